What follows belongs to an exercise in optimizing a design on an open flow for small area, a short achievable clock period and few clock cycles per item; a production flow would make more cautious choices. Only simulation tests tie the RTL to the original design; equivalence was not proved. The runs stand in the order in which they began. Some may have run side by side, so a run need not build on the results above it, and the first need not be the original design. The series may have gaps, and a smaller design here may also do less where the tests do not look. Power is estimated from default activity; no workload was simulated.

==> flow/constraint.sdc <==
create_clock -name core_clock -period 7.5 [get_ports {clk}]
set_input_delay 1.5000 -clock core_clock [delete_from_list [all_inputs] [get_ports {clk}]]
set_output_delay 1.5000 -clock core_clock [all_outputs]
set_load 0.01 [all_outputs]
==> flow/design.v <==
module twiddle_rom (
    input  logic        clk,
    input  logic        rstn,
    input  logic [2:0]  blk,
    output logic [35:0] tw_re,    
    output logic [35:0] tw_im
);
    logic [17:0] entry [4];
    always_comb begin
        for (int l = 0; l < 4; l++) begin
            case (5'(blk * 4 + l))
                5'd0:  entry[l] = {9'sd128,   9'sd0};
                5'd1:  entry[l] = {9'sd127,  -9'sd13};
                5'd2:  entry[l] = {9'sd126,  -9'sd25};
                5'd3:  entry[l] = {9'sd122,  -9'sd37};
                5'd4:  entry[l] = {9'sd118,  -9'sd49};
                5'd5:  entry[l] = {9'sd113,  -9'sd60};
                5'd6:  entry[l] = {9'sd106,  -9'sd71};
                5'd7:  entry[l] = {9'sd99,   -9'sd81};
                5'd8:  entry[l] = {9'sd91,   -9'sd91};
                5'd9:  entry[l] = {9'sd81,   -9'sd99};
                5'd10: entry[l] = {9'sd71,   -9'sd106};
                5'd11: entry[l] = {9'sd60,   -9'sd113};
                5'd12: entry[l] = {9'sd49,   -9'sd118};
                5'd13: entry[l] = {9'sd37,   -9'sd122};
                5'd14: entry[l] = {9'sd25,   -9'sd126};
                5'd15: entry[l] = {9'sd13,   -9'sd127};
                5'd16: entry[l] = {9'sd0,    -9'sd128};
                5'd17: entry[l] = {-9'sd13,  -9'sd127};
                5'd18: entry[l] = {-9'sd25,  -9'sd126};
                5'd19: entry[l] = {-9'sd37,  -9'sd122};
                5'd20: entry[l] = {-9'sd49,  -9'sd118};
                5'd21: entry[l] = {-9'sd60,  -9'sd113};
                5'd22: entry[l] = {-9'sd71,  -9'sd106};
                5'd23: entry[l] = {-9'sd81,  -9'sd99};
                5'd24: entry[l] = {-9'sd91,  -9'sd91};
                5'd25: entry[l] = {-9'sd99,  -9'sd81};
                5'd26: entry[l] = {-9'sd106, -9'sd71};
                5'd27: entry[l] = {-9'sd113, -9'sd60};
                5'd28: entry[l] = {-9'sd118, -9'sd49};
                5'd29: entry[l] = {-9'sd122, -9'sd37};
                5'd30: entry[l] = {-9'sd126, -9'sd25};
                default: entry[l] = {-9'sd127, -9'sd13};
            endcase
        end
    end
    always_ff @(posedge clk or negedge rstn) begin
        if (!rstn) begin
            tw_re <= '0;
            tw_im <= '0;
        end else begin
            for (int l = 0; l < 4; l++) begin
                tw_re[l*9 +: 9] <= entry[l][17:9];
                tw_im[l*9 +: 9] <= entry[l][8:0];
            end
        end
    end
endmodule
module twiddle_mul (
    input  logic [55:0] d_re,     
    input  logic [55:0] d_im,
    input  logic [35:0] w_re,     
    input  logic [35:0] w_im,
    output logic [91:0] p_re,     
    output logic [91:0] p_im
);
    always_comb begin
        for (int i = 0; i < 4; i++) begin
            logic signed [22:0] dr, di, wr, wi;
            dr = 23'($signed(d_re[i*14 +: 14]));
            di = 23'($signed(d_im[i*14 +: 14]));
            wr = 23'($signed(w_re[i*9 +: 9]));
            wi = 23'($signed(w_im[i*9 +: 9]));
            p_re[i*23 +: 23] = dr * wr - di * wi;
            p_im[i*23 +: 23] = dr * wi + di * wr;
        end
    end
endmodule
module butterfly_stage (
    input  logic        clk,
    input  logic        rstn,
    input  logic        pair_valid,
    input  logic [51:0] pair_a_re,    
    input  logic [51:0] pair_a_im,
    input  logic [51:0] pair_b_re,
    input  logic [51:0] pair_b_im,
    output logic        res_valid,
    output logic [91:0] res_add_re,   
    output logic [91:0] res_add_im,
    output logic [91:0] res_diff_re,
    output logic [91:0] res_diff_im
);
    logic [55:0] sum_re, sum_im, dif_re, dif_im;
    logic [35:0] tw_re, tw_im;
    logic [91:0] add_re_p, add_im_p, diff_re_p, diff_im_p;
    logic [2:0]  blk_idx;
    logic        valid_d1;
    twiddle_rom u_rom (
        .clk   (clk),
        .rstn  (rstn),
        .blk   (blk_idx),
        .tw_re (tw_re),
        .tw_im (tw_im)
    );
    twiddle_mul u_mul_add (
        .d_re (sum_re),
        .d_im (sum_im),
        .w_re (tw_re),
        .w_im (tw_im),
        .p_re (add_re_p),
        .p_im (add_im_p)
    );
    twiddle_mul u_mul_diff (
        .d_re (dif_re),
        .d_im (dif_im),
        .w_re (tw_re),
        .w_im (tw_im),
        .p_re (diff_re_p),
        .p_im (diff_im_p)
    );
    always_ff @(posedge clk or negedge rstn) begin
        if (!rstn) begin
            blk_idx   <= '0;
            valid_d1  <= 1'b0;
            res_valid <= 1'b0;
        end else begin
            valid_d1  <= pair_valid;
            res_valid <= valid_d1;
            if (pair_valid) begin
                blk_idx <= blk_idx + 3'd1;
            end
        end
    end
    always_ff @(posedge clk) begin
        if (pair_valid) begin
            for (int i = 0; i < 4; i++) begin
                sum_re[i*14 +: 14] <= 14'($signed(pair_a_re[i*13 +: 13])) + 14'($signed(pair_b_re[i*13 +: 13]));
                sum_im[i*14 +: 14] <= 14'($signed(pair_a_im[i*13 +: 13])) + 14'($signed(pair_b_im[i*13 +: 13]));
                dif_re[i*14 +: 14] <= 14'($signed(pair_a_re[i*13 +: 13])) - 14'($signed(pair_b_re[i*13 +: 13]));
                dif_im[i*14 +: 14] <= 14'($signed(pair_a_im[i*13 +: 13])) - 14'($signed(pair_b_im[i*13 +: 13]));
            end
        end
    end
    always_ff @(posedge clk) begin
        if (valid_d1) begin
            res_add_re  <= add_re_p;
            res_add_im  <= add_im_p;
            res_diff_re <= diff_re_p;
            res_diff_im <= diff_im_p;
        end
    end
endmodule
module input_credit_buffer (
    input  logic         clk,
    input  logic         rstn,
    input  logic         in_valid,
    input  logic [207:0] in_block,     
    output logic         in_credit,
    input  logic         slot_free,
    output logic         pair_valid,
    output logic [207:0] pair_block
);
    logic [207:0] mem [4];
    logic [1:0]   wr_ptr;
    logic [1:0]   rd_ptr;
    logic [2:0]   count;
    logic [2:0]   slot_cnt;
    logic         pop;
    assign pop = (count != '0) && (slot_cnt != '0);
    assign pair_valid = pop;
    assign pair_block = mem[rd_ptr];
    assign in_credit = pop;
    always_ff @(posedge clk) begin
        if (in_valid) begin
            mem[wr_ptr] <= in_block;
        end
    end
    always_ff @(posedge clk or negedge rstn) begin
        if (!rstn) begin
            wr_ptr   <= '0;
            rd_ptr   <= '0;
            count    <= '0;
            slot_cnt <= 3'd4;
        end else begin
            if (in_valid) begin
                wr_ptr <= wr_ptr + 2'd1;
            end
            if (pop) begin
                rd_ptr <= rd_ptr + 2'd1;
            end
            case ({in_valid, pop})
                2'b10:   count <= count + 3'd1;
                2'b01:   count <= count - 3'd1;
                default: count <= count;
            endcase
            case ({slot_free, pop})
                2'b10:   slot_cnt <= slot_cnt + 3'd1;
                2'b01:   slot_cnt <= slot_cnt - 3'd1;
                default: slot_cnt <= slot_cnt;
            endcase
        end
    end
endmodule
module output_credit_queue (
    input  logic         clk,
    input  logic         rstn,
    input  logic         res_valid,
    input  logic [367:0] res_block,    
    input  logic         out_credit,
    output logic         out_valid,
    output logic [367:0] out_block,
    output logic         slot_free
);
    logic [367:0] mem [4];
    logic [1:0]   wr_ptr;
    logic [1:0]   rd_ptr;
    logic [2:0]   count;
    logic [2:0]   credit_cnt;
    logic         send;
    assign send = (count != '0) && (credit_cnt != '0);
    assign out_valid = send;
    assign out_block = mem[rd_ptr];
    assign slot_free = send;
    always_ff @(posedge clk) begin
        if (res_valid) begin
            mem[wr_ptr] <= res_block;
        end
    end
    always_ff @(posedge clk or negedge rstn) begin
        if (!rstn) begin
            wr_ptr     <= '0;
            rd_ptr     <= '0;
            count      <= '0;
            credit_cnt <= '0;
        end else begin
            if (res_valid) begin
                wr_ptr <= wr_ptr + 2'd1;
            end
            if (send) begin
                rd_ptr <= rd_ptr + 2'd1;
            end
            case ({res_valid, send})
                2'b10:   count <= count + 3'd1;
                2'b01:   count <= count - 3'd1;
                default: count <= count;
            endcase
            case ({out_credit, send})
                2'b10:   credit_cnt <= (credit_cnt == 3'd7) ? credit_cnt : credit_cnt + 3'd1;
                2'b01:   credit_cnt <= credit_cnt - 3'd1;
                default: credit_cnt <= credit_cnt;
            endcase
        end
    end
endmodule
module fft_stage_top (
    input  logic        clk,
    input  logic        rstn,
    input  logic        in_valid,
    input  logic [51:0] in_a_re,
    input  logic [51:0] in_a_im,
    input  logic [51:0] in_b_re,
    input  logic [51:0] in_b_im,
    input  logic        out_credit,
    output logic        in_credit,
    output logic        out_valid,
    output logic [91:0] out_add_re,
    output logic [91:0] out_add_im,
    output logic [91:0] out_diff_re,
    output logic [91:0] out_diff_im
);
    logic         pair_valid;
    logic [207:0] pair_block;
    logic         res_valid;
    logic [91:0]  res_add_re, res_add_im, res_diff_re, res_diff_im;
    logic         slot_free;
    input_credit_buffer u_in_buf (
        .clk        (clk),
        .rstn       (rstn),
        .in_valid   (in_valid),
        .in_block   ({in_b_im, in_b_re, in_a_im, in_a_re}),
        .in_credit  (in_credit),
        .slot_free  (slot_free),
        .pair_valid (pair_valid),
        .pair_block (pair_block)
    );
    butterfly_stage u_bfly (
        .clk         (clk),
        .rstn        (rstn),
        .pair_valid  (pair_valid),
        .pair_a_re   (pair_block[51:0]),
        .pair_a_im   (pair_block[103:52]),
        .pair_b_re   (pair_block[155:104]),
        .pair_b_im   (pair_block[207:156]),
        .res_valid   (res_valid),
        .res_add_re  (res_add_re),
        .res_add_im  (res_add_im),
        .res_diff_re (res_diff_re),
        .res_diff_im (res_diff_im)
    );
    output_credit_queue u_out_q (
        .clk        (clk),
        .rstn       (rstn),
        .res_valid  (res_valid),
        .res_block  ({res_diff_im, res_diff_re, res_add_im, res_add_re}),
        .out_credit (out_credit),
        .out_valid  (out_valid),
        .out_block  ({out_diff_im, out_diff_re, out_add_im, out_add_re}),
        .slot_free  (slot_free)
    );
endmodule
==> flow/run.sh <==
#!/bin/bash
# synth_recipe.tcl (not shown) runs the flow's synth.tcl, then flattens the netlist and writes it again
# the make line also repeats each setting of config.mk as NAME=value (left out here)
make -C /OpenROAD-flow-scripts/flow DESIGN_CONFIG=/design/flow/config.mk WORK_HOME=/design/flow/orfs CLKGATE_MAP_FILE= SYNTH_SCRIPT=/design/flow/synth_recipe.tcl finish
==> flow/config.mk <==
export PLATFORM = sky130hd
export DESIGN_NAME = fft_stage_top
export DESIGN_NICKNAME = fft_stage_top
export VERILOG_FILES = /design/flow/design.v
export SDC_FILE = /design/flow/constraint.sdc
export NUM_CORES = 4
export LEC_CHECK = 0
export CAP_MARGIN = 20
export CORE_MARGIN = 2
export CORE_UTILIZATION = 40
export SETUP_SLACK_MARGIN = 0.2
export SLEW_MARGIN = 20
==> results.json, run 1 <==
{
  "final_common_cell": "inv_1",
  "crit_fanout": 19,
  "synth.avg_cell_area_um2": 12.5,
  "htreeDepth": 5,
  "maxSlewHeadroom": 0.269,
  "synth_top_area_cell": "edfxtp_1",
  "io_buffer_count": 581,
  "cts_tree": "done",
  "num_vias": 150000,
  "slowest_stage": "dfrtp_4",
  "p_total_uw": 46600,
  "p_leak_uw": 0.121,
  "clock_path_buffers": 4,
  "hp-class": "flip-flop to flip-flop",
  "fin_tns_setup_ns": 0,
  "crit_type": "flip-flop to flip-flop",
  "grtUsageMet2": 0.352,
  "dpl.cell_count": 29200,
  "ys_ff_latch": 2925,
  "synth_cells": 20400,
  "yosys-top-cells-area": "edfxtp_1, fa_1, ha_1",
  "cap_violations": 0,
  "drc": 0,
  "clock_sinks": 2925,
  "nets": 27000,
  "cp_slowest_stage_delay_ns": 0.61,
  "crit_required_ns": 8.22,
  "area_growth_pct": 12.0,
  "initial_utilization": 0.401,
  "crit_arrival_ns": 7.83,
  "dp_hpwl_um": 526000,
  "end_kind": "flip-flop",
  "finalCritPeriodShare": 0.948,
  "cts_buffers": 331,
  "gp_congestion": 0.894,
  "layout_common_cells": "inv_1, fa_1, edfxtp_1, nand2_1, ha_1",
  "fin_cells": 29900,
  "ir_drop_mv": 0.198,
  "yosysTopAreaCellShare": 0.336,
  "synth_nets": 26300,
  "layout-drive-gt1-share": 0.0831,
  "grt_usage": 0.212,
  "rows": 293,
  "die_h_um": 802,
  "p_per_area_nw_per_um2": 164,
  "avgRoutedWirePerCell_um": 22.7,
  "final.fill_count": 57800,
  "overflow": 0,
  "fin_crit_ns": 7.11,
  "clk_latency_ns": 1.03,
  "final-setup-viol-count": 0,
  "drt-initial-drc-count": 10900,
  "yosysWarnings": 6,
  "grt_pass1_wl_um": 1030000,
  "synth_edf_count": 2848,
  "ys_types": 85,
  "status": "finished clean",
  "drv_slew": 0,
  "antenna_left": 0,
  "worstPathCellList": "buf_4 > and2_1 > fa_1 > fa_1 > inv_1 > fa_1 > inv_1 > fa_1 > fa_1 > fa_1 > fa_1 > ha_1 > nor4_2 > o21ai_1 > a41oi_2 > o21ai_2 > or4b_1 > o2111a_1 > a311oi_2 > xnor2_1",
  "drt-vias-per-instance": 5.01,
  "cp_common_cell": "fa_1",
  "grt_max_degree": 116,
  "root_buffer": "clkbuf_16",
  "async_reset_ff_frac": 0.0263,
  "preCtsSetupSlack_ns": 0.0964,
  "dr.pass1.iters": 6,
  "clock_skew_ns": 0.0891,
  "ys_seq_area_frac": 0.343,
  "grt-busiest-layer": "met2",
  "finalHoldViolations": 0,
  "grt_setup_unrepaired": "yes",
  "ioPinCount": 582,
  "core_um2": 635000,
  "gr-usage-met1": 0.291,
  "clk_pin_slew_ns": 0.06,
  "timing.final.ws_setup_ns": 0.392,
  "antenna_found_initial": 99,
  "grt_pass1_vias": 162000,
  "met3_usage": 0.0378,
  "synth_ff_type": "edfxtp_1",
  "synth_area_um2": 255000,
  "utilization": 0.449,
  "wirelength_um": 678000,
  "die_x_um": 802,
  "fmax_ghz": 0.141,
  "die_area_um2": 643000,
  "crit_path_start_kind": "flip-flop",
  "tightest_slew_ns": 1.10
}
-- cell type report --
type                       count  area, um2  area share
timing repair buffer        1190      11700      0.0410
clock buffer                 398       8560      0.0300
inverter                    4309      16200      0.0568
multi-input combinational  12400     148000       0.520
sequential                  2925      87600       0.307
clock inverter               202       2300     0.00808
tap                         8407      10500      0.0369
antenna                       49        123    0.000430
-- stage by stage --
step | instance area, um2 | hold WS [ns]
finish | 285000 | 0.471
global route | 285000 | 0.491
CTS | 284000 | 0.439
detailed placement | 273000 | 0.460
global placement | 273000 | 0.460
floorplan | 255000 | 0.443
-- state kept, by name, summed over array words and instances, names as in the netlist, 56 cells and up --
name,cells
u_bfly.res_diff_re,92
u_bfly.res_diff_im,90
u_bfly.res_add_im,90
u_in_buf.mem,832
u_bfly.dif_re,56
u_bfly.res_add_re,88
u_bfly.dif_im,56
u_out_q.mem,1440
-- final timing paths --
| kind | from | end | slack [ns] | cells past startpoint |
|---|---|---|---|---|
| max in group asynchronous | rstn | u_bfly.u_rom.tw_re[19]$_DFF_PN0_ | 5.95 | 2 |
| min | u_out_q.count[2]$_DFFE_PN0P_ | u_out_q.count[2]$_DFFE_PN0P_ | 0.47 | 1 |
| max | u_bfly.u_rom.tw_re[4]$_DFF_PN0_ | u_bfly.res_diff_re[21]$_DFFE_PP_ | 0.39 | 20 |
| min reg2reg | u_out_q.count[2]$_DFFE_PN0P_ | u_out_q.count[2]$_DFFE_PN0P_ | 0.47 | 1 |
| min in group asynchronous | rstn | u_out_q.wr_ptr[0]$_DFFE_PN0P_ | 0.52 | 1 |
| max reg2reg | u_bfly.u_rom.tw_re[4]$_DFF_PN0_ | u_bfly.res_diff_re[21]$_DFFE_PP_ | 0.39 | 20 |
-- routing by layer --
metal  share of wire  vias to the layer above
met5         0.00046                        -
met4           0.030                       48
li1                -                    66200
met3           0.066                      865
met2            0.48                     4141
met1            0.42                    78500
-- timing repair --
action                     CTS  global route
setup buffers                0            62
pin swaps                    0             2
gates resized for setup      2            44
hold endpoints to repair     0             0
hold buffers                 0             0
gates cloned                 0             1
setup endpoints to repair    3            49
-- Yosys cell counts, drive strengths merged (42+ instances only) --
library cell	instances
or3	42
fa	3941
buf	89
a21o	71
nor2	399
clkbuf	691
and2	1514
o21a	52
a211oi	66
xnor2	567
dfrtp	76
ha	1707
nand2b	205
nand2	1783
o21ai	212
and3	48
nand3	81
inv	4309
mux4	568
o21bai	48
nor3	110
edfxtp	2848
a21oi	333
xor2	150
nor2b	221
-- critical path, delay by kind of cell, from the launching register on --
family / cells / cell delay (ns)
buffers and inverters: 3 / 0.38
DFF: 1 / 0.61
and+or+nand+nor: 3 / 0.89
adders and majority gates: 8 / 3.69
AOI/OAI and AO/OA: 5 / 1.16
xor gates and xnor gates: 1 / 0.09
-- cell families after synthesis --
family          synth area share
mux                       0.0506
other cells            0.0000147
compound gates            0.0249
fa+ha+maj                  0.394
buf+inv                   0.0751
simple gates              0.0874
flops                      0.343
xor+xnor                  0.0247
-- power breakdown --
group,leakage (uW),total [uW],internal (uW),switching (uW)
registers,0.0262,19500,19300,166
logic,0.0893,10800,4280,6480
clock network,0.00525,16400,9400,7000
Testbench counts, summed over its fixed seeds: cycles 3,232, blocks 3,200.
--- run 2: outline of the changes from run 1 ---
flow/design.v: 310 -> 2881 lines; modules unchanged: 0
  twiddle_rom_l0: new, 19 lines
  twiddle_rom_l1: new, 19 lines
  twiddle_rom_l2: new, 19 lines
  twiddle_rom_l3: new, 19 lines
  twiddle_mul_l0: new, 658 lines, shown in part
  twiddle_mul_l1: new, 658 lines, not shown
  twiddle_mul_l2: new, 654 lines, not shown
  twiddle_mul_l3: new, 658 lines, not shown
  butterfly_stage: edited, 74 -> 68 lines
  input_credit_buffer: edited, 51 -> 36 lines
  output_credit_queue: edited, 51 -> 20 lines
  fft_stage_top: edited, 56 -> 53 lines
  removed: twiddle_rom, twiddle_mul
==> module twiddle_rom_l0 as of run 2 <==
module twiddle_rom_l0 (
    input  logic [2:0]  blk,
    output logic [11:0] sel_re,    
    output logic [11:0] sel_im,
    output logic [11:0] sel_nim    
);
    always_comb begin
        case (blk)
            3'd0: begin sel_re = 12'b010000000000; sel_im = 12'b000000000000; sel_nim = 12'b000000000000; end   
            3'd1: begin sel_re = 12'b010101001010; sel_im = 12'b101001000101; sel_nim = 12'b001101000001; end   
            3'd2: begin sel_re = 12'b010110101101; sel_im = 12'b110010001001; sel_nim = 12'b010110101101; end   
            3'd3: begin sel_re = 12'b001101000001; sel_im = 12'b110000010010; sel_nim = 12'b010000110110; end   
            3'd4: begin sel_re = 12'b000000000000; sel_im = 12'b110000000000; sel_nim = 12'b010000000000; end   
            3'd5: begin sel_re = 12'b101001000101; sel_im = 12'b110000010010; sel_nim = 12'b010000110110; end   
            3'd6: begin sel_re = 12'b101110001001; sel_im = 12'b110010001001; sel_nim = 12'b010110101101; end   
            3'd7: begin sel_re = 12'b110001101110; sel_im = 12'b101001000101; sel_nim = 12'b001101000001; end   
        endcase
    end
endmodule
==> module twiddle_rom_l1 as of run 2 <==
module twiddle_rom_l1 (
    input  logic [2:0]  blk,
    output logic [11:0] sel_re,    
    output logic [11:0] sel_im,
    output logic [11:0] sel_nim    
);
    always_comb begin
        case (blk)
            3'd0: begin sel_re = 12'b010000000101; sel_im = 12'b000101001101; sel_nim = 12'b000001101001; end   
            3'd1: begin sel_re = 12'b010101000001; sel_im = 12'b101000001000; sel_nim = 12'b001000101000; end   
            3'd2: begin sel_re = 12'b001001000001; sel_im = 12'b101110101001; sel_nim = 12'b001010001101; end   
            3'd3: begin sel_re = 12'b001110001001; sel_im = 12'b110000001010; sel_nim = 12'b010000101110; end   
            3'd4: begin sel_re = 12'b000101001101; sel_im = 12'b110000000001; sel_nim = 12'b010000000101; end   
            3'd5: begin sel_re = 12'b101000001000; sel_im = 12'b110001000101; sel_nim = 12'b010101000001; end   
            3'd6: begin sel_re = 12'b101110101001; sel_im = 12'b101101000101; sel_nim = 12'b001001000001; end   
            3'd7: begin sel_re = 12'b110000001010; sel_im = 12'b000110101101; sel_nim = 12'b000010001001; end   
        endcase
    end
endmodule
==> module twiddle_rom_l2 as of run 2 <==
module twiddle_rom_l2 (
    input  logic [2:0]  blk,
    output logic [11:0] sel_re,    
    output logic [11:0] sel_im,
    output logic [11:0] sel_nim    
);
    always_comb begin
        case (blk)
            3'd0: begin sel_re = 12'b010000000110; sel_im = 12'b101010010101; sel_nim = 12'b001110110001; end   
            3'd1: begin sel_re = 12'b001010010010; sel_im = 12'b101000110001; sel_nim = 12'b001000010101; end   
            3'd2: begin sel_re = 12'b001000010101; sel_im = 12'b110010110110; sel_nim = 12'b010110010010; end   
            3'd3: begin sel_re = 12'b000010110001; sel_im = 12'b110000000010; sel_nim = 12'b010000000110; end   
            3'd4: begin sel_re = 12'b101010010101; sel_im = 12'b110000000010; sel_nim = 12'b010000000110; end   
            3'd5: begin sel_re = 12'b101000110001; sel_im = 12'b110010110110; sel_nim = 12'b010110010010; end   
            3'd6: begin sel_re = 12'b110010110110; sel_im = 12'b101000110001; sel_nim = 12'b001000010101; end   
            3'd7: begin sel_re = 12'b110000000010; sel_im = 12'b101010010101; sel_nim = 12'b001110110001; end   
        endcase
    end
endmodule
==> module twiddle_rom_l3 as of run 2 <==
module twiddle_rom_l3 (
    input  logic [2:0]  blk,
    output logic [11:0] sel_re,    
    output logic [11:0] sel_im,
    output logic [11:0] sel_nim    
);
    always_comb begin
        case (blk)
            3'd0: begin sel_re = 12'b010000101110; sel_im = 12'b000110101101; sel_nim = 12'b000010001001; end   
            3'd1: begin sel_re = 12'b010110001101; sel_im = 12'b101101000101; sel_nim = 12'b001001000001; end   
            3'd2: begin sel_re = 12'b001000101000; sel_im = 12'b110001000101; sel_nim = 12'b010101000001; end   
            3'd3: begin sel_re = 12'b000001101001; sel_im = 12'b110000000001; sel_nim = 12'b010000000101; end   
            3'd4: begin sel_re = 12'b000110101101; sel_im = 12'b110000001010; sel_nim = 12'b010000101110; end   
            3'd5: begin sel_re = 12'b101101000101; sel_im = 12'b101110101001; sel_nim = 12'b001010001101; end   
            3'd6: begin sel_re = 12'b110001000101; sel_im = 12'b101000001000; sel_nim = 12'b001000101000; end   
            3'd7: begin sel_re = 12'b110000000001; sel_im = 12'b000101001101; sel_nim = 12'b000001101001; end   
        endcase
    end
endmodule
==> module twiddle_mul_l0 as of run 2, first 32 of 658 lines <==
module twiddle_mul_l0 (
    input  logic [13:0] d_re,    
    input  logic [13:0] d_im,
    input  logic [11:0] sel_re,
    input  logic [11:0] sel_im,
    input  logic [11:0] sel_nim,
    output logic [22:0] p_re,
    output logic [22:0] p_im
);
    wire n0 = ((sel_re[0] & d_re[0])) ^ sel_re[2];
    wire n1 = ((sel_re[0] & d_re[1]) | (sel_re[1] & d_re[0])) ^ sel_re[2];
    wire n2 = ((sel_re[0] & d_re[2]) | (sel_re[1] & d_re[1])) ^ sel_re[2];
    wire n3 = ((sel_re[0] & d_re[3]) | (sel_re[1] & d_re[2])) ^ sel_re[2];
    wire n4 = ((sel_re[0] & d_re[4]) | (sel_re[1] & d_re[3])) ^ sel_re[2];
    wire n5 = ((sel_re[0] & d_re[5]) | (sel_re[1] & d_re[4])) ^ sel_re[2];
    wire n6 = ((sel_re[0] & d_re[6]) | (sel_re[1] & d_re[5])) ^ sel_re[2];
    wire n7 = ((sel_re[0] & d_re[7]) | (sel_re[1] & d_re[6])) ^ sel_re[2];
    wire n8 = ((sel_re[0] & d_re[8]) | (sel_re[1] & d_re[7])) ^ sel_re[2];
    wire n9 = ((sel_re[0] & d_re[9]) | (sel_re[1] & d_re[8])) ^ sel_re[2];
    wire n10 = ((sel_re[0] & d_re[10]) | (sel_re[1] & d_re[9])) ^ sel_re[2];
    wire n11 = ((sel_re[0] & d_re[11]) | (sel_re[1] & d_re[10])) ^ sel_re[2];
    wire n12 = ((sel_re[0] & d_re[12]) | (sel_re[1] & d_re[11])) ^ sel_re[2];
    wire n13 = ((sel_re[0] & d_re[13]) | (sel_re[1] & d_re[12])) ^ sel_re[2];
    wire n14 = ~(((sel_re[0] & d_re[13]) | (sel_re[1] & d_re[13])) ^ sel_re[2]);
    wire n15 = ((sel_re[3] & d_re[0])) ^ sel_re[5];
    wire n16 = ((sel_re[3] & d_re[1])) ^ sel_re[5];
    wire n17 = ((sel_re[3] & d_re[2])) ^ sel_re[5];
    wire n18 = ((sel_re[3] & d_re[3])) ^ sel_re[5];
    wire n19 = ((sel_re[3] & d_re[4])) ^ sel_re[5];
    wire n20 = ((sel_re[3] & d_re[5])) ^ sel_re[5];
    wire n21 = ((sel_re[3] & d_re[6])) ^ sel_re[5];
    wire n22 = ((sel_re[3] & d_re[7])) ^ sel_re[5];
==> module butterfly_stage as of run 2 <==
module butterfly_stage (
    input  logic        clk,
    input  logic        rstn,
    input  logic        pair_valid,    
    output logic        pair_ready,    
    input  logic [51:0] pair_a_re,     
    input  logic [51:0] pair_a_im,
    input  logic [51:0] pair_b_re,
    input  logic [51:0] pair_b_im,
    input  logic        res_send,      
    output logic        res_valid_next,
    output logic [91:0] res_add_re,    
    output logic [91:0] res_add_im,
    output logic [91:0] res_diff_re,
    output logic [91:0] res_diff_im
);
    logic [55:0] sum_re, sum_im, dif_re, dif_im;
    logic [2:0]  blk_idx, blk_d1;
    logic        v1, v2, s1_ready, s2_ready;
    assign s2_ready       = !v2 || res_send;
    assign s1_ready       = !v1 || s2_ready;
    assign pair_ready     = s1_ready;
    assign res_valid_next = s2_ready ? v1 : v2;
    always_ff @(posedge clk or negedge rstn) begin
        if (!rstn) begin
            blk_idx <= '0;
            v1      <= 1'b0;
            v2      <= 1'b0;
        end else begin
            if (s1_ready) v1 <= pair_valid;
            v2 <= res_valid_next;
            if (pair_valid && s1_ready) blk_idx <= blk_idx + 3'd1;
        end
    end
    always_ff @(posedge clk) begin
        if (s1_ready) begin
            blk_d1 <= blk_idx;
            for (int i = 0; i < 4; i++) begin
                sum_re[i*14 +: 14] <= 14'($signed(pair_a_re[i*13 +: 13])) + 14'($signed(pair_b_re[i*13 +: 13]));
                sum_im[i*14 +: 14] <= 14'($signed(pair_a_im[i*13 +: 13])) + 14'($signed(pair_b_im[i*13 +: 13]));
                dif_re[i*14 +: 14] <= 14'($signed(pair_a_re[i*13 +: 13])) - 14'($signed(pair_b_re[i*13 +: 13]));
                dif_im[i*14 +: 14] <= 14'($signed(pair_a_im[i*13 +: 13])) - 14'($signed(pair_b_im[i*13 +: 13]));
            end
        end
    end
    logic [91:0] add_re_p, add_im_p, diff_re_p, diff_im_p;
    logic [11:0] sel_re [4], sel_im [4], sel_nim [4];
    twiddle_rom_l0 u_rom0 (.blk(blk_d1), .sel_re(sel_re[0]), .sel_im(sel_im[0]), .sel_nim(sel_nim[0]));
    twiddle_rom_l1 u_rom1 (.blk(blk_d1), .sel_re(sel_re[1]), .sel_im(sel_im[1]), .sel_nim(sel_nim[1]));
    twiddle_rom_l2 u_rom2 (.blk(blk_d1), .sel_re(sel_re[2]), .sel_im(sel_im[2]), .sel_nim(sel_nim[2]));
    twiddle_rom_l3 u_rom3 (.blk(blk_d1), .sel_re(sel_re[3]), .sel_im(sel_im[3]), .sel_nim(sel_nim[3]));
    twiddle_mul_l0 u_add0 (.d_re(sum_re[0 +: 14]), .d_im(sum_im[0 +: 14]), .sel_re(sel_re[0]), .sel_im(sel_im[0]), .sel_nim(sel_nim[0]), .p_re(add_re_p[0 +: 23]), .p_im(add_im_p[0 +: 23]));
    twiddle_mul_l1 u_add1 (.d_re(sum_re[14 +: 14]), .d_im(sum_im[14 +: 14]), .sel_re(sel_re[1]), .sel_im(sel_im[1]), .sel_nim(sel_nim[1]), .p_re(add_re_p[23 +: 23]), .p_im(add_im_p[23 +: 23]));
    twiddle_mul_l2 u_add2 (.d_re(sum_re[28 +: 14]), .d_im(sum_im[28 +: 14]), .sel_re(sel_re[2]), .sel_im(sel_im[2]), .sel_nim(sel_nim[2]), .p_re(add_re_p[46 +: 23]), .p_im(add_im_p[46 +: 23]));
    twiddle_mul_l3 u_add3 (.d_re(sum_re[42 +: 14]), .d_im(sum_im[42 +: 14]), .sel_re(sel_re[3]), .sel_im(sel_im[3]), .sel_nim(sel_nim[3]), .p_re(add_re_p[69 +: 23]), .p_im(add_im_p[69 +: 23]));
    twiddle_mul_l0 u_dif0 (.d_re(dif_re[0 +: 14]), .d_im(dif_im[0 +: 14]), .sel_re(sel_re[0]), .sel_im(sel_im[0]), .sel_nim(sel_nim[0]), .p_re(diff_re_p[0 +: 23]), .p_im(diff_im_p[0 +: 23]));
    twiddle_mul_l1 u_dif1 (.d_re(dif_re[14 +: 14]), .d_im(dif_im[14 +: 14]), .sel_re(sel_re[1]), .sel_im(sel_im[1]), .sel_nim(sel_nim[1]), .p_re(diff_re_p[23 +: 23]), .p_im(diff_im_p[23 +: 23]));
    twiddle_mul_l2 u_dif2 (.d_re(dif_re[28 +: 14]), .d_im(dif_im[28 +: 14]), .sel_re(sel_re[2]), .sel_im(sel_im[2]), .sel_nim(sel_nim[2]), .p_re(diff_re_p[46 +: 23]), .p_im(diff_im_p[46 +: 23]));
    twiddle_mul_l3 u_dif3 (.d_re(dif_re[42 +: 14]), .d_im(dif_im[42 +: 14]), .sel_re(sel_re[3]), .sel_im(sel_im[3]), .sel_nim(sel_nim[3]), .p_re(diff_re_p[69 +: 23]), .p_im(diff_im_p[69 +: 23]));
    always_ff @(posedge clk) begin
        if (s2_ready) begin
            res_add_re  <= add_re_p;
            res_add_im  <= add_im_p;
            res_diff_re <= diff_re_p;
            res_diff_im <= diff_im_p;
        end
    end
endmodule
==> module input_credit_buffer as of run 2 <==
module input_credit_buffer (
    input  logic         clk,
    input  logic         rstn,
    input  logic         in_valid,
    input  logic [207:0] in_block,     
    input  logic         pop,
    output logic         nonempty,
    output logic [207:0] head
);
    logic [207:0] mem [2];
    logic         wr_ptr;
    logic         rd_ptr;
    logic [1:0]   count;
    assign nonempty = (count != 2'd0);
    assign head     = mem[rd_ptr];
    always_ff @(posedge clk) begin
        if (!count[1]) begin
            mem[wr_ptr] <= in_block;
        end
    end
    always_ff @(posedge clk or negedge rstn) begin
        if (!rstn) begin
            wr_ptr <= 1'b0;
            rd_ptr <= 1'b0;
            count  <= '0;
        end else begin
            if (in_valid) wr_ptr <= ~wr_ptr;
            if (pop)      rd_ptr <= ~rd_ptr;
            case ({in_valid, pop})
                2'b10:   count <= count + 2'd1;
                2'b01:   count <= count - 2'd1;
                default: count <= count;
            endcase
        end
    end
endmodule
==> module output_credit_queue as of run 2 <==
module output_credit_queue (
    input  logic clk,
    input  logic rstn,
    input  logic out_credit,
    input  logic slot_valid_next,    
    output logic send                
);
    logic [2:0] credit_cnt;    
    logic [2:0] credit_next;
    assign credit_next = credit_cnt + {2'b00, out_credit} - {2'b00, send};
    always_ff @(posedge clk or negedge rstn) begin
        if (!rstn) begin
            credit_cnt <= '0;
            send       <= 1'b0;
        end else begin
            credit_cnt <= credit_next;
            send       <= slot_valid_next && (credit_next != 3'd0);
        end
    end
endmodule
==> module fft_stage_top as of run 2 <==
module fft_stage_top (
    input  logic        clk,
    input  logic        rstn,
    input  logic        in_valid,
    input  logic [51:0] in_a_re,
    input  logic [51:0] in_a_im,
    input  logic [51:0] in_b_re,
    input  logic [51:0] in_b_im,
    input  logic        out_credit,
    output logic        in_credit,
    output logic        out_valid,
    output logic [91:0] out_add_re,
    output logic [91:0] out_add_im,
    output logic [91:0] out_diff_re,
    output logic [91:0] out_diff_im
);
    logic         nonempty, pair_ready, send, res_valid_next;
    logic [207:0] head;
    assign out_valid = send;
    assign in_credit = send;
    input_credit_buffer u_in_buf (
        .clk      (clk),
        .rstn     (rstn),
        .in_valid (in_valid),
        .in_block ({in_b_im, in_b_re, in_a_im, in_a_re}),
        .pop      (nonempty && pair_ready),
        .nonempty (nonempty),
        .head     (head)
    );
    butterfly_stage u_bfly (
        .clk            (clk),
        .rstn           (rstn),
        .pair_valid     (nonempty),
        .pair_ready     (pair_ready),
        .pair_a_re      (head[51:0]),
        .pair_a_im      (head[103:52]),
        .pair_b_re      (head[155:104]),
        .pair_b_im      (head[207:156]),
        .res_send       (send),
        .res_valid_next (res_valid_next),
        .res_add_re     (out_add_re),
        .res_add_im     (out_add_im),
        .res_diff_re    (out_diff_re),
        .res_diff_im    (out_diff_im)
    );
    output_credit_queue u_out_cr (
        .clk             (clk),
        .rstn            (rstn),
        .out_credit      (out_credit),
        .slot_valid_next (res_valid_next),
        .send            (send)
    );
endmodule
==> results.json, run 2 <==
{
  "cts_resized": 0,
  "final-setup-viol-count": 0,
  "initial_utilization": 0.401,
  "cp_slowest_stage_delay_ns": 0.83,
  "clk_latency_ns": 0.86,
  "preCtsSetupSlack_ns": 1.47,
  "synth.avg_cell_area_um2": 10.2,
  "synth_ff_type": "edfxtp_1",
  "yosys-top-cells-area": "edfxtp_1, fa_1, xnor2_1",
  "htreeDepth": 4,
  "maxSlewHeadroom": 0.229,
  "clk_pin_slew_ns": 0.06,
  "synth_area_um2": 122000,
  "tightest_slew_ns": 1.15,
  "finalHoldViolations": 0,
  "slowest_stage": "edfxtp_1",
  "layout_common_cells": "inv_1, xnor2_1, fa_1, edfxtp_1, a22oi_1",
  "drt-initial-drc-count": 7791,
  "synth_cells": 12000,
  "clock_path_buffers": 4,
  "rr_endpoint": "u_bfly.res_diff_im[22]$_DFFE_PN_",
  "crit_fanout": 11,
  "clock_skew_ns": 0.0577,
  "rows": 203,
  "hold_depth": 1,
  "area_growth_pct": 12.0,
  "cts_setup_buffers": 0,
  "largest_register_ffs": 416,
  "io_buffer_count": 581,
  "final_common_cell": "inv_1",
  "ioPinCount": 582,
  "synth_edf_count": 995,
  "drv_slew": 0,
  "hp-class": "flip-flop to flip-flop",
  "grt_max_degree": 111,
  "fin_crit_ns": 6.22,
  "fin_cells": 16400,
  "ys_seq_area_frac": 0.257,
  "yosysWarnings": 10,
  "synth_nets": 14400,
  "synthTopCellsByCount": "inv_1, xnor2_1, fa_1, edfxtp_1, a22oi_1",
  "fmax_ghz": 0.161,
  "dpl.cell_count": 16100,
  "async_reset_ff_frac": 0.0121,
  "timing.final.ws_setup_ns": 1.28,
  "grt_usage": 0.239,
  "yosysTopAreaCellShare": 0.244,
  "fin_tns_setup_ns": 0,
  "gp_congestion": 0.944,
  "cap_violations": 0,
  "nets": 14600,
  "grt_pass1_wl_um": 564000,
  "core_um2": 305000,
  "reg2reg_from": "u_bfly.dif_re[0]$_DFFE_PN_",
  "die_h_um": 557,
  "reg.largest.list": "u_in_buf.mem (416), u_bfly.res_diff_im (92), u_bfly.res_diff_re (92)",
  "rrSetupSlack_ns": 1.28,
  "overflow": 0,
  "cts_tree": "done",
  "ys_types": 96,
  "grt_setup_unrepaired": "no",
  "worstPathCellList": "and2_1 > xnor2_1 > fa_1 > fa_1 > fa_1 > fa_1 > inv_1 > ha_1 > nand3_1 > nor4_1 > o311ai_1 > a31oi_1 > and3_1 > o21ai_0 > o2bb2ai_1",
  "min_from": "u_out_cr.credit_cnt[2]$_DFF_PN0_",
  "die_area_um2": 310000,
  "end_kind": "flip-flop",
  "hold_buffers": 0,
  "die_x_um": 557,
  "finalCritPeriodShare": 0.830,
  "antenna_found_initial": 25,
  "cts_buffers": 139,
  "avgRoutedWirePerCell_um": 22.8,
  "hold_path_end": "u_out_cr.credit_cnt[2]$_DFF_PN0_",
  "cp_common_cell": "fa_1",
  "r2r_cells": 15,
  "grt_pass1_vias": 89400,
  "regMostFlops": "u_in_buf.mem",
  "synth.most_common_cell": "inv_1",
  "drt-vias-per-instance": 5.39,
  "root_buffer": "clkbuf_16",
  "status": "finished clean",
  "crit_required_ns": 8.10,
  "dp_hpwl_um": 281000,
  "antenna_left": 0,
  "crit_type": "flip-flop to flip-flop",
  "crit_path_start_kind": "flip-flop",
  "dr.pass1.iters": 8,
  "ys_ff_latch": 1070,
  "clock_sinks": 1070,
  "wirelength_um": 373000,
  "drc": 0,
  "synth_top_area_cell": "edfxtp_1",
  "num_vias": 88300,
  "crit_arrival_ns": 6.82,
  "layout-drive-gt1-share": 0.0523
}
==> run 2: cell count changes after synthesis, sizes merged, moves of 568 or more <==
cell | previous run | this run
a22oi | 1 | 953
and2 | 1514 | 87
edfxtp | 2848 | 995
fa | 3941 | 1369
ha | 1707 | 811
inv | 4309 | 1898
mux4 | 568 | 0
nand2 | 1783 | 678
xnor2 | 567 | 1377
==> run 2: stage by stage <==
step                hold slack [ns]  utilization  cell area [um2]
floorplan                     0.443            -           122000
global placement              0.459        0.433           132000
detailed placement            0.460        0.433           132000
CTS                           0.472        0.449           137000
global route                  0.505        0.449           137000
finish                        0.469        0.449           137000
==> run 2: cell families after synthesis <==
kind of cell	synth area share
and+or+nand+nor	0.0544
DFF	0.257
xor gates and xnor gates	0.141
buffers and inverters	0.0834
AOI/OAI and AO/OA	0.138
muxes	0.0196
adders and majority gates	0.307
==> run 2: worst max-delay path by stage <==
stage	to	start	slack, ns	cells after the start
2_1_floorplan	u_bfly.res_add_im[10]$_DFFE_PN_	u_out_cr.send$_DFF_PN0_	0.87	2
3_3_place_gp	u_bfly.res_diff_im[22]$_DFFE_PN_	u_bfly.dif_re[0]$_DFFE_PN_	1.44	15
3_5_place_dp	u_bfly.res_diff_im[22]$_DFFE_PN_	u_bfly.dif_re[0]$_DFFE_PN_	1.47	15
4_1_cts	u_bfly.res_diff_im[22]$_DFFE_PN_	u_bfly.dif_re[0]$_DFFE_PN_	1.43	15
5_1_grt	u_bfly.res_diff_re[68]$_DFFE_PN_	u_bfly.u_add2.sel_re[4]$_DFF_P_	1.03	16
6_report	u_bfly.res_diff_im[22]$_DFFE_PN_	u_bfly.dif_re[0]$_DFFE_PN_	1.28	15
==> run 2: cell type report <==
cell class	instances	area (um2)
fillers	28900	168000
multi-input cells	8272	80700
flip-flops and latches	1070	31600
repair buffers	782	7550
inverters	1903	7150
well taps	4100	5130
clock buffers	155	3570
clock inverters	93	1210
diodes	12	30.0
==> run 2: critical path, delay by kind of cell (launching register included) <==
family	cells	cell delay, ns
compound gates	4	0.83
xor+xnor	1	0.28
fa+ha+maj	5	2.29
buf+inv	1	0.04
flops	1	0.83
simple gates	4	1.69
==> run 2: routing by layer <==
layer,up-vias,track usage,part of all wire,wire (um)
met1,44000,0.316,0.42,155000
met4,6,0.0970,0.043,16000
met5,-,0,0.00010,39
met2,3413,0.389,0.47,176000
met3,628,0.0382,0.070,26100
li1,40200,-,-,-
Testbench counts for the RTL of run 2, summed over its fixed seeds: cycles 3,224, blocks 3,200.
Power of run 2 is not shown: default switching activity piles up to over one toggle a cycle in this logic, so the estimate is an artifact.
==> run 3: too many edits to list; what changed since run 2 <==
flow/design.v: 2881 -> 3135 lines; modules unchanged: 4
  twiddle_mul_l0: edited, 658 -> 686 lines, shown in part
  twiddle_mul_l1: edited, 658 -> 686 lines, not shown
  twiddle_mul_l2: edited, 654 -> 682 lines, not shown
  twiddle_mul_l3: edited, 658 -> 686 lines, not shown
  add_hi_bk: new, 72 lines
  butterfly_stage: edited, 68 -> 119 lines
  input_credit_buffer: edited, 36 -> 38 lines
  output_credit_queue: edited, 20 -> 30 lines
  fft_stage_top: edited, 53 -> 60 lines
==> module twiddle_mul_l0, changes in run 3, first 31 of 712 lines <==
@@ -4,8 +4,14 @@
     input  logic [11:0] sel_re,
     input  logic [11:0] sel_im,
     input  logic [11:0] sel_nim,
-    output logic [22:0] p_re,
-    output logic [22:0] p_im
+    output logic [3:0]  p_re_lo,
+    output logic        p_re_c,
+    output logic [18:0] p_re_a,
+    output logic [18:0] p_re_b,
+    output logic [3:0]  p_im_lo,
+    output logic        p_im_c,
+    output logic [18:0] p_im_a,
+    output logic [18:0] p_im_b
 );
     wire n0 = ((sel_re[0] & d_re[0])) ^ sel_re[2];
     wire n1 = ((sel_re[0] & d_re[1]) | (sel_re[1] & d_re[0])) ^ sel_re[2];
@@ -321,338 +327,360 @@
     wire n311 = (n229 & n268) | (n229 & n267) | (n268 & n267);
     wire n312 = n119 ^ n270 ^ n269;
     wire n313 = (n119 & n270) | (n119 & n269) | (n270 & n269);
-    assign p_re = {1'b1, n271, n311, n309, n307, n305, n303, n301, n299, n297, n295, n293, n291, n289, n287, n285, n283, n281, n279, n277, n275, n273, n232} + {1'b0, n313, n312, n310, n308, n306, n304, n302, n300, n298, n296, n294, n292, n290, n288, n286, n284, n282, n280, n278, n276, n274, n272};
-    wire n314 = ((sel_im[0] & d_re[0])) ^ sel_im[2];
-    wire n315 = ((sel_im[0] & d_re[1]) | (sel_im[1] & d_re[0])) ^ sel_im[2];
-    wire n316 = ((sel_im[0] & d_re[2]) | (sel_im[1] & d_re[1])) ^ sel_im[2];
-    wire n317 = ((sel_im[0] & d_re[3]) | (sel_im[1] & d_re[2])) ^ sel_im[2];
-    wire n318 = ((sel_im[0] & d_re[4]) | (sel_im[1] & d_re[3])) ^ sel_im[2];
-    wire n319 = ((sel_im[0] & d_re[5]) | (sel_im[1] & d_re[4])) ^ sel_im[2];
-    wire n320 = ((sel_im[0] & d_re[6]) | (sel_im[1] & d_re[5])) ^ sel_im[2];
-    wire n321 = ((sel_im[0] & d_re[7]) | (sel_im[1] & d_re[6])) ^ sel_im[2];
-    wire n322 = ((sel_im[0] & d_re[8]) | (sel_im[1] & d_re[7])) ^ sel_im[2];
==> module add_hi_bk as of run 3 <==
module add_hi_bk (input logic [18:0] a, input logic [18:0] b, input logic ci, output logic [18:0] y);
    logic [19:0] p, g;
    assign p = {a ^ b, 1'b0};
    assign g = {a & b, ci};
    wire G0 = g[1] | (p[1] & g[0]);
    wire P0 = p[1] & p[0];
    wire G1 = g[3] | (p[3] & g[2]);
    wire P1 = p[3] & p[2];
    wire G2 = g[5] | (p[5] & g[4]);
    wire P2 = p[5] & p[4];
    wire G3 = g[7] | (p[7] & g[6]);
    wire P3 = p[7] & p[6];
    wire G4 = g[9] | (p[9] & g[8]);
    wire P4 = p[9] & p[8];
    wire G5 = g[11] | (p[11] & g[10]);
    wire P5 = p[11] & p[10];
    wire G6 = g[13] | (p[13] & g[12]);
    wire P6 = p[13] & p[12];
    wire G7 = g[15] | (p[15] & g[14]);
    wire P7 = p[15] & p[14];
    wire G8 = g[17] | (p[17] & g[16]);
    wire P8 = p[17] & p[16];
    wire G9 = g[19] | (p[19] & g[18]);
    wire P9 = p[19] & p[18];
    wire G10 = G1 | (P1 & G0);
    wire P10 = P1 & P0;
    wire G11 = G3 | (P3 & G2);
    wire P11 = P3 & P2;
    wire G12 = G5 | (P5 & G4);
    wire P12 = P5 & P4;
    wire G13 = G7 | (P7 & G6);
    wire P13 = P7 & P6;
    wire G14 = G9 | (P9 & G8);
    wire P14 = P9 & P8;
    wire G15 = G11 | (P11 & G10);
    wire P15 = P11 & P10;
    wire G16 = G13 | (P13 & G12);
    wire P16 = P13 & P12;
    wire G17 = G16 | (P16 & G15);
    wire P17 = P16 & P15;
    wire G18 = G12 | (P12 & G15);
    wire P18 = P12 & P15;
    wire G19 = G14 | (P14 & G17);
    wire P19 = P14 & P17;
    wire G20 = G2 | (P2 & G10);
    wire P20 = P2 & P10;
    wire G21 = G4 | (P4 & G15);
    wire P21 = P4 & P15;
    wire G22 = G6 | (P6 & G18);
    wire P22 = P6 & P18;
    wire G23 = G8 | (P8 & G17);
    wire P23 = P8 & P17;
    wire G24 = g[2] | (p[2] & G0);
    wire P24 = p[2] & P0;
    wire G25 = g[4] | (p[4] & G10);
    wire P25 = p[4] & P10;
    wire G26 = g[6] | (p[6] & G20);
    wire P26 = p[6] & P20;
    wire G27 = g[8] | (p[8] & G15);
    wire P27 = p[8] & P15;
    wire G28 = g[10] | (p[10] & G21);
    wire P28 = p[10] & P21;
    wire G29 = g[12] | (p[12] & G18);
    wire P29 = p[12] & P18;
    wire G30 = g[14] | (p[14] & G22);
    wire P30 = p[14] & P22;
    wire G31 = g[16] | (p[16] & G17);
    wire P31 = p[16] & P17;
    wire G32 = g[18] | (p[18] & G23);
    wire P32 = p[18] & P23;
    assign y = {p[19] ^ G32, p[18] ^ G23, p[17] ^ G31, p[16] ^ G17, p[15] ^ G30, p[14] ^ G22, p[13] ^ G29, p[12] ^ G18, p[11] ^ G28, p[10] ^ G21, p[9] ^ G27, p[8] ^ G15, p[7] ^ G26, p[6] ^ G20, p[5] ^ G25, p[4] ^ G10, p[3] ^ G24, p[2] ^ G0, p[1] ^ g[0]};
endmodule
==> module butterfly_stage as of run 3 <==
module butterfly_stage (
    input  logic        clk,
    input  logic        rstn,
    input  logic        pair_valid,    
    input  logic        s1_load,       
    input  logic        s2_load,       
    input  logic [51:0] pair_a_re,     
    input  logic [51:0] pair_a_im,
    input  logic [51:0] pair_b_re,
    input  logic [51:0] pair_b_im,
    output logic        v1_next,       
    output logic        v2_next,       
    output logic [91:0] res_add_re,    
    output logic [91:0] res_add_im,
    output logic [91:0] res_diff_re,
    output logic [91:0] res_diff_im
);
    localparam int LO = 4;         
    localparam int HI = 23 - LO;
    logic [55:0] sum_re, sum_im, dif_re, dif_im;
    logic [2:0]  blk_idx, blk_d1;
    logic        v1, v2;
    assign v1_next = s1_load ? pair_valid : v1;
    assign v2_next = s2_load ? v1 : v2;
    always_ff @(posedge clk or negedge rstn) begin
        if (!rstn) begin
            blk_idx <= '0;
            v1      <= 1'b0;
            v2      <= 1'b0;
        end else begin
            v1 <= v1_next;
            v2 <= v2_next;
            if (pair_valid && s1_load) blk_idx <= blk_idx + 3'd1;
        end
    end
    always_ff @(posedge clk) begin
        if (s1_load) begin
            blk_d1 <= blk_idx;
            for (int i = 0; i < 4; i++) begin
                sum_re[i*14 +: 14] <= 14'($signed(pair_a_re[i*13 +: 13])) + 14'($signed(pair_b_re[i*13 +: 13]));
                sum_im[i*14 +: 14] <= 14'($signed(pair_a_im[i*13 +: 13])) + 14'($signed(pair_b_im[i*13 +: 13]));
                dif_re[i*14 +: 14] <= 14'($signed(pair_a_re[i*13 +: 13])) - 14'($signed(pair_b_re[i*13 +: 13]));
                dif_im[i*14 +: 14] <= 14'($signed(pair_a_im[i*13 +: 13])) - 14'($signed(pair_b_im[i*13 +: 13]));
            end
        end
    end
    logic [LO-1:0] lo   [4][4], lo_r [4][4];
    logic          cy   [4][4], cy_r [4][4];
    logic [HI-1:0] ca   [4][4], ca_r [4][4];
    logic [HI-1:0] cb   [4][4], cb_r [4][4];
    logic [HI-1:0] hi   [4][4];
    for (genvar l = 0; l < 4; l++) begin : g_lane
        logic [11:0] sel_re, sel_im, sel_nim;
        if (l == 0) begin : g_l0
            twiddle_rom_l0 u_rom (.blk(blk_d1), .sel_re(sel_re), .sel_im(sel_im), .sel_nim(sel_nim));
            twiddle_mul_l0 u_add (.d_re(sum_re[l*14 +: 14]), .d_im(sum_im[l*14 +: 14]),
                .sel_re(sel_re), .sel_im(sel_im), .sel_nim(sel_nim),
                .p_re_lo(lo[l][0]), .p_re_c(cy[l][0]), .p_re_a(ca[l][0]), .p_re_b(cb[l][0]),
                .p_im_lo(lo[l][1]), .p_im_c(cy[l][1]), .p_im_a(ca[l][1]), .p_im_b(cb[l][1]));
            twiddle_mul_l0 u_dif (.d_re(dif_re[l*14 +: 14]), .d_im(dif_im[l*14 +: 14]),
                .sel_re(sel_re), .sel_im(sel_im), .sel_nim(sel_nim),
                .p_re_lo(lo[l][2]), .p_re_c(cy[l][2]), .p_re_a(ca[l][2]), .p_re_b(cb[l][2]),
                .p_im_lo(lo[l][3]), .p_im_c(cy[l][3]), .p_im_a(ca[l][3]), .p_im_b(cb[l][3]));
        end else if (l == 1) begin : g_l1
            twiddle_rom_l1 u_rom (.blk(blk_d1), .sel_re(sel_re), .sel_im(sel_im), .sel_nim(sel_nim));
            twiddle_mul_l1 u_add (.d_re(sum_re[l*14 +: 14]), .d_im(sum_im[l*14 +: 14]),
                .sel_re(sel_re), .sel_im(sel_im), .sel_nim(sel_nim),
                .p_re_lo(lo[l][0]), .p_re_c(cy[l][0]), .p_re_a(ca[l][0]), .p_re_b(cb[l][0]),
                .p_im_lo(lo[l][1]), .p_im_c(cy[l][1]), .p_im_a(ca[l][1]), .p_im_b(cb[l][1]));
            twiddle_mul_l1 u_dif (.d_re(dif_re[l*14 +: 14]), .d_im(dif_im[l*14 +: 14]),
                .sel_re(sel_re), .sel_im(sel_im), .sel_nim(sel_nim),
                .p_re_lo(lo[l][2]), .p_re_c(cy[l][2]), .p_re_a(ca[l][2]), .p_re_b(cb[l][2]),
                .p_im_lo(lo[l][3]), .p_im_c(cy[l][3]), .p_im_a(ca[l][3]), .p_im_b(cb[l][3]));
        end else if (l == 2) begin : g_l2
            twiddle_rom_l2 u_rom (.blk(blk_d1), .sel_re(sel_re), .sel_im(sel_im), .sel_nim(sel_nim));
            twiddle_mul_l2 u_add (.d_re(sum_re[l*14 +: 14]), .d_im(sum_im[l*14 +: 14]),
                .sel_re(sel_re), .sel_im(sel_im), .sel_nim(sel_nim),
                .p_re_lo(lo[l][0]), .p_re_c(cy[l][0]), .p_re_a(ca[l][0]), .p_re_b(cb[l][0]),
                .p_im_lo(lo[l][1]), .p_im_c(cy[l][1]), .p_im_a(ca[l][1]), .p_im_b(cb[l][1]));
            twiddle_mul_l2 u_dif (.d_re(dif_re[l*14 +: 14]), .d_im(dif_im[l*14 +: 14]),
                .sel_re(sel_re), .sel_im(sel_im), .sel_nim(sel_nim),
                .p_re_lo(lo[l][2]), .p_re_c(cy[l][2]), .p_re_a(ca[l][2]), .p_re_b(cb[l][2]),
                .p_im_lo(lo[l][3]), .p_im_c(cy[l][3]), .p_im_a(ca[l][3]), .p_im_b(cb[l][3]));
        end else begin : g_l3
            twiddle_rom_l3 u_rom (.blk(blk_d1), .sel_re(sel_re), .sel_im(sel_im), .sel_nim(sel_nim));
            twiddle_mul_l3 u_add (.d_re(sum_re[l*14 +: 14]), .d_im(sum_im[l*14 +: 14]),
                .sel_re(sel_re), .sel_im(sel_im), .sel_nim(sel_nim),
                .p_re_lo(lo[l][0]), .p_re_c(cy[l][0]), .p_re_a(ca[l][0]), .p_re_b(cb[l][0]),
                .p_im_lo(lo[l][1]), .p_im_c(cy[l][1]), .p_im_a(ca[l][1]), .p_im_b(cb[l][1]));
            twiddle_mul_l3 u_dif (.d_re(dif_re[l*14 +: 14]), .d_im(dif_im[l*14 +: 14]),
                .sel_re(sel_re), .sel_im(sel_im), .sel_nim(sel_nim),
                .p_re_lo(lo[l][2]), .p_re_c(cy[l][2]), .p_re_a(ca[l][2]), .p_re_b(cb[l][2]),
                .p_im_lo(lo[l][3]), .p_im_c(cy[l][3]), .p_im_a(ca[l][3]), .p_im_b(cb[l][3]));
        end
        for (genvar o = 0; o < 4; o++) begin : g_out
            add_hi_bk u_cpa (.a(ca_r[l][o]), .b(cb_r[l][o]), .ci(cy_r[l][o]), .y(hi[l][o]));
        end
    end
    always_ff @(posedge clk) begin
        if (s2_load) begin
            for (int l = 0; l < 4; l++) begin
                for (int o = 0; o < 4; o++) begin
                    lo_r[l][o] <= lo[l][o];
                    cy_r[l][o] <= cy[l][o];
                    ca_r[l][o] <= ca[l][o];
                    cb_r[l][o] <= cb[l][o];
                end
            end
        end
    end
    always_ff @(posedge clk) begin
        for (int l = 0; l < 4; l++) begin
            res_add_re[l*23 +: 23]  <= {hi[l][0], lo_r[l][0]};
            res_add_im[l*23 +: 23]  <= {hi[l][1], lo_r[l][1]};
            res_diff_re[l*23 +: 23] <= {hi[l][2], lo_r[l][2]};
            res_diff_im[l*23 +: 23] <= {hi[l][3], lo_r[l][3]};
        end
    end
endmodule
==> module input_credit_buffer as of run 3 <==
module input_credit_buffer (
    input  logic         clk,
    input  logic         rstn,
    input  logic         in_valid,
    input  logic [207:0] in_block,     
    input  logic         pop,
    output logic         nonempty,
    output logic [207:0] head
);
    logic [207:0] mem [2];
    logic         wr_ptr, rd_ptr;
    logic [1:0]   count;
    logic [1:0]   we;
    logic         wr_ptr_next;
    logic [1:0]   count_next;
    assign nonempty    = (count != 2'd0);
    assign head        = mem[rd_ptr];
    assign wr_ptr_next = wr_ptr ^ in_valid;
    assign count_next  = count + {1'b0, in_valid} - {1'b0, pop};
    always_ff @(posedge clk) begin
        if (we[0]) mem[0] <= in_block;
        if (we[1]) mem[1] <= in_block;
    end
    always_ff @(posedge clk or negedge rstn) begin
        if (!rstn) begin
            wr_ptr <= 1'b0;
            rd_ptr <= 1'b0;
            count  <= '0;
            we     <= 2'b01;
        end else begin
            wr_ptr <= wr_ptr_next;
            rd_ptr <= rd_ptr ^ pop;
            count  <= count_next;
            we[0]  <= !wr_ptr_next && !count_next[1];
            we[1]  <=  wr_ptr_next && !count_next[1];
        end
    end
endmodule
==> module output_credit_queue as of run 3 <==
module output_credit_queue (
    input  logic clk,
    input  logic rstn,
    input  logic out_credit,
    input  logic v1_next,       
    input  logic v2_next,       
    output logic send,
    output logic s1_load,
    output logic s2_load
);
    logic [2:0] credit_cnt;    
    logic [2:0] credit_next;
    logic       send_next, s2_load_next;
    assign credit_next  = credit_cnt + {2'b00, out_credit} - {2'b00, send};
    assign send_next    = v2_next && (credit_next != 3'd0);
    assign s2_load_next = !v2_next || send_next;
    always_ff @(posedge clk or negedge rstn) begin
        if (!rstn) begin
            credit_cnt <= '0;
            send       <= 1'b0;
            s1_load    <= 1'b1;
            s2_load    <= 1'b1;
        end else begin
            credit_cnt <= credit_next;
            send       <= send_next;
            s2_load    <= s2_load_next;
            s1_load    <= !v1_next || s2_load_next;
        end
    end
endmodule
==> module fft_stage_top as of run 3 <==
module fft_stage_top (
    input  logic        clk,
    input  logic        rstn,
    input  logic        in_valid,
    input  logic [51:0] in_a_re,
    input  logic [51:0] in_a_im,
    input  logic [51:0] in_b_re,
    input  logic [51:0] in_b_im,
    input  logic        out_credit,
    output logic        in_credit,
    output logic        out_valid,
    output logic [91:0] out_add_re,
    output logic [91:0] out_add_im,
    output logic [91:0] out_diff_re,
    output logic [91:0] out_diff_im
);
    logic         nonempty, send, s1_load, s2_load, v1_next, v2_next;
    logic [207:0] head;
    assign in_credit = send;
    always_ff @(posedge clk or negedge rstn) begin
        if (!rstn) out_valid <= 1'b0;
        else       out_valid <= send;
    end
    input_credit_buffer u_in_buf (
        .clk      (clk),
        .rstn     (rstn),
        .in_valid (in_valid),
        .in_block ({in_b_im, in_b_re, in_a_im, in_a_re}),
        .pop      (nonempty && s1_load),
        .nonempty (nonempty),
        .head     (head)
    );
    butterfly_stage u_bfly (
        .clk            (clk),
        .rstn           (rstn),
        .pair_valid     (nonempty),
        .s1_load        (s1_load),
        .s2_load        (s2_load),
        .pair_a_re      (head[51:0]),
        .pair_a_im      (head[103:52]),
        .pair_b_re      (head[155:104]),
        .pair_b_im      (head[207:156]),
        .v1_next        (v1_next),
        .v2_next        (v2_next),
        .res_add_re     (out_add_re),
        .res_add_im     (out_add_im),
        .res_diff_re    (out_diff_re),
        .res_diff_im    (out_diff_im)
    );
    output_credit_queue u_out_cr (
        .clk             (clk),
        .rstn            (rstn),
        .out_credit      (out_credit),
        .v1_next         (v1_next),
        .v2_next         (v2_next),
        .send            (send),
        .s1_load         (s1_load),
        .s2_load         (s2_load)
    );
endmodule
--- a/flow/config.mk
+++ b/flow/config.mk
@@ -8,5 +8,5 @@
 export CAP_MARGIN = 20
 export CORE_MARGIN = 2
 export CORE_UTILIZATION = 40
-export SETUP_SLACK_MARGIN = 0.2
+export SETUP_SLACK_MARGIN = 4.0
 export SLEW_MARGIN = 20
==> results.json, run 3 <==
{
  "die_area_um2": 343000,
  "clk_pin_slew_ns": 0.06,
  "crit_fanout": 14,
  "hold_buffers": 0,
  "cts_tree": "done",
  "synthTopCellsByCount": "inv_1, fa_1, xnor2_1, edfxtp_1, a22oi_1",
  "largest_register_ffs": 416,
  "ioPinCount": 582,
  "grt_max_degree": 143,
  "clock_skew_ns": 0.0622,
  "dp_hpwl_um": 277000,
  "drt-initial-drc-count": 9178,
  "die_h_um": 585,
  "area_growth_pct": 19.2,
  "worstPathCellList": "a22oi_1 > xnor2_1 > ha_1 > fa_1 > inv_1 > fa_1 > inv_1 > fa_1",
  "io_buffer_count": 581,
  "avgRoutedWirePerCell_um": 24.5,
  "core_um2": 337000,
  "cap_violations": 0,
  "rows": 213,
  "fin_hold_ws_ns": 0.312,
  "synth.most_common_cell": "inv_1",
  "nets": 15100,
  "synth_nets": 14500,
  "grt_setup_unrepaired": "yes",
  "final_common_cell": "inv_1",
  "yosysTopAreaCellShare": 0.285,
  "end_kind": "flip-flop",
  "synth_area_um2": 135000,
  "grt_usage": 0.242,
  "yosysWarnings": 22,
  "clk_latency_ns": 0.94,
  "fin_crit_ns": 3.49,
  "htreeDepth": 4,
  "synth.avg_cell_area_um2": 11.3,
  "fin_cells": 17400,
  "drc": 0,
  "yosys-top-cells-area": "edfxtp_1, fa_1, xnor2_1",
  "ys_seq_area_frac": 0.351,
  "status": "finished clean",
  "regMostFlops": "u_in_buf.mem",
  "gp_congestion": 0.882,
  "crit_end": "u_bfly.cb_r[13][6]$_DFFE_PP_",
  "slowest_stage": "edfxtp_1",
  "drv_slew": 0,
  "async_reset_ff_frac": 0.0104,
  "crit_family": "adder cells",
  "cp_common_cell": "fa_1",
  "crit_arrival_ns": 4.13,
  "hp-class": "flip-flop to flip-flop",
  "cts_buffers": 207,
  "crit_type": "flip-flop to flip-flop",
  "initial_utilization": 0.402,
  "rrSetupSlack_ns": 4.01,
  "ys_types": 84,
  "cp_slowest_stage_delay_ns": 0.93,
  "fin_tns_setup_ns": 0,
  "antenna_found_initial": 40,
  "drt-vias-per-instance": 5.33,
  "dpl.cell_count": 16400,
  "crit_cells": 8,
  "dr.pass1.iters": 9,
  "die_x_um": 585,
  "ys_ff_latch": 1723,
  "num_vias": 92500,
  "crit_required_ns": 8.15,
  "critPathLaunch": "u_bfly.sum_im[45]$_DFFE_PP_",
  "overflow": 0,
  "r2r_cells": 8,
  "layout-drive-gt1-share": 0.108,
  "crit_buf_inv": 2,
  "root_buffer": "clkbuf_16",
  "clock_sinks": 1723,
  "finalCritPeriodShare": 0.465,
  "layout_common_cells": "inv_1, fa_1, xnor2_1, edfxtp_1, a22oi_1",
  "grt_pass1_vias": 94300,
  "crit_path_start_kind": "flip-flop",
  "fmax_ghz": 0.287,
  "antenna_left": 0,
  "synth_top_area_cell": "edfxtp_1",
  "finalHoldViolations": 0,
  "synth_edf_count": 1283,
  "synth_ff_type": "edfxtp_1",
  "final-setup-viol-count": 0,
  "synth_cells": 11900,
  "wirelength_um": 426000,
  "clock_path_buffers": 4,
  "maxSlewHeadroom": 0.349,
  "tightest_slew_ns": 0.977,
  "rr_endpoint": "u_bfly.cb_r[13][6]$_DFFE_PP_",
  "reg2reg_from": "u_bfly.sum_im[45]$_DFFE_PP_",
  "reg.largest.list": "u_in_buf.mem (416), u_bfly.ca_r (288), u_bfly.cb_r (288)",
  "grt_pass1_wl_um": 620000
}
[run 3: worst min-delay path by stage]
| stage | startpoint | depth (start not counted) | slack, ns | end |
|---|---|---|---|---|
| final | u_bfly.lo_r[1][1]$_DFFE_PP_ | 0 | 0.31 | u_bfly.res_add_im[1]$_DFF_P_ |
| after floorplan | u_bfly.lo_r[1][1]$_DFFE_PP_ | 0 | 0.32 | u_bfly.res_add_im[1]$_DFF_P_ |
| after global routing | u_bfly.lo_r[3][0]$_DFFE_PP_ | 0 | 0.34 | u_bfly.res_diff_im[0]$_DFF_P_ |
| after CTS | u_bfly.lo_r[1][1]$_DFFE_PP_ | 0 | 0.33 | u_bfly.res_add_im[1]$_DFF_P_ |
| after detailed placement | u_bfly.lo_r[9][2]$_DFFE_PP_ | 0 | 0.33 | u_bfly.res_add_im[48]$_DFF_P_ |
| after global placement | u_bfly.lo_r[7][3]$_DFFE_PP_ | 0 | 0.33 | u_bfly.res_diff_im[26]$_DFF_P_ |
[run 3: final cells by class]
type | count | area (um2)
Antenna cell | 17 | 42.5
Sequential cell | 1723 | 47600
Fill cell | 30400 | 175000
Clock buffer | 265 | 5830
Timing Repair Buffer | 1285 | 15400
Tap cell | 4515 | 5650
Multi-Input combinational cell | 7395 | 77800
Inverter | 2030 | 7650
Clock inverter | 121 | 1250
[run 3: per-layer routing]
layer	global-route usage	vias to the layer above	routed length [um]	share of wire
li1	-	40500	-	-
met1	0.325	46800	174000	0.41
met2	0.386	4327	197000	0.46
met3	0.0406	870	35400	0.083
met4	0.104	2	19300	0.045
met5	0	-	14	0.000033
[run 3: cells by family after synthesis]
logic type | count (synthesis) | share of synthesized area
buffers and inverters | 2831 | 0.0791
flip-flops | 1723 | 0.351
AND/OR/NAND/NOR | 1201 | 0.0409
XOR/XNOR | 1799 | 0.117
multiplexers | 217 | 0.0170
adder cells (fa/ha/maj) | 2293 | 0.299
AO/OA/AOI/OAI | 1885 | 0.0971
[run 3: what timing repair did]
| item | CTS | global route |
|---|---|---|
| endpoints found under the hold margin | 0 | 0 |
| endpoints found under the setup margin | 654 | 321 |
| pin swaps | 6 | 22 |
| setup buffers | 317 | 256 |
| resized for setup | 214 | 159 |
| cloned | 9 | 15 |
[run 3: stage by stage]
step	utilization	setup WS [ns]	cell area [um2]
final	0.479	4.01	161000
after floorplan	-	2.29	135000
after detailed placement	0.430	2.56	145000
after global routing	0.479	3.93	161000
after global placement	0.430	2.63	145000
after CTS	0.467	3.95	157000
Testbench counts for the RTL of run 3, summed over its fixed seeds: cycles 3,232, blocks 3,200.
Power of run 3 is left out for the same reason.
==> run 4: changes to the inputs <==
--- a/flow/design.v
+++ b/flow/design.v
@@ -3014,32 +3014,22 @@
     output logic         nonempty,
     output logic [207:0] head
 );
-    logic [207:0] mem [2];
-    logic         wr_ptr, rd_ptr;
+    logic [207:0] e0, e1;
     logic [1:0]   count;
-    logic [1:0]   we;
-    logic         wr_ptr_next;
-    logic [1:0]   count_next;
-    assign nonempty    = (count != 2'd0);
-    assign head        = mem[rd_ptr];
-    assign wr_ptr_next = wr_ptr ^ in_valid;
-    assign count_next  = count + {1'b0, in_valid} - {1'b0, pop};
+    logic         full;
+    assign nonempty = (count != 2'd0);
+    assign full     = count[1];
+    assign head     = e0;
     always_ff @(posedge clk) begin
-        if (we[0]) mem[0] <= in_block;
-        if (we[1]) mem[1] <= in_block;
+        if (full && pop)                    e0 <= e1;
+        else if (!count[0] && !full || pop) e0 <= in_block;
+        if (!full || pop)                   e1 <= in_block;
     end
     always_ff @(posedge clk or negedge rstn) begin
         if (!rstn) begin
-            wr_ptr <= 1'b0;
-            rd_ptr <= 1'b0;
-            count  <= '0;
-            we     <= 2'b01;
+            count <= '0;
         end else begin
-            wr_ptr <= wr_ptr_next;
-            rd_ptr <= rd_ptr ^ pop;
-            count  <= count_next;
-            we[0]  <= !wr_ptr_next && !count_next[1];
-            we[1]  <=  wr_ptr_next && !count_next[1];
+            count <= count + {1'b0, in_valid} - {1'b0, pop};
         end
     end
 endmodule
==> results.json, run 4 <==
{
  "antenna_left": 0,
  "hp-class": "flip-flop to flip-flop",
  "layout-drive-gt1-share": 0.110,
  "synthTopCellsByCount": "inv_1, fa_1, xnor2_1, edfxtp_1, a22oi_1",
  "crit_required_ns": 8.15,
  "ys_seq_area_frac": 0.350,
  "grt_pass1_vias": 94100,
  "cp_common_cell": "fa_1",
  "antenna_found_initial": 44,
  "yosys-top-cells-area": "edfxtp_1, fa_1, xnor2_1",
  "grt_pass1_wl_um": 619000,
  "fin_cells": 17200,
  "synth_area_um2": 135000,
  "grt_usage": 0.244,
  "avgRoutedWirePerCell_um": 24.8,
  "area_growth_pct": 18.5,
  "drc": 0,
  "synth.most_common_cell": "inv_1",
  "synth_edf_count": 1283,
  "core_um2": 336000,
  "fmax_ghz": 0.285,
  "drt-vias-per-instance": 5.35,
  "grt_setup_unrepaired": "yes",
  "crit_path_start_kind": "flip-flop",
  "clk_latency_ns": 0.97,
  "async_reset_ff_frac": 0.00814,
  "tightest_slew_ns": 1.09,
  "synth_top_area_cell": "edfxtp_1",
  "crit_type": "flip-flop to flip-flop",
  "crit_family": "adder cells",
  "cap_violations": 0,
  "clock_path_buffers": 4,
  "rrSetupSlack_ns": 3.99,
  "final-setup-viol-count": 0,
  "cts_buffers": 206,
  "root_buffer": "clkbuf_16",
  "die_x_um": 585,
  "wirelength_um": 429000,
  "overflow": 0,
  "die_area_um2": 342000,
  "synth.avg_cell_area_um2": 11.4,
  "crit_buf_inv": 3,
  "final_common_cell": "inv_1",
  "finalCritPeriodShare": 0.468,
  "clock_sinks": 1719,
  "grt_max_degree": 154,
  "reg.largest.list": "u_bfly.ca_r (288), u_bfly.cb_r (288)",
  "dr.pass1.iters": 6,
  "status": "finished clean",
  "slowest_stage": "dfxtp_4",
  "multi_input_area_um2": 77900,
  "yosysWarnings": 21,
  "ys_ff_latch": 1719,
  "synth_nets": 14400,
  "gp_congestion": 0.908,
  "num_vias": 92300,
  "maxSlewHeadroom": 0.276,
  "drt-initial-drc-count": 9134,
  "drv_slew": 0,
  "io_buffer_count": 581,
  "die_h_um": 585,
  "yosysTopAreaCellShare": 0.285,
  "final.fill_count": 30500,
  "clock_skew_ns": 0.0882,
  "rows": 213,
  "crit_arrival_ns": 4.17,
  "cp_slowest_stage_delay_ns": 0.51,
  "fin_tns_setup_ns": 0,
  "synth_cells": 11900,
  "htreeDepth": 4,
  "dpl.cell_count": 16300,
  "end_kind": "flip-flop",
  "ioPinCount": 582,
  "cts_tree": "done",
  "initial_utilization": 0.402,
  "finalHoldViolations": 0,
  "ys_types": 71,
  "crit_fanout": 36,
  "fin_crit_ns": 3.51,
  "synth_ff_type": "edfxtp_1",
  "clk_pin_slew_ns": 0.06,
  "layout_common_cells": "inv_1, fa_1, xnor2_1, edfxtp_1, a22oi_1",
  "dp_hpwl_um": 284000,
  "worstPathCellList": "buf_12 > nand2_1 > xnor2_4 > fa_1 > fa_1 > inv_1 > fa_1 > inv_1 > fa_1",
  "hold_buffers": 0,
  "final-seq-area_um2": 47500,
  "nets": 15000
}
[run 4: worst paths after layout]
path / from / to / cells past startpoint
setup / recovery: flip-flop / u_bfly.cb_r[15][3]$_DFFE_PP_ / 9
hold / removal: u_bfly.lo_r[8][2]$_DFFE_PP_ / u_bfly.res_add_re[48]$_DFF_P_ / 0
setup reg to reg: flip-flop / u_bfly.cb_r[15][3]$_DFFE_PP_ / 9
hold reg to reg: u_bfly.lo_r[8][2]$_DFFE_PP_ / u_bfly.res_add_re[48]$_DFF_P_ / 0
max in group asynchronous: rstn / u_out_cr.send$_DFF_PN0_ / 1
min in group asynchronous: rstn / out_valid$_DFF_PN0_ / 1
[run 4: cells by family (layout without fill, tap and decap cells)]
group / Yosys count / count (layout) / synth area share
multiplexers: 213 / 213 / 0.0177
other: 0 / 33 / 0
buffers and inverters: 2765 / 3571 / 0.0777
XOR/XNOR: 1801 / 1801 / 0.117
AND/OR/NAND/NOR: 1147 / 1147 / 0.0379
flip-flops: 1719 / 1719 / 0.350
adder cells (fa/ha/maj): 2293 / 2293 / 0.299
AO/OA/AOI/OAI: 1955 / 1955 / 0.100
[run 4: cell type report]
type	count	area share
diodes	33	0.000516
clock buffers	276	0.0375
clock inverters	108	0.00762
inverters	1981	0.0467
multi-input cells	7409	0.487
flip-flops and latches	1719	0.297
well taps	4515	0.0353
repair buffers	1206	0.0886
[run 4: through the flow]
step	util	worst slack, ns	hold slack (ns)	instance area [um2]
finish	0.476	3.99	0.332	160000
global route	0.476	3.90	0.346	160000
CTS	0.464	3.95	0.335	156000
detailed placement	0.430	3.23	0.327	145000
global placement	0.430	3.31	0.326	145000
floorplan	-	2.29	0.323	135000
[run 4: layer usage]
layer  part of all wire  vias to the layer above  global-route usage
li1                   -                    40200                   -
met1               0.41                    46600               0.328
met2               0.44                     4535               0.371
met3              0.094                     1042              0.0524
met4              0.059                       28               0.122
met5            0.00046                        -                   0
[run 4: what timing repair did]
item,4_1_cts,5_1_grt
endpoints found under the setup margin,540,302
resized for setup,187,134
gates cloned,7,14
setup buffers,271,235
pin swaps,0,11
hold endpoints to repair,0,0
Testbench counts for the RTL of run 4, summed over its fixed seeds: cycles 3,232, blocks 3,200.
Power of run 4 is left out for the same reason.
--- run 5: outline of the changes from run 4 ---
flow/design.v: 3125 -> 3852 lines; modules unchanged: 8
  twiddle_mul_l0: edited, 686 -> 865 lines, shown in part
  twiddle_mul_l1: edited, 686 -> 867 lines, not shown
  twiddle_mul_l2: edited, 682 -> 860 lines, not shown
  twiddle_mul_l3: edited, 686 -> 867 lines, not shown
  butterfly_stage: edited, 119 -> 127 lines
==> module twiddle_mul_l0 as of run 5, first 34 of 865 lines <==
module twiddle_mul_l0 (
    input  logic [13:0] d_re,    
    input  logic [13:0] d_im,
    input  logic [11:0] sel_re,
    input  logic [11:0] sel_im,
    input  logic [11:0] sel_nim,
    output logic [3:0]  p_re_lo,
    output logic        p_re_c,
    output logic [18:0] p_re_a,
    output logic [18:0] p_re_b,
    output logic [3:0]  p_im_lo,
    output logic        p_im_c,
    output logic [18:0] p_im_a,
    output logic [18:0] p_im_b
);
    wire n0 = ((sel_re[0] & d_re[0])) ^ sel_re[2];
    wire n1 = ((sel_re[0] & d_re[1]) | (sel_re[1] & d_re[0])) ^ sel_re[2];
    wire n2 = ((sel_re[0] & d_re[2]) | (sel_re[1] & d_re[1])) ^ sel_re[2];
    wire n3 = ((sel_re[0] & d_re[3]) | (sel_re[1] & d_re[2])) ^ sel_re[2];
    wire n4 = ((sel_re[0] & d_re[4]) | (sel_re[1] & d_re[3])) ^ sel_re[2];
    wire n5 = ((sel_re[0] & d_re[5]) | (sel_re[1] & d_re[4])) ^ sel_re[2];
    wire n6 = ((sel_re[0] & d_re[6]) | (sel_re[1] & d_re[5])) ^ sel_re[2];
    wire n7 = ((sel_re[0] & d_re[7]) | (sel_re[1] & d_re[6])) ^ sel_re[2];
    wire n8 = ((sel_re[0] & d_re[8]) | (sel_re[1] & d_re[7])) ^ sel_re[2];
    wire n9 = ((sel_re[0] & d_re[9]) | (sel_re[1] & d_re[8])) ^ sel_re[2];
    wire n10 = ((sel_re[0] & d_re[10]) | (sel_re[1] & d_re[9])) ^ sel_re[2];
    wire n11 = ((sel_re[0] & d_re[11]) | (sel_re[1] & d_re[10])) ^ sel_re[2];
    wire n12 = ((sel_re[0] & d_re[12]) | (sel_re[1] & d_re[11])) ^ sel_re[2];
    wire n13 = ((sel_re[0] & d_re[13]) | (sel_re[1] & d_re[12])) ^ sel_re[2];
    wire n14 = ~(((sel_re[0] & d_re[13]) | (sel_re[1] & d_re[13])) ^ sel_re[2]);
    wire n15 = ((sel_re[3] & d_re[0])) ^ sel_re[5];
    wire n16 = ((sel_re[3] & d_re[1])) ^ sel_re[5];
    wire n17 = ((sel_re[3] & d_re[2])) ^ sel_re[5];
    wire n18 = ((sel_re[3] & d_re[3])) ^ sel_re[5];
==> module butterfly_stage as of run 5 <==
module butterfly_stage (
    input  logic        clk,
    input  logic        rstn,
    input  logic        pair_valid,    
    input  logic        s1_load,       
    input  logic        s2_load,       
    input  logic [51:0] pair_a_re,     
    input  logic [51:0] pair_a_im,
    input  logic [51:0] pair_b_re,
    input  logic [51:0] pair_b_im,
    output logic        v1_next,       
    output logic        v2_next,       
    output logic [91:0] res_add_re,    
    output logic [91:0] res_add_im,
    output logic [91:0] res_diff_re,
    output logic [91:0] res_diff_im
);
    localparam int LO = 4;         
    localparam int HI = 23 - LO;
    logic [55:0] sum_re, sum_im, dif_re, dif_im;
    logic [2:0]  blk_idx, blk_d1, blk_s1;
    logic        v1, v2;
    assign blk_s1 = s1_load ? blk_idx : blk_d1;
    assign v1_next = s1_load ? pair_valid : v1;
    assign v2_next = s2_load ? v1 : v2;
    always_ff @(posedge clk or negedge rstn) begin
        if (!rstn) begin
            blk_idx <= '0;
            v1      <= 1'b0;
            v2      <= 1'b0;
        end else begin
            v1 <= v1_next;
            v2 <= v2_next;
            if (pair_valid && s1_load) blk_idx <= blk_idx + 3'd1;
        end
    end
    always_ff @(posedge clk) begin
        blk_d1 <= blk_s1;
        if (s1_load) begin
            for (int i = 0; i < 4; i++) begin
                sum_re[i*14 +: 14] <= 14'($signed(pair_a_re[i*13 +: 13])) + 14'($signed(pair_b_re[i*13 +: 13]));
                sum_im[i*14 +: 14] <= 14'($signed(pair_a_im[i*13 +: 13])) + 14'($signed(pair_b_im[i*13 +: 13]));
                dif_re[i*14 +: 14] <= 14'($signed(pair_a_re[i*13 +: 13])) - 14'($signed(pair_b_re[i*13 +: 13]));
                dif_im[i*14 +: 14] <= 14'($signed(pair_a_im[i*13 +: 13])) - 14'($signed(pair_b_im[i*13 +: 13]));
            end
        end
    end
    logic [LO-1:0] lo   [4][4], lo_r [4][4];
    logic          cy   [4][4], cy_r [4][4];
    logic [HI-1:0] ca   [4][4], ca_r [4][4];
    logic [HI-1:0] cb   [4][4], cb_r [4][4];
    logic [HI-1:0] hi   [4][4];
    for (genvar l = 0; l < 4; l++) begin : g_lane
        logic [11:0] sel_re, sel_im, sel_nim;           
        logic [11:0] a_re, a_im, a_nim, n_re, n_im, n_nim;    
        always_ff @(posedge clk) begin
            a_re <= sel_re;   a_im <= sel_im;   a_nim <= sel_nim;
            n_re <= ~sel_re;  n_im <= ~sel_im;  n_nim <= ~sel_nim;
        end
        if (l == 0) begin : g_l0
            twiddle_rom_l0 u_rom (.blk(blk_s1), .sel_re(sel_re), .sel_im(sel_im), .sel_nim(sel_nim));
            twiddle_mul_l0 u_add (.d_re(sum_re[l*14 +: 14]), .d_im(sum_im[l*14 +: 14]),
                .sel_re(a_re), .sel_im(a_im), .sel_nim(a_nim),
                .p_re_lo(lo[l][0]), .p_re_c(cy[l][0]), .p_re_a(ca[l][0]), .p_re_b(cb[l][0]),
                .p_im_lo(lo[l][1]), .p_im_c(cy[l][1]), .p_im_a(ca[l][1]), .p_im_b(cb[l][1]));
            twiddle_mul_l0 u_dif (.d_re(dif_re[l*14 +: 14]), .d_im(dif_im[l*14 +: 14]),
                .sel_re(~n_re), .sel_im(~n_im), .sel_nim(~n_nim),
                .p_re_lo(lo[l][2]), .p_re_c(cy[l][2]), .p_re_a(ca[l][2]), .p_re_b(cb[l][2]),
                .p_im_lo(lo[l][3]), .p_im_c(cy[l][3]), .p_im_a(ca[l][3]), .p_im_b(cb[l][3]));
        end else if (l == 1) begin : g_l1
            twiddle_rom_l1 u_rom (.blk(blk_s1), .sel_re(sel_re), .sel_im(sel_im), .sel_nim(sel_nim));
            twiddle_mul_l1 u_add (.d_re(sum_re[l*14 +: 14]), .d_im(sum_im[l*14 +: 14]),
                .sel_re(a_re), .sel_im(a_im), .sel_nim(a_nim),
                .p_re_lo(lo[l][0]), .p_re_c(cy[l][0]), .p_re_a(ca[l][0]), .p_re_b(cb[l][0]),
                .p_im_lo(lo[l][1]), .p_im_c(cy[l][1]), .p_im_a(ca[l][1]), .p_im_b(cb[l][1]));
            twiddle_mul_l1 u_dif (.d_re(dif_re[l*14 +: 14]), .d_im(dif_im[l*14 +: 14]),
                .sel_re(~n_re), .sel_im(~n_im), .sel_nim(~n_nim),
                .p_re_lo(lo[l][2]), .p_re_c(cy[l][2]), .p_re_a(ca[l][2]), .p_re_b(cb[l][2]),
                .p_im_lo(lo[l][3]), .p_im_c(cy[l][3]), .p_im_a(ca[l][3]), .p_im_b(cb[l][3]));
        end else if (l == 2) begin : g_l2
            twiddle_rom_l2 u_rom (.blk(blk_s1), .sel_re(sel_re), .sel_im(sel_im), .sel_nim(sel_nim));
            twiddle_mul_l2 u_add (.d_re(sum_re[l*14 +: 14]), .d_im(sum_im[l*14 +: 14]),
                .sel_re(a_re), .sel_im(a_im), .sel_nim(a_nim),
                .p_re_lo(lo[l][0]), .p_re_c(cy[l][0]), .p_re_a(ca[l][0]), .p_re_b(cb[l][0]),
                .p_im_lo(lo[l][1]), .p_im_c(cy[l][1]), .p_im_a(ca[l][1]), .p_im_b(cb[l][1]));
            twiddle_mul_l2 u_dif (.d_re(dif_re[l*14 +: 14]), .d_im(dif_im[l*14 +: 14]),
                .sel_re(~n_re), .sel_im(~n_im), .sel_nim(~n_nim),
                .p_re_lo(lo[l][2]), .p_re_c(cy[l][2]), .p_re_a(ca[l][2]), .p_re_b(cb[l][2]),
                .p_im_lo(lo[l][3]), .p_im_c(cy[l][3]), .p_im_a(ca[l][3]), .p_im_b(cb[l][3]));
        end else begin : g_l3
            twiddle_rom_l3 u_rom (.blk(blk_s1), .sel_re(sel_re), .sel_im(sel_im), .sel_nim(sel_nim));
            twiddle_mul_l3 u_add (.d_re(sum_re[l*14 +: 14]), .d_im(sum_im[l*14 +: 14]),
                .sel_re(a_re), .sel_im(a_im), .sel_nim(a_nim),
                .p_re_lo(lo[l][0]), .p_re_c(cy[l][0]), .p_re_a(ca[l][0]), .p_re_b(cb[l][0]),
                .p_im_lo(lo[l][1]), .p_im_c(cy[l][1]), .p_im_a(ca[l][1]), .p_im_b(cb[l][1]));
            twiddle_mul_l3 u_dif (.d_re(dif_re[l*14 +: 14]), .d_im(dif_im[l*14 +: 14]),
                .sel_re(~n_re), .sel_im(~n_im), .sel_nim(~n_nim),
                .p_re_lo(lo[l][2]), .p_re_c(cy[l][2]), .p_re_a(ca[l][2]), .p_re_b(cb[l][2]),
                .p_im_lo(lo[l][3]), .p_im_c(cy[l][3]), .p_im_a(ca[l][3]), .p_im_b(cb[l][3]));
        end
        for (genvar o = 0; o < 4; o++) begin : g_out
            logic [HI-1:0] hi_n;
            add_hi_bk u_cpa (.a(ca_r[l][o]), .b(cb_r[l][o]), .ci(~cy_r[l][o]), .y(hi_n));
            assign hi[l][o] = ~hi_n;
        end
    end
    always_ff @(posedge clk) begin
        if (s2_load) begin
            for (int l = 0; l < 4; l++) begin
                for (int o = 0; o < 4; o++) begin
                    lo_r[l][o] <= lo[l][o];
                    cy_r[l][o] <= cy[l][o];
                    ca_r[l][o] <= ~ca[l][o];    
                    cb_r[l][o] <= ~cb[l][o];
                end
            end
        end
    end
    always_ff @(posedge clk) begin
        for (int l = 0; l < 4; l++) begin
            res_add_re[l*23 +: 23]  <= {hi[l][0], lo_r[l][0]};
            res_add_im[l*23 +: 23]  <= {hi[l][1], lo_r[l][1]};
            res_diff_re[l*23 +: 23] <= {hi[l][2], lo_r[l][2]};
            res_diff_im[l*23 +: 23] <= {hi[l][3], lo_r[l][3]};
        end
    end
endmodule
removed: flow/run.sh
==> flow/flow/run.sh (new file) <==
#!/bin/bash
# The standard layout, with the port buffers that buffer_ports inserts made
# plain sky130 buffers (buf_2) instead of its default delay cell.
set -euo pipefail
export BUFFER_PORTS_ARGS="-buffer_cell sky130_fd_sc_hd__buf_2"
bash standard.sh > standard_flow.log 2>&1
==> flow/standard.sh (new file) <==
#!/bin/bash
# synth_recipe.tcl (not shown) runs the flow's synth.tcl, then flattens the netlist and writes it again
# the make line also repeats each setting of config.mk as NAME=value (left out here)
make -C /OpenROAD-flow-scripts/flow DESIGN_CONFIG=/design/flow/config.mk WORK_HOME=/design/flow/orfs CLKGATE_MAP_FILE= SYNTH_SCRIPT=/design/flow/synth_recipe.tcl "${@:-finish}"
--- a/flow/config.mk
+++ b/flow/config.mk
@@ -8,5 +8,7 @@
 export CAP_MARGIN = 20
 export CORE_MARGIN = 2
 export CORE_UTILIZATION = 40
+export CTS_CLUSTER_DIAMETER = 150
+export CTS_CLUSTER_SIZE = 24
 export SETUP_SLACK_MARGIN = 4.0
 export SLEW_MARGIN = 20
==> results.json, run 5 <==
{
  "status": "finished clean",
  "wirelength_um": 412000,
  "reg.largest.list": "u_bfly.ca_r (288), u_bfly.cb_r (288)",
  "rows": 212,
  "synth_cells": 11500,
  "clock_path_buffers": 4,
  "synthSimpleGateAreaFrac": 0.0473,
  "tightest_slew_ns": 1.09,
  "cap_violations": 0,
  "grt_usage": 0.239,
  "synth_xor_area_frac": 0.121,
  "cts_tree": "done",
  "layout_common_cells": "fa_1, xnor2_1, inv_1, edfxtp_1, ha_1",
  "dr.pass1.iters": 7,
  "async_reset_ff_frac": 0.00783,
  "fin_hold_ws_ns": 0.314,
  "die_h_um": 583,
  "synth_comb_area_leader": "adder cells",
  "area_growth_pct": 10.8,
  "worstPathCellList": "nand2_8 > buf_12 > mux2_2",
  "crit_fanout": 116,
  "htreeDepth": 3,
  "initial_utilization": 0.402,
  "crit_path_start_kind": "flip-flop",
  "synth_compound_area_frac": 0.0871,
  "die_area_um2": 340000,
  "fin_area_um2": 149000,
  "nets": 14500,
  "cp_slowest_stage_delay_ns": 1.16,
  "synthMuxAreaShare": 0.0182,
  "end_kind": "flip-flop",
  "gp_congestion": 0.950,
  "final-setup-viol-count": 0,
  "final.fill_count": 31100,
  "grt_max_degree": 127,
  "grt_pass1_vias": 88800,
  "finalHoldViolations": 0,
  "io_buffer_count": 581,
  "cts_buffers": 91,
  "finalCritPeriodShare": 0.465,
  "final_common_cell": "fa_1",
  "ys_seq_area_frac": 0.363,
  "drt-vias-per-instance": 5.37,
  "drt-initial-drc-count": 8956,
  "yosysTopAreaCellShare": 0.288,
  "synth_ff_type": "edfxtp_1",
  "fin_tns_setup_ns": 0,
  "fmax_ghz": 0.287,
  "synthTopCellsByCount": "fa_1, xnor2_1, inv_1, edfxtp_1, ha_1",
  "yosysWarnings": 22,
  "synth.most_common_cell": "fa_1",
  "slowest_stage": "dfstp_4",
  "fin_crit_ns": 3.49,
  "drc": 0,
  "layout-drive-gt1-share": 0.138,
  "dp_hpwl_um": 301000,
  "ioPinCount": 582,
  "crit_arrival_ns": 4.06,
  "hp-class": "flip-flop to flip-flop",
  "clk_pin_slew_ns": 0.10,
  "synth.avg_cell_area_um2": 11.7,
  "ys_types": 75,
  "antenna_found_initial": 54,
  "place_area_um2": 141000,
  "num_vias": 88100,
  "avgRoutedWirePerCell_um": 25.1,
  "crit_type": "flip-flop to flip-flop",
  "ys_ff_latch": 1787,
  "synth_area_um2": 134000,
  "yosys-top-cells-area": "edfxtp_1, fa_1, xnor2_1",
  "root_buffer": "clkbuf_16",
  "drv_slew": 0,
  "overflow": 0,
  "clk_latency_ns": 0.90,
  "maxSlewHeadroom": 0.276,
  "synth_edf_count": 1288,
  "hold_buffers": 0,
  "crit_required_ns": 8.07,
  "synth_top_area_cell": "edfxtp_1",
  "antenna_left": 0,
  "clock_skew_ns": 0.0788,
  "synth_nets": 14000,
  "die_x_um": 583,
  "grt_pass1_wl_um": 603000,
  "grt_setup_unrepaired": "yes",
  "synth_adder_area_share": 0.304,
  "core_um2": 334000,
  "clock_sinks": 1787,
  "rrSetupSlack_ns": 4.01
}
-- run 5: changes by cell type after synthesis, sizes merged, moves of 42 or more --
cell,previous run,this run
o22ai,2,368
a22oi,970,498
dfxtp,422,485
o21ai,210,159
xnor2,1321,1399
nand2,625,461
buf,196,154
a21oi,335,377
inv,1980,1409
nand2b,77,138
nor2,169,514
-- run 5: area by class of cell --
class	instances	area [um2]	share of cell area
Clock inverter	12	128	0.000858
Inverter	1437	5710	0.0384
Antenna cell	31	77.6	0.000521
Multi-Input combinational cell	7575	78200	0.525
Clock buffer	150	2540	0.0171
Sequential cell	1787	48900	0.329
Timing Repair Buffer	1023	7770	0.0523
Timing Repair inverter	2	12.5	0.0000841
Tap cell	4387	5490	0.0369
-- run 5: stage by stage --
stage | utilization | setup slack, ns | std cells
6_report | 0.446 | 4.01 | 16400
2_1_floorplan | - | 2.24 | 11500
3_5_place_dp | 0.423 | 3.06 | 15900
3_3_place_gp | 0.423 | 3.11 | 15900
5_1_grt | 0.446 | 3.92 | 16400
4_1_cts | 0.438 | 4.00 | 16200
-- run 5: final timing paths --
check | cells past startpoint | startpoint | endpoint
max | 3 | u_out_cr.s1_load$_DFF_PN1_ | u_in_buf.e0[91]$_DFFE_PP_
min | 0 | u_bfly.lo_r[15][0]$_DFFE_PP_ | u_bfly.res_diff_im[69]$_DFF_P_
max reg2reg | 3 | u_out_cr.s1_load$_DFF_PN1_ | u_in_buf.e0[91]$_DFFE_PP_
min reg2reg | 0 | u_bfly.lo_r[15][0]$_DFFE_PP_ | u_bfly.res_diff_im[69]$_DFF_P_
max in group asynchronous | 1 | rstn | u_out_cr.s2_load$_DFF_PN1_
min in group asynchronous | 1 | rstn | u_bfly.v1$_DFF_PN0_
-- run 5: worst max-delay path: cells and delay by family (launching register included) --
family,cells,cell delay (ns)
DFF,1,1.16
and+or+nand+nor,1,0.60
muxes,1,0.58
buffers and inverters,1,0.47
-- run 5: repair_timing --
item / 4_1_cts / 5_1_grt
gates resized for setup: 219 / 181
setup endpoints to repair: 872 / 277
setup buffers: 129 / 164
cloned: 12 / 5
pin swaps: 12 / 25
-- run 5: logic make-up (layout without fill, tap and decap cells) --
kind of cell,Yosys count,count (layout)
AOI/OAI and AO/OA,1767,1767
xor gates and xnor gates,1850,1850
adders and majority gates,2324,2324
buffers and inverters,2138,2624
DFF,1787,1787
muxes,218,218
other,0,31
and+or+nand+nor,1415,1416
-- run 5: routing by layer --
| metal | vias up | wire length [um] | global-route usage |
|---|---|---|---|
| li1 | 38800 | - | - |
| met1 | 44800 | 176000 | 0.336 |
| met2 | 3816 | 185000 | 0.365 |
| met3 | 615 | 33000 | 0.0397 |
| met4 | 8 | 18800 | 0.0992 |
| met5 | - | 41 | 0 |
Testbench counts for the RTL of run 5, summed over its fixed seeds: cycles 3,232, blocks 3,200.
Power of run 5 is left out for the same reason.
==> run 6: changes to the inputs <==
--- a/flow/design.v
+++ b/flow/design.v
@@ -3533,6 +3533,56 @@
     assign p_im_a = {1'b1, n769, n828, n825, n822, n819, n816, n813, n810, n807, n804, n801, n798, n795, n792, n789, n786, n783, n780};
     assign p_im_b = {1'b0, n831, n830, n827, n824, n821, n818, n815, n812, n809, n806, n803, n800, n797, n794, n791, n788, n785, n782};
 endmodule
+module add14_bk (input logic [13:0] a, input logic [13:0] b, input logic ci, output logic [13:0] y);
+    logic [14:0] p, g;
+    assign p = {a ^ b, 1'b0};
+    assign g = {a & b, ci};
+    wire G0 = g[1] | (p[1] & g[0]);
+    wire P0 = p[1] & p[0];
+    wire G1 = g[3] | (p[3] & g[2]);
+    wire P1 = p[3] & p[2];
+    wire G2 = g[5] | (p[5] & g[4]);
+    wire P2 = p[5] & p[4];
+    wire G3 = g[7] | (p[7] & g[6]);
+    wire P3 = p[7] & p[6];
+    wire G4 = g[9] | (p[9] & g[8]);
+    wire P4 = p[9] & p[8];
+    wire G5 = g[11] | (p[11] & g[10]);
+    wire P5 = p[11] & p[10];
+    wire G6 = g[13] | (p[13] & g[12]);
+    wire P6 = p[13] & p[12];
+    wire G7 = G1 | (P1 & G0);
+    wire P7 = P1 & P0;
+    wire G8 = G3 | (P3 & G2);
+    wire P8 = P3 & P2;
+    wire G9 = G5 | (P5 & G4);
+    wire P9 = P5 & P4;
+    wire G10 = G8 | (P8 & G7);
+    wire P10 = P8 & P7;
+    wire G11 = G9 | (P9 & G10);
+    wire P11 = P9 & P10;
+    wire G12 = G2 | (P2 & G7);
+    wire P12 = P2 & P7;
+    wire G13 = G4 | (P4 & G10);
+    wire P13 = P4 & P10;
+    wire G14 = G6 | (P6 & G11);
+    wire P14 = P6 & P11;
+    wire G15 = g[2] | (p[2] & G0);
+    wire P15 = p[2] & P0;
+    wire G16 = g[4] | (p[4] & G7);
+    wire P16 = p[4] & P7;
+    wire G17 = g[6] | (p[6] & G12);
+    wire P17 = p[6] & P12;
+    wire G18 = g[8] | (p[8] & G10);
+    wire P18 = p[8] & P10;
+    wire G19 = g[10] | (p[10] & G13);
+    wire P19 = p[10] & P13;
+    wire G20 = g[12] | (p[12] & G11);
+    wire P20 = p[12] & P11;
+    wire G21 = g[14] | (p[14] & G14);
+    wire P21 = p[14] & P14;
+    assign y = {p[14] ^ G14, p[13] ^ G20, p[12] ^ G11, p[11] ^ G19, p[10] ^ G13, p[9] ^ G18, p[8] ^ G10, p[7] ^ G17, p[6] ^ G12, p[5] ^ G16, p[4] ^ G7, p[3] ^ G15, p[2] ^ G0, p[1] ^ g[0]};
+endmodule
 module add_hi_bk (input logic [18:0] a, input logic [18:0] b, input logic ci, output logic [18:0] y);
     logic [19:0] p, g;
     assign p = {a ^ b, 1'b0};
@@ -3625,9 +3675,8 @@
     localparam int LO = 4;         
     localparam int HI = 23 - LO;
     logic [55:0] sum_re, sum_im, dif_re, dif_im;
-    logic [2:0]  blk_idx, blk_d1, blk_s1;
+    logic [2:0]  blk_idx, blk_d1;
     logic        v1, v2;
-    assign blk_s1 = s1_load ? blk_idx : blk_d1;
     assign v1_next = s1_load ? pair_valid : v1;
     assign v2_next = s2_load ? v1 : v2;
     always_ff @(posedge clk or negedge rstn) begin
@@ -3641,15 +3690,25 @@
             if (pair_valid && s1_load) blk_idx <= blk_idx + 3'd1;
         end
     end
+    logic [55:0] sum_re_n, sum_im_n, dif_re_n, dif_im_n;
+    for (genvar i = 0; i < 4; i++) begin : g_bfly
+        logic [13:0] ar, ai, br, bi;
+        assign ar = {pair_a_re[i*13+12], pair_a_re[i*13 +: 13]};
+        assign ai = {pair_a_im[i*13+12], pair_a_im[i*13 +: 13]};
+        assign br = {pair_b_re[i*13+12], pair_b_re[i*13 +: 13]};
+        assign bi = {pair_b_im[i*13+12], pair_b_im[i*13 +: 13]};
+        add14_bk u_sr (.a(ar), .b(br),  .ci(1'b0), .y(sum_re_n[i*14 +: 14]));
+        add14_bk u_si (.a(ai), .b(bi),  .ci(1'b0), .y(sum_im_n[i*14 +: 14]));
+        add14_bk u_dr (.a(ar), .b(~br), .ci(1'b1), .y(dif_re_n[i*14 +: 14]));
+        add14_bk u_di (.a(ai), .b(~bi), .ci(1'b1), .y(dif_im_n[i*14 +: 14]));
+    end
     always_ff @(posedge clk) begin
-        blk_d1 <= blk_s1;
         if (s1_load) begin
-            for (int i = 0; i < 4; i++) begin
-                sum_re[i*14 +: 14] <= 14'($signed(pair_a_re[i*13 +: 13])) + 14'($signed(pair_b_re[i*13 +: 13]));
-                sum_im[i*14 +: 14] <= 14'($signed(pair_a_im[i*13 +: 13])) + 14'($signed(pair_b_im[i*13 +: 13]));
-                dif_re[i*14 +: 14] <= 14'($signed(pair_a_re[i*13 +: 13])) - 14'($signed(pair_b_re[i*13 +: 13]));
-                dif_im[i*14 +: 14] <= 14'($signed(pair_a_im[i*13 +: 13])) - 14'($signed(pair_b_im[i*13 +: 13]));
-            end
+            blk_d1 <= blk_idx;
+            sum_re <= sum_re_n;
+            sum_im <= sum_im_n;
+            dif_re <= dif_re_n;
+            dif_im <= dif_im_n;
         end
     end
     logic [LO-1:0] lo   [4][4], lo_r [4][4];
@@ -3658,50 +3717,45 @@
     logic [HI-1:0] cb   [4][4], cb_r [4][4];
     logic [HI-1:0] hi   [4][4];
     for (genvar l = 0; l < 4; l++) begin : g_lane
-        logic [11:0] sel_re, sel_im, sel_nim;           
-        logic [11:0] a_re, a_im, a_nim, n_re, n_im, n_nim;    
-        always_ff @(posedge clk) begin
-            a_re <= sel_re;   a_im <= sel_im;   a_nim <= sel_nim;
-            n_re <= ~sel_re;  n_im <= ~sel_im;  n_nim <= ~sel_nim;
-        end
+        logic [11:0] sel_re, sel_im, sel_nim;
         if (l == 0) begin : g_l0
-            twiddle_rom_l0 u_rom (.blk(blk_s1), .sel_re(sel_re), .sel_im(sel_im), .sel_nim(sel_nim));
+            twiddle_rom_l0 u_rom (.blk(blk_d1), .sel_re(sel_re), .sel_im(sel_im), .sel_nim(sel_nim));
             twiddle_mul_l0 u_add (.d_re(sum_re[l*14 +: 14]), .d_im(sum_im[l*14 +: 14]),
-                .sel_re(a_re), .sel_im(a_im), .sel_nim(a_nim),
+                .sel_re(sel_re), .sel_im(sel_im), .sel_nim(sel_nim),
                 .p_re_lo(lo[l][0]), .p_re_c(cy[l][0]), .p_re_a(ca[l][0]), .p_re_b(cb[l][0]),
                 .p_im_lo(lo[l][1]), .p_im_c(cy[l][1]), .p_im_a(ca[l][1]), .p_im_b(cb[l][1]));
             twiddle_mul_l0 u_dif (.d_re(dif_re[l*14 +: 14]), .d_im(dif_im[l*14 +: 14]),
-                .sel_re(~n_re), .sel_im(~n_im), .sel_nim(~n_nim),
+                .sel_re(sel_re), .sel_im(sel_im), .sel_nim(sel_nim),
                 .p_re_lo(lo[l][2]), .p_re_c(cy[l][2]), .p_re_a(ca[l][2]), .p_re_b(cb[l][2]),
                 .p_im_lo(lo[l][3]), .p_im_c(cy[l][3]), .p_im_a(ca[l][3]), .p_im_b(cb[l][3]));
         end else if (l == 1) begin : g_l1
-            twiddle_rom_l1 u_rom (.blk(blk_s1), .sel_re(sel_re), .sel_im(sel_im), .sel_nim(sel_nim));
+            twiddle_rom_l1 u_rom (.blk(blk_d1), .sel_re(sel_re), .sel_im(sel_im), .sel_nim(sel_nim));
             twiddle_mul_l1 u_add (.d_re(sum_re[l*14 +: 14]), .d_im(sum_im[l*14 +: 14]),
-                .sel_re(a_re), .sel_im(a_im), .sel_nim(a_nim),
+                .sel_re(sel_re), .sel_im(sel_im), .sel_nim(sel_nim),
                 .p_re_lo(lo[l][0]), .p_re_c(cy[l][0]), .p_re_a(ca[l][0]), .p_re_b(cb[l][0]),
                 .p_im_lo(lo[l][1]), .p_im_c(cy[l][1]), .p_im_a(ca[l][1]), .p_im_b(cb[l][1]));
             twiddle_mul_l1 u_dif (.d_re(dif_re[l*14 +: 14]), .d_im(dif_im[l*14 +: 14]),
-                .sel_re(~n_re), .sel_im(~n_im), .sel_nim(~n_nim),
+                .sel_re(sel_re), .sel_im(sel_im), .sel_nim(sel_nim),
                 .p_re_lo(lo[l][2]), .p_re_c(cy[l][2]), .p_re_a(ca[l][2]), .p_re_b(cb[l][2]),
                 .p_im_lo(lo[l][3]), .p_im_c(cy[l][3]), .p_im_a(ca[l][3]), .p_im_b(cb[l][3]));
         end else if (l == 2) begin : g_l2
-            twiddle_rom_l2 u_rom (.blk(blk_s1), .sel_re(sel_re), .sel_im(sel_im), .sel_nim(sel_nim));
+            twiddle_rom_l2 u_rom (.blk(blk_d1), .sel_re(sel_re), .sel_im(sel_im), .sel_nim(sel_nim));
             twiddle_mul_l2 u_add (.d_re(sum_re[l*14 +: 14]), .d_im(sum_im[l*14 +: 14]),
-                .sel_re(a_re), .sel_im(a_im), .sel_nim(a_nim),
+                .sel_re(sel_re), .sel_im(sel_im), .sel_nim(sel_nim),
                 .p_re_lo(lo[l][0]), .p_re_c(cy[l][0]), .p_re_a(ca[l][0]), .p_re_b(cb[l][0]),
                 .p_im_lo(lo[l][1]), .p_im_c(cy[l][1]), .p_im_a(ca[l][1]), .p_im_b(cb[l][1]));
             twiddle_mul_l2 u_dif (.d_re(dif_re[l*14 +: 14]), .d_im(dif_im[l*14 +: 14]),
-                .sel_re(~n_re), .sel_im(~n_im), .sel_nim(~n_nim),
+                .sel_re(sel_re), .sel_im(sel_im), .sel_nim(sel_nim),
                 .p_re_lo(lo[l][2]), .p_re_c(cy[l][2]), .p_re_a(ca[l][2]), .p_re_b(cb[l][2]),
                 .p_im_lo(lo[l][3]), .p_im_c(cy[l][3]), .p_im_a(ca[l][3]), .p_im_b(cb[l][3]));
         end else begin : g_l3
-            twiddle_rom_l3 u_rom (.blk(blk_s1), .sel_re(sel_re), .sel_im(sel_im), .sel_nim(sel_nim));
+            twiddle_rom_l3 u_rom (.blk(blk_d1), .sel_re(sel_re), .sel_im(sel_im), .sel_nim(sel_nim));
             twiddle_mul_l3 u_add (.d_re(sum_re[l*14 +: 14]), .d_im(sum_im[l*14 +: 14]),
-                .sel_re(a_re), .sel_im(a_im), .sel_nim(a_nim),
+                .sel_re(sel_re), .sel_im(sel_im), .sel_nim(sel_nim),
                 .p_re_lo(lo[l][0]), .p_re_c(cy[l][0]), .p_re_a(ca[l][0]), .p_re_b(cb[l][0]),
                 .p_im_lo(lo[l][1]), .p_im_c(cy[l][1]), .p_im_a(ca[l][1]), .p_im_b(cb[l][1]));
             twiddle_mul_l3 u_dif (.d_re(dif_re[l*14 +: 14]), .d_im(dif_im[l*14 +: 14]),
-                .sel_re(~n_re), .sel_im(~n_im), .sel_nim(~n_nim),
+                .sel_re(sel_re), .sel_im(sel_im), .sel_nim(sel_nim),
                 .p_re_lo(lo[l][2]), .p_re_c(cy[l][2]), .p_re_a(ca[l][2]), .p_re_b(cb[l][2]),
                 .p_im_lo(lo[l][3]), .p_im_c(cy[l][3]), .p_im_a(ca[l][3]), .p_im_b(cb[l][3]));
         end
==> results.json, run 6 <==
{
  "status": "finished clean",
  "crit_path_start_kind": "flip-flop",
  "r2r_cells": 6,
  "crit_fanout": 14,
  "multi_input_area_um2": 76700,
  "clk_pin_slew_ns": 0.10,
  "ioPinCount": 582,
  "crit_arrival_ns": 4.14,
  "ys_ff_latch": 1719,
  "gp_congestion": 0.892,
  "layout-drive-gt1-share": 0.143,
  "slowest_stage": "edfxtp_1",
  "min_from": "u_bfly.lo_r[0][1]$_DFFE_PP_",
  "synthTopCellsByCount": "fa_1, edfxtp_1, inv_1, xnor2_1, a22oi_1",
  "rr_endpoint": "u_bfly.cb_r[14][11]$_DFFE_PP_",
  "synth_nets": 13400,
  "finalCritPeriodShare": 0.468,
  "initial_utilization": 0.402,
  "final.fill_count": 29600,
  "cp_slowest_stage_delay_ns": 0.85,
  "hold_buffers": 0,
  "clock_path_buffers": 4,
  "end_kind": "flip-flop",
  "grt_usage": 0.240,
  "drc": 0,
  "synth_cells": 10800,
  "clk_latency_ns": 0.91,
  "grtUsageMet2": 0.377,
  "fmax_ghz": 0.285,
  "grt_pass1_vias": 90300,
  "worstPathCellList": "o21ai_0 > xnor2_1 > fa_1 > fa_2 > fa_1 > fa_1",
  "antenna_left": 0,
  "drt-initial-drc-count": 8919,
  "die_h_um": 577,
  "cp_common_cell": "fa_1",
  "rows": 210,
  "crit_family": "adder cells",
  "grt_max_degree": 158,
  "crit_type": "flip-flop to flip-flop",
  "ys_types": 68,
  "ys_seq_area_frac": 0.360,
  "die_area_um2": 333000,
  "synth_ff_type": "edfxtp_1",
  "wirelength_um": 406000,
  "root_buffer": "clkbuf_16",
  "synth.most_common_cell": "fa_1",
  "dr.pass1.iters": 7,
  "yosys-top-cells-area": "edfxtp_1, fa_1, xnor2_1",
  "cap_violations": 0,
  "die_x_um": 577,
  "fin_crit_ns": 3.51,
  "synth_edf_count": 1283,
  "fin_tns_setup_ns": 0,
  "core_um2": 327000,
  "cts_tree": "done",
  "maxSlewHeadroom": 0.244,
  "finalHoldViolations": 0,
  "crit_buf_inv": 0,
  "synth.avg_cell_area_um2": 12.2,
  "drt-vias-per-instance": 5.48,
  "yosysWarnings": 22,
  "grt_pass1_wl_um": 597000,
  "dp_hpwl_um": 276000,
  "htreeDepth": 3,
  "cts_buffers": 89,
  "layout_common_cells": "fa_1, edfxtp_1, inv_1, xnor2_1, a22oi_1",
  "grt-busiest-layer": "met2",
  "drv_slew": 0,
  "final-setup-viol-count": 0,
  "num_vias": 85800,
  "hp-class": "flip-flop to flip-flop",
  "tightest_slew_ns": 1.13,
  "hold_path_end": "u_bfly.res_add_re[1]$_DFF_P_",
  "reg2reg_from": "u_bfly.dif_re[55]$_DFFE_PP_",
  "synth_top_area_cell": "edfxtp_1",
  "hold_depth": 0,
  "avgRoutedWirePerCell_um": 25.9,
  "rrSetupSlack_ns": 3.99,
  "gr-usage-met1": 0.325,
  "antenna_found_initial": 51,
  "area_growth_pct": 11.7,
  "yosysTopAreaCellShare": 0.293,
  "crit_required_ns": 8.12,
  "overflow": 0,
  "async_reset_ff_frac": 0.00814,
  "clock_skew_ns": 0.0926,
  "synth_area_um2": 131000,
  "nets": 13800,
  "met3_usage": 0.0427,
  "clock_sinks": 1719,
  "reg.largest.list": "u_bfly.ca_r (288), u_bfly.cb_r (288)",
  "final_common_cell": "fa_1",
  "final-seq-area_um2": 47500,
  "io_buffer_count": 581,
  "grt_setup_unrepaired": "yes"
}
==> run 6: cell count changes after synthesis, moves of 111 or more <==
cell	delta
xor2_1	+136
o22ai_1	-367
nor2_1	-431
inv_1	-111
xnor2_1	-247
a22oi_1	+453
==> run 6: worst max path at each step <==
stage | from | slack [ns] | end | cells past startpoint
floorplan | u_out_cr.s2_load$_DFF_PN1_ | 2.29 | u_out_cr.send$_DFF_PN0_ | 3
global placement | u_bfly.g_lane[2].genblk1.genblk1.g_l2.u_add.n75$_DFF_P_ | 3.10 | u_bfly.cb_r[8][4]$_DFFE_PP_ | 7
detailed placement | u_bfly.g_lane[2].genblk1.genblk1.g_l2.u_add.n75$_DFF_P_ | 3.04 | u_bfly.cb_r[8][5]$_DFFE_PP_ | 7
CTS | u_bfly.dif_im[47]$_DFFE_PP_ | 4.00 | u_bfly.cb_r[15][3]$_DFFE_PP_ | 6
global route | u_bfly.dif_re[36]$_DFFE_PP_ | 3.91 | u_bfly.cb_r[11][7]$_DFFE_PP_ | 7
finish | u_bfly.dif_re[55]$_DFFE_PP_ | 3.99 | u_bfly.cb_r[14][11]$_DFFE_PP_ | 6
==> run 6: per-stage QoR <==
stage / utilization / cells / setup WS (ns) / hold slack [ns] / instance area (um2)
after floorplan: - / 10800 / 2.29 / 0.323 / 131000
after global placement: 0.421 / 15100 / 3.10 / 0.324 / 138000
after detailed placement: 0.421 / 15100 / 3.04 / 0.327 / 138000
after CTS: 0.440 / 15400 / 4.00 / 0.346 / 144000
after global routing: 0.449 / 15600 / 3.91 / 0.349 / 147000
final: 0.449 / 15700 / 3.99 / 0.344 / 147000
==> run 6: layout make-up <==
| class | count | area share |
|---|---|---|
| Sequential cell | 1719 | 0.323 |
| Antenna cell | 28 | 0.000477 |
| Timing Repair Buffer | 1089 | 0.0650 |
| Clock inverter | 14 | 0.00112 |
| Inverter | 1300 | 0.0337 |
| Multi-Input combinational cell | 7021 | 0.522 |
| Tap cell | 4346 | 0.0370 |
| Clock buffer | 140 | 0.0168 |
==> run 6: routing by layer <==
layer	vias to the layer above	share of wire
met5	-	0.00020
met4	12	0.048
met3	754	0.085
met2	4050	0.46
met1	44300	0.41
li1	36700	-
==> run 6: cell families after synthesis <==
logic type | Yosys count | share of synthesized area
simple gates | 893 | 0.0308
fa+ha+maj | 2373 | 0.320
flops | 1719 | 0.360
xor+xnor | 1739 | 0.116
compound gates | 1804 | 0.0954
buf+inv | 2064 | 0.0601
mux | 212 | 0.0181
==> run 6: what timing repair did <==
item | in CTS | in global routing
pin swaps | 0 | 12
setup buffers | 219 | 176
endpoints found under the setup margin | 872 | 268
cloned | 4 | 6
resized for setup | 149 | 134
Testbench counts for the RTL of run 6, summed over its fixed seeds: cycles 3,232, blocks 3,200.
Power of run 6 is left out for the same reason.
==> run 7: changes to the inputs <==
--- a/flow/config.mk
+++ b/flow/config.mk
@@ -7,7 +7,7 @@
 export LEC_CHECK = 0
 export CAP_MARGIN = 20
 export CORE_MARGIN = 2
-export CORE_UTILIZATION = 40
+export CORE_UTILIZATION = 45
 export CTS_CLUSTER_DIAMETER = 150
 export CTS_CLUSTER_SIZE = 24
 export SETUP_SLACK_MARGIN = 4.0
==> results.json, run 7 <==
{
  "ioPinCount": 582,
  "die_x_um": 544,
  "grt_pass1_wl_um": 596000,
  "synth.most_common_cell": "fa_1",
  "ys_ff_latch": 1719,
  "antenna_left": 0,
  "reg.largest.list": "u_bfly.ca_r (288), u_bfly.cb_r (288)",
  "synth_area_um2": 131000,
  "synth_nets": 13400,
  "final_common_cell": "fa_1",
  "ys_types": 68,
  "die_area_um2": 296000,
  "slowest_stage": "edfxtp_1",
  "num_vias": 85800,
  "cp_common_cell": "fa_1",
  "hold_buffers": 0,
  "final.fill_count": 25500,
  "crit_fanout": 13,
  "cts_tree": "done",
  "gp_congestion": 0.889,
  "fin_tns_setup_ns": 0,
  "layout-drive-gt1-share": 0.141,
  "root_buffer": "clkbuf_16",
  "fin_crit_ns": 3.51,
  "crit_buf_inv": 0,
  "yosys-top-cells-area": "edfxtp_1, fa_1, xnor2_1",
  "layout_common_cells": "fa_1, edfxtp_1, inv_1, xnor2_1, a22oi_1",
  "htreeDepth": 3,
  "async_reset_ff_frac": 0.00814,
  "clk_latency_ns": 0.89,
  "maxSlewHeadroom": 0.227,
  "fmax_ghz": 0.285,
  "avgRoutedWirePerCell_um": 26.4,
  "crit_arrival_ns": 4.14,
  "synth_edf_count": 1283,
  "die_h_um": 544,
  "cap_violations": 0,
  "wirelength_um": 401000,
  "grt_setup_unrepaired": "yes",
  "synth_cells": 10800,
  "yosysTopAreaCellShare": 0.293,
  "io_buffer_count": 581,
  "drc": 0,
  "synth_top_area_cell": "edfxtp_1",
  "cp_slowest_stage_delay_ns": 0.79,
  "drv_slew": 0,
  "area_growth_pct": 11.4,
  "final-setup-viol-count": 0,
  "fin_hold_ws_ns": 0.343,
  "cts_buffers": 88,
  "hp-class": "flip-flop to flip-flop",
  "grt_pass1_vias": 91500,
  "clk_pin_slew_ns": 0.12,
  "synth_ff_type": "edfxtp_1",
  "antenna_found_initial": 23,
  "rows": 198,
  "finalHoldViolations": 0,
  "core_um2": 291000,
  "crit_type": "flip-flop to flip-flop",
  "final-seq-area_um2": 47500,
  "clock_sinks": 1719,
  "tightest_slew_ns": 1.16,
  "dp_hpwl_um": 267000,
  "dr.pass1.iters": 6,
  "ys_seq_area_frac": 0.360,
  "yosysWarnings": 22,
  "synthTopCellsByCount": "fa_1, edfxtp_1, inv_1, xnor2_1, a22oi_1",
  "fin_cells": 15200,
  "end_kind": "flip-flop",
  "grt_usage": 0.269,
  "initial_utilization": 0.452,
  "crit_required_ns": 8.12,
  "drt-initial-drc-count": 8067,
  "clock_skew_ns": 0.0499,
  "finalCritPeriodShare": 0.468,
  "utilization": 0.503,
  "crit_path_start_kind": "flip-flop",
  "status": "finished clean",
  "grt_max_degree": 177,
  "multi_input_area_um2": 76700,
  "crit_family": "adder cells",
  "dpl.cell_count": 14600,
  "synth.avg_cell_area_um2": 12.2,
  "nets": 13800,
  "clock_path_buffers": 4,
  "drt-vias-per-instance": 5.64,
  "overflow": 0,
  "worstPathCellList": "and2_1 > a21oi_1 > xnor2_1 > fa_1 > fa_1 > fa_1 > fa_1"
}
run 7: cell counts after synthesis:
No cell type changed its count.
run 7: cell type report:
cell class | count | area share
inverters | 1300 | 0.0341
clock inverters | 11 | 0.000820
well taps | 3900 | 0.0333
repair buffers | 1084 | 0.0659
multi-input cells | 7021 | 0.524
diodes | 31 | 0.000530
clock buffers | 146 | 0.0170
flip-flops and latches | 1719 | 0.324
run 7: worst paths after layout:
check                                       startpoint  cells after the start                             to  slack [ns]
setup / recovery           u_bfly.dif_im[11]$_DFFE_PP_                      7   u_bfly.cb_r[2][10]$_DFFE_PP_        3.99
hold / removal             u_bfly.lo_r[8][2]$_DFFE_PP_                      0  u_bfly.res_add_re[48]$_DFF_P_        0.34
setup reg to reg           u_bfly.dif_im[11]$_DFFE_PP_                      7   u_bfly.cb_r[2][10]$_DFFE_PP_        3.99
hold reg to reg            u_bfly.lo_r[8][2]$_DFFE_PP_                      0  u_bfly.res_add_re[48]$_DFF_P_        0.34
max in group asynchronous                         rstn                      1     u_out_cr.s1_load$_DFF_PN1_        6.58
min in group asynchronous                         rstn                      1    u_in_buf.count[1]$_DFF_PN0_        0.57
run 7: per-layer routing:
| metal | vias to the layer above | global-route usage | wire length (um) |
|---|---|---|---|
| li1 | 36600 | - | - |
| met1 | 44400 | 0.358 | 161000 |
| met2 | 3947 | 0.434 | 189000 |
| met3 | 820 | 0.0444 | 31900 |
| met4 | 8 | 0.118 | 19900 |
| met5 | - | 0 | 97 |
run 7: logic make-up after synthesis:
kind of cell	after synthesis	synth area share
AOI/OAI and AO/OA	1804	0.0954
xor gates and xnor gates	1739	0.116
adders and majority gates	2373	0.320
buffers and inverters	2064	0.0601
DFF	1719	0.360
muxes	212	0.0181
and+or+nand+nor	893	0.0308
run 7: timing repair:
action	CTS	global route
setup buffers	228	162
endpoints found under the setup margin	542	245
pin swaps	3	18
cloned	3	10
resized for setup	171	131
run 7: stage by stage:
stage	area, um2	worst slack [ns]
floorplan	131000	2.29
global placement	137000	2.72
detailed placement	137000	2.68
CTS	143000	3.96
global route	146000	3.95
finish	146000	3.99
Power of run 7 is left out for the same reason.
==> run 8: changes to the inputs <==
--- a/flow/config.mk
+++ b/flow/config.mk
@@ -7,8 +7,8 @@
 export LEC_CHECK = 0
 export CAP_MARGIN = 20
 export CORE_MARGIN = 2
-export CORE_UTILIZATION = 45
-export CTS_CLUSTER_DIAMETER = 150
-export CTS_CLUSTER_SIZE = 24
+export CORE_UTILIZATION = 40
+export CTS_CLUSTER_DIAMETER = 120
+export CTS_CLUSTER_SIZE = 20
 export SETUP_SLACK_MARGIN = 4.0
 export SLEW_MARGIN = 20
==> results.json, run 8 <==
{
  "clock_sinks": 1719,
  "antenna_found_initial": 49,
  "area_growth_pct": 12.6,
  "grt_pass1_vias": 90600,
  "synth_cells": 10800,
  "antenna_left": 0,
  "synth_area_um2": 131000,
  "ioPinCount": 582,
  "yosysTopAreaCellShare": 0.293,
  "dp_hpwl_um": 276000,
  "crit_arrival_ns": 4.17,
  "htreeDepth": 3,
  "grt_setup_unrepaired": "yes",
  "grt_max_degree": 158,
  "place_area_um2": 138000,
  "fin_crit_ns": 3.50,
  "min_from": "u_bfly.lo_r[10][1]$_DFFE_PP_",
  "synth_ff_type": "edfxtp_1",
  "cts_tree": "done",
  "dr_wl_met3_um": 36500,
  "maxSlewHeadroom": 0.250,
  "drt-initial-drc-count": 8718,
  "gp_congestion": 0.892,
  "initial_utilization": 0.402,
  "core_um2": 327000,
  "layout_common_cells": "fa_1, edfxtp_1, inv_1, xnor2_1, a22oi_1",
  "reg2reg_from": "u_bfly.dif_im[44]$_DFFE_PP_",
  "crit_type": "flip-flop to flip-flop",
  "finalCritPeriodShare": 0.467,
  "grt_pass1_wl_um": 600000,
  "multi_input_area_um2": 76700,
  "hold_depth": 0,
  "met1_length_um": 165000,
  "reg.largest.list": "u_bfly.ca_r (288), u_bfly.cb_r (288)",
  "drv_slew": 0,
  "final.fill_count": 29500,
  "clk_pin_slew_ns": 0.09,
  "drt-vias-per-instance": 5.46,
  "synth_nets": 13400,
  "yosys-top-cells-area": "edfxtp_1, fa_1, xnor2_1",
  "grt_usage": 0.241,
  "ys_seq_area_frac": 0.360,
  "layout-drive-gt1-share": 0.148,
  "overflow": 0,
  "tightest_slew_ns": 1.13,
  "r2r_cells": 7,
  "root_buffer": "clkbuf_16",
  "nets": 13900,
  "critPathLaunch": "u_bfly.dif_im[44]$_DFFE_PP_",
  "finalHoldViolations": 0,
  "avgRoutedWirePerCell_um": 25.9,
  "rrSetupSlack_ns": 4.00,
  "die_area_um2": 333000,
  "fmax_ghz": 0.285,
  "clk_latency_ns": 0.96,
  "ys_ff_latch": 1719,
  "io_buffer_count": 581,
  "wirelength_um": 407000,
  "die_x_um": 577,
  "hold_buffers": 0,
  "die_h_um": 577,
  "end_kind": "flip-flop",
  "final_common_cell": "fa_1",
  "hold_path_end": "u_bfly.res_diff_re[47]$_DFF_P_",
  "final-setup-viol-count": 0,
  "status": "finished clean",
  "dr.pass1.iters": 7,
  "synth_edf_count": 1283,
  "async_reset_ff_frac": 0.00814,
  "cap_violations": 0,
  "synth.avg_cell_area_um2": 12.2,
  "clock_skew_ns": 0.113,
  "top_layer": "met5",
  "drc": 0,
  "crit_fanout": 14,
  "crit_required_ns": 8.17,
  "synth.most_common_cell": "fa_1",
  "num_vias": 86000,
  "fin_tns_setup_ns": 0,
  "rr_endpoint": "u_bfly.cb_r[15][4]$_DFFE_PP_",
  "crit_path_start_kind": "flip-flop",
  "final-seq-area_um2": 47500,
  "cts_buffers": 111,
  "rows": 210,
  "clock_path_buffers": 4,
  "synthTopCellsByCount": "fa_1, edfxtp_1, inv_1, xnor2_1, a22oi_1",
  "dr_wl_met2_um": 186000,
  "hp-class": "flip-flop to flip-flop",
  "synth_top_area_cell": "edfxtp_1",
  "fin_area_um2": 148000,
  "ys_types": 68,
  "yosysWarnings": 22
}
run 8: final cells by class:
cell class / instances / area share
flip-flops and latches: 1719 / 0.321
well taps: 4346 / 0.0367
multi-input cells: 7021 / 0.518
clock inverters: 29 / 0.00237
clock buffers: 176 / 0.0208
inverters: 1300 / 0.0335
repair buffers: 1121 / 0.0672
diodes: 29 / 0.000490
run 8: logic make-up after synthesis:
family,count (synthesis),share of synthesized area
adder cells (fa/ha/maj),2373,0.320
AND/OR/NAND/NOR,893,0.0308
AO/OA/AOI/OAI,1804,0.0954
multiplexers,212,0.0181
XOR/XNOR,1739,0.116
buffers and inverters,2064,0.0601
flip-flops,1719,0.360
run 8: repair_timing:
| item | 4_1_cts | 5_1_grt |
|---|---|---|
| hold endpoints to repair | 0 | 0 |
| setup buffers | 212 | 214 |
| pin swaps | 1 | 16 |
| gates resized for setup | 156 | 143 |
| gates cloned | 5 | 6 |
| setup endpoints to repair | 858 | 254 |
run 8: worst max-delay path by stage:
| stage | end | slack [ns] | depth (start not counted) |
|---|---|---|---|
| 3_3_place_gp | u_bfly.cb_r[8][4]$_DFFE_PP_ | 3.10 | 7 |
| 3_5_place_dp | u_bfly.cb_r[8][5]$_DFFE_PP_ | 3.04 | 7 |
| 5_1_grt | u_bfly.cb_r[1][4]$_DFFE_PP_ | 3.96 | 9 |
| 2_1_floorplan | u_out_cr.send$_DFF_PN0_ | 2.29 | 3 |
| 6_report | u_bfly.cb_r[15][4]$_DFFE_PP_ | 4.00 | 7 |
| 4_1_cts | u_bfly.cb_r[8][3]$_DFFE_PP_ | 3.96 | 8 |
run 8: through the flow:
step / utilization / cells / hold WS [ns] / worst slack, ns
4_1_cts: 0.442 / 15500 / 0.339 / 3.96
3_3_place_gp: 0.421 / 15100 / 0.324 / 3.10
5_1_grt: 0.452 / 15700 / 0.349 / 3.96
2_1_floorplan: - / 10800 / 0.323 / 2.29
6_report: 0.453 / 15700 / 0.337 / 4.00
3_5_place_dp: 0.421 / 15100 / 0.327 / 3.04
run 8: layer usage:
metal,up-vias,global-route usage
met4,10,0.108
met1,44200,0.325
met3,781,0.0468
li1,36800,-
met2,4167,0.376
met5,-,0
run 8: worst max-delay path, cell delays in order (launching register included):
cell,delay [ns]
edfxtp_1,1.04
a22oi_1,0.26
xnor2_1,0.19
ha_1,0.29
inv_1,0.05
fa_1,0.49
fa_1,0.52
fa_1,0.40
Power of run 8 is left out for the same reason.

[port drivers added, routing unchanged]
No port has a modelled driver above. Below, the same layouts with a new extraction and two added sets of constraints.
Step 1, drivers: a clkbuf_16 drives clk and a buf_2 each remaining input, both assumed.
Step 2, shift: input delay + t, output delay - t, t = (earliest + latest rising clock arrival at the registers) / 2. This alone moves slack from input paths to output paths.
a / b / c = ideal ports / drivers / drivers and shift; a / b = the first two.
run	t, ns	slack for setup (ns)	worst setup path after step 2	latest minus earliest clock arrival (ns)	slew at the worst register clock pin (ns)
run 1	1.123	0.392 / 0.392 / 0.392	register to register	0.091 / 0.090	0.08 / 0.08
run 2	0.915	1.278 / 1.278 / 1.278	register to register	0.067 / 0.067	0.08 / 0.08
run 3	1.016	4.011 / 3.962 / 4.011	register to register	0.085 / 0.085	0.07 / 0.07
run 4	1.023	3.987 / 3.969 / 3.987	register to register	0.107 / 0.108	0.07 / 0.07
run 5	0.978	4.011 / 4.011 / 4.011	register to register	0.092 / 0.093	0.12 / 0.12
run 6	0.972	3.987 / 3.987 / 3.987	register to register	0.101 / 0.101	0.12 / 0.12
run 7	0.957	3.989 / 3.989 / 3.989	register to register	0.053 / 0.053	0.12 / 0.12
run 8	1.005	3.996 / 3.996 / 3.996	register to register	0.114 / 0.114	0.10 / 0.10
After both steps setup and hold are still met in every run listed.
